Background: an optimization exercise with open tools, aiming at small area. Do not read the settings as production practice. At most, simulation tests tie the RTL to the original design; equivalence was not proved. Runs are listed by start time; runs that overlapped did not see each other's results, and the first one shown may already differ from the original design. Not every run is shown, and edits may drop behaviour that the tests do not exercise. The RTL of runs 6, 12 and 13 was laid out without a check of its function.

`run.sh`:
```
#!/bin/bash
# synth_recipe.tcl (not shown) runs the flow's synth.tcl, then flattens the netlist and writes it again
# the make line also repeats each setting of config.mk as NAME=value (left out here)
make -C /OpenROAD-flow-scripts/flow DESIGN_CONFIG=/design/flow/config.mk WORK_HOME=/design/flow/orfs CLKGATE_MAP_FILE= SYNTH_SCRIPT=/design/flow/synth_recipe.tcl finish
```
`config.mk`:
```
export PLATFORM = sky130hd
export DESIGN_NAME = ccu_muldiv_seq
export DESIGN_NICKNAME = ccu_muldiv_seq
export VERILOG_FILES = /design/flow/design.v
export SDC_FILE = /design/flow/constraint.sdc
export NUM_CORES = 4
export LEC_CHECK = 0
export CAP_MARGIN = 20
export CORE_MARGIN = 2
export CORE_UTILIZATION = 40
export SLEW_MARGIN = 20
```
`constraint.sdc`:
```
create_clock -name core_clock -period 10.5 [get_ports {clk}]
set_input_delay 2.1000 -clock core_clock [delete_from_list [all_inputs] [get_ports {clk}]]
set_output_delay 2.1000 -clock core_clock [all_outputs]
set_load 0.01 [all_outputs]
```
`design.v`:
```
module ccu_muldiv_seq #(
    parameter int WIDTH   = 32,
    parameter int MUL_LAT = 2,
    parameter int CNT_W   = 6
) (
    input  logic             clk,
    input  logic             rst,
    input  logic             start,
    input  logic [7:0]       alu_mode,
    input  logic [WIDTH-1:0] src1,
    input  logic [WIDTH-1:0] src2,
    input  logic             flush,
    output logic             stall,
    output logic             done,
    output logic [WIDTH-1:0] result,
    output logic             ccu_ans_mux_sel,
    output logic [1:0]       state_dbg
);
    typedef enum logic [1:0] {
        S_IDLE = 2'd0,
        S_MUL  = 2'd1,
        S_DIV  = 2'd2,
        S_DONE = 2'd3
    } state_t;
    localparam logic [WIDTH-1:0] INT_MIN = {1'b1, {(WIDTH-1){1'b0}}};
    state_t             state;
    logic [CNT_W-1:0]   cnt;
    logic [WIDTH-1:0]   a_r;
    logic [WIDTH-1:0]   b_r;
    logic [2:0]         op_r;
    logic [WIDTH-1:0]   quo_r;
    logic [WIDTH-1:0]   rem_r;
    logic [WIDTH-1:0]   dvs_r;
    logic [2*WIDTH-1:0] prod_r;
    logic               is_md;
    logic               accept;
    logic               in_signed;
    logic               div_zero;
    logic               div_ovf;
    logic               special;
    logic [WIDTH-1:0]   special_res;
    logic [WIDTH-1:0]   abs1;
    logic [WIDTH-1:0]   abs2;
    assign is_md     = (alu_mode[7:4] == 4'h4);
    assign accept    = (state == S_IDLE) & start & is_md & ~flush;
    assign in_signed = ~alu_mode[0];
    assign div_zero  = (src2 == '0);
    assign div_ovf   = in_signed & (src1 == INT_MIN) & (src2 == '1);
    assign special   = alu_mode[2] & (div_zero | div_ovf);
    assign abs1      = (in_signed & src1[WIDTH-1]) ? (-src1) : src1;
    assign abs2      = (in_signed & src2[WIDTH-1]) ? (-src2) : src2;
    always_comb begin
        special_res = '0;
        if (div_zero)
            special_res = alu_mode[1] ? src1 : '1;
        else
            special_res = alu_mode[1] ? '0 : INT_MIN;
    end
    logic               a_sext;
    logic               b_sext;
    logic [WIDTH:0]     a_sx;
    logic [WIDTH:0]     b_sx;
    logic [2*WIDTH-1:0] prod_c;
    logic [2*WIDTH-1:0] prod_sel;
    logic [WIDTH-1:0]   mul_res;
    assign a_sext   = ((op_r[1:0] == 2'd1) | (op_r[1:0] == 2'd2)) & a_r[WIDTH-1];
    assign b_sext   = (op_r[1:0] == 2'd1) & b_r[WIDTH-1];
    assign a_sx     = {a_sext, a_r};
    assign b_sx     = {b_sext, b_r};
    assign prod_c   = {{(WIDTH-1){a_sx[WIDTH]}}, a_sx} * {{(WIDTH-1){b_sx[WIDTH]}}, b_sx};
    assign prod_sel = (MUL_LAT == 1) ? prod_c : prod_r;
    assign mul_res  = (op_r[1:0] == 2'd0) ? prod_sel[WIDTH-1:0] : prod_sel[2*WIDTH-1:WIDTH];
    logic [WIDTH:0]     shifted;
    logic [WIDTH:0]     diff;
    logic               ge;
    logic [WIDTH-1:0]   rem_n;
    logic [WIDTH-1:0]   quo_n;
    logic               neg_q;
    logic               neg_r;
    logic [WIDTH-1:0]   div_res;
    logic [WIDTH-1:0]   fin_res;
    assign shifted = {rem_r, quo_r[WIDTH-1]};
    assign diff    = shifted - {1'b0, dvs_r};
    assign ge      = ~diff[WIDTH];
    assign rem_n   = ge ? diff[WIDTH-1:0] : shifted[WIDTH-1:0];
    assign quo_n   = {quo_r[WIDTH-2:0], ge};
    assign neg_q   = ~op_r[0] & (a_r[WIDTH-1] ^ b_r[WIDTH-1]);
    assign neg_r   = ~op_r[0] & a_r[WIDTH-1];
    assign div_res = op_r[1] ? (neg_r ? (-rem_n) : rem_n)
                             : (neg_q ? (-quo_n) : quo_n);
    assign fin_res = op_r[2] ? div_res : mul_res;
    always_ff @(posedge clk or posedge rst) begin
        if (rst) begin
            state  <= S_IDLE;
            cnt    <= '0;
            a_r    <= '0;
            b_r    <= '0;
            op_r   <= '0;
            quo_r  <= '0;
            rem_r  <= '0;
            dvs_r  <= '0;
            prod_r <= '0;
            result <= '0;
        end else begin
            case (state)
                S_IDLE: begin
                    if (accept) begin
                        a_r   <= src1;
                        b_r   <= src2;
                        op_r  <= alu_mode[2:0];
                        cnt   <= '0;
                        quo_r <= abs1;
                        rem_r <= '0;
                        dvs_r <= abs2;
                        if (!alu_mode[2]) begin
                            state <= S_MUL;
                        end else if (special) begin
                            result <= special_res;
                            state  <= S_DONE;
                        end else begin
                            state <= S_DIV;
                        end
                    end
                end
                S_MUL: begin
                    if (flush) begin
                        state <= S_IDLE;
                    end else begin
                        prod_r <= prod_c;
                        cnt    <= cnt + 1'b1;
                        if (cnt == CNT_W'(MUL_LAT - 1)) begin
                            result <= fin_res;
                            state  <= S_DONE;
                        end
                    end
                end
                S_DIV: begin
                    if (flush) begin
                        state <= S_IDLE;
                    end else begin
                        rem_r <= rem_n;
                        quo_r <= quo_n;
                        cnt   <= cnt + 1'b1;
                        if (cnt == CNT_W'(WIDTH - 1)) begin
                            result <= fin_res;
                            state  <= S_DONE;
                        end
                    end
                end
                default: begin
                    state <= S_IDLE;
                end
            endcase
        end
    end
    assign stall           = accept | (state == S_MUL) | (state == S_DIV);
    assign done            = (state == S_DONE);
    assign ccu_ans_mux_sel = done;
    assign state_dbg       = state;
endmodule
```
==> results of run 1 <==
worst min-delay path: stages, from the launching register on:
cell and delay [ns]:
dfrtp_1 0.34, nand2_1 0.05, nand2_1 0.06
sequential cells by signal (all words and copies together) (netlist names):
signal / count
op_r: 3
prod_r: 64
a_r: 32
state: 2
result: 32
dvs_r: 31
cnt: 6
rem_r: 32
quo_r: 32
b_r: 32
metal layers:
| metal | global-route usage [%] | vias up | share of wire [%] |
|---|---|---|---|
| li1 | - | 18700 | - |
| met1 | 32.2 | 21700 | 42 |
| met2 | 39.9 | 1394 | 48 |
| met3 | 2.72 | 286 | 6.1 |
| met4 | 8.08 | 6 | 4.0 |
| met5 | 0 | - | 0.022 |
cell families (layout without fill, tap and decap cells):
kind of cell / Yosys count / count (layout) / synth area share, %
xor gates and xnor gates: 213 / 213 / 3.43
adders and majority gates: 1384 / 1384 / 47.4
other: 0 / 1 / 0
DFF: 266 / 266 / 12.2
AOI/OAI and AO/OA: 752 / 752 / 8.60
buffers and inverters: 1611 / 1552 / 11.2
and+or+nand+nor: 1962 / 1962 / 16.0
muxes: 60 / 60 / 1.16
metrics by stage:
step / worst slack [ns] / hold WS, ns / area (sq um) / util [%]
6_report: 0.572 / 0.476 / 58500 / 43.3
5_1_grt: 0.139 / 0.505 / 58500 / 43.3
4_1_cts: 0.325 / 0.479 / 58500 / 43.3
3_5_place_dp: 0.381 / 0.464 / 57400 / 42.4
3_3_place_gp: 0.489 / 0.459 / 57400 / 42.4
2_1_floorplan: 1.07 / 0.442 / 54400 / -
worst paths after layout:
check | end | slack, ns | startpoint
setup / recovery | prod_r[63] | 0.57 | op_r[0]
hold / removal | b_r[11] | 0.48 | b_r[11]
setup reg to reg | prod_r[63] | 0.57 | op_r[0]
hold reg to reg | b_r[11] | 0.48 | b_r[11]
max in group asynchronous | b_r[19] | 7.04 | rst
min in group asynchronous | prod_r[63] | 1.97 | rst
area by class of cell:
cell class	instances	area share (%)
clock inverter	22	0.517
timing repair buffer	231	3.54
clock buffer	36	1.41
tap	1781	3.81
antenna	1	0.00428
inverter	1263	8.11
multi-input combinational	4371	71.2
sequential	266	11.4
cells in the final DEF (no fill, tap or decap), drive strengths merged, types with 33 or more instances in the layout:
cell type      instances
fa                  1126
xnor2                121
a31oi                 39
a21o                  44
clkbuf                36
nand3                 38
and2                 267
clkdlybuf4s50        111
nor3                  40
xor2                  92
mux2i                 40
nand2               1249
buf                  120
ha                   258
inv                 1267
o21ai                280
a21oi                183
nor2                 186
dfrtp                266
o31ai                 33
what timing repair did:
| item | in CTS | in global routing |
|---|---|---|
| hold endpoints to repair | 0 | 0 |
| setup endpoints to repair | 0 | 1 |
| resized for setup | 0 | 1 |
==> results.ini, run 1 <==
[status]
status = finished clean

[clocking]
cts_sinks = 266
post-cts-setup-buffers = 0
cts_tree = done
htreeDepth = 1
clockBufferDepth = 3
holdBufCountCts = 0
clk_latency_ns = 0.61
clk_pin_slew_worst_paths_ns = 0.07
cts_root_buf = clkbuf_16
cts_buffers = 31

[setup_path]
path_depth = 31
crit_arrival_ns = 10.42
critPathRequiredTime_ns = 10.99
path_buf_inv = 6
path_delay_family = adder cells
cp-start-kind = flop
slowest_stage = fa_1
slowest_delay_ns = 0.71
worst-r2r-cell-count = 31
worstSetupPathType = flop to flop
critPathMaxFanout = 10
path_common_cell = fa_1
end_kind = flop

[sta]
fin_crit_sh_pct = 94.6
finalHoldViolCount = 0
setup_tns_ns = 0
min_period_ns = 9.93
setup_viol = 0
rsz0062_at_grt = no
slew_headroom_pct = 21.7
fin_worst_skew_ns = 0.0243
drv_slew = 0
fmax_mhz = 101
tightestPinTransition_ns = 1.17

[yosys]
ys_warn_count = 1
synth.net_count = 7708
syn_area_per_cell_sq_um = 8.71
synth-async-reset-ratio_pct = 100
ys_types = 99
ys_top_cells_by_count = 1,260 x inv_1, 1,247 x nand2_1, 1,126 x fa_1
seq_area_frac_synth_pct = 12.2
synthCells = 6248
synth_top_area_share_pct = 41.4
synthTopCellsByArea = fa_1 41%, dfrtp_1 12%, inv_1 8.7%
synth-edff-count = 0
synth_flop_cell = dfrtp_1
ys_seq_elements = 266
yosys.area.top_type = fa_1
synth.most_common_cell = inv_1
synth_area_sq_um = 54400

[final_layout]
area_growth_pct = 7.59
nFillCells = 13300
multi_input_area_sq_um = 41700
register_area_sq_um = 6670
finalNetCount = 7624
finalNonFillerCells = 7971
final_layout_size_suffix_gt1_share_pct = 4.35

[detailed_routing]
wl_per_cell_um = 20.6
ant_nets = 0
routed_wl_um = 164000
viasPerCell = 5.28
route.vias.total = 42100
post-route-drc-count = 0
first_pass_iters = 6
first_iter_violations = 3091

[grt]
track_usage_pct = 23.9
grt_pass1_vias = 44100
antenna_found_initial = 5
grt_max_degree = 107
grt_pass1_wl_um = 259000
grt_overflow = 0

[place]
placed_cells = 7912
hpwl_um = 132000
place_congestion = 0.971
port_buffers = 111

[die]
rows = 135
io_pins = 113
initial_core_util_pct = 40.2
fp.coreArea_sq_um = 135000
dieArea_sq_um = 139000
dieHeight_um = 373
die_w_um = 373

[hold_path]
hold_path_class = flop to flop
hold_depth = 2

[job]
cap_viol_max_count = 0

Power of run 1 is not shown: the default activity estimate is doubtful for this run.
==> inputs of run 2 (changes only) <==
==> design.v (replaced) <==
module ccu_muldiv_seq (
    input  logic        clk,
    input  logic        rst,
    input  logic        start,
    input  logic [7:0]  alu_mode,
    input  logic [31:0] src1,
    input  logic [31:0] src2,
    input  logic        flush,
    output logic        stall,
    output logic        done,
    output logic [31:0] result,
    output logic        ccu_ans_mux_sel,
    output logic [1:0]  state_dbg
);
    logic [1:0]  st;
    logic [5:0]  cnt;
    logic [2:0]  op;
    logic [32:0] a;      
    logic [31:0] b;      
    logic [31:0] d;      
    logic        negn;   
    logic        c;      
    wire idle   = (st == 2'd0);
    wire busy   = st[0] ^ st[1];
    wire is_md  = (alu_mode[7:4] == 4'h4);
    wire accept = idle & start & is_md & ~flush;
    wire post   = cnt[5];
    wire last   = &cnt[4:0];
    wire divm   = st[1] & ~post;
    wire mstep  = ~st[1] & ~post;
    wire is_div = op[2] & ~op[1];
    wire is_rem = op[2] & op[1];
    wire msign  = ~op[2] & ~op[1] & op[0];           
    wire sgn_d  = op[2] ? ~op[0] : msign;
    wire negd   = sgn_d & d[31];
    wire        gate = divm | (mstep & b[0]);
    wire        sub  = divm ? ~negd : (mstep & last & b[0] & ~op[2] & (op[1] ^ op[0]));
    wire [32:0] y    = ({33{gate}} & {negd, d}) ^ {33{sub}};
    wire [32:0] s    = a + y + {32'd0, sub};
    wire        ge   = ~s[32];
    wire        e_n  = (&s) | (c & a[0]);
    wire q1     = b[30];                             
    wire negn_e = negn & ~(is_div & q1);             
    wire inv_e  = is_div ? (negn_e ^ negd) : negn_e;
    wire c0     = is_rem ? (negn & e_n) : (inv_e ^ (negn_e & e_n));
    wire inv    = op[2] & (is_div ? (negn ^ negd) : negn);
    wire sin    = op[2] ? (op[1] ? a[1] : b[0]) : ((op[1] | op[0]) ? a[0] : b[0]);
    wire t      = sin ^ inv;
    wire o      = is_rem ? (t & ~c) : (t ^ c);
    always_ff @(posedge clk or posedge rst) begin
        if (rst) begin
            st <= 2'd0;
        end else begin
            case (st)
                2'd0: if (accept) st <= alu_mode[2] ? 2'd2 : 2'd1;
                2'd3: st <= 2'd0;
                default: begin
                    if (flush) st <= 2'd0;
                    else if (&cnt) st <= 2'd3;
                end
            endcase
        end
    end
    always_ff @(posedge clk) begin
        if (idle) begin
            cnt  <= '0;
            op   <= alu_mode[2:0];
            d    <= src2;
            b    <= src1;
            a    <= {32'd0, src1[31] & alu_mode[2] & alu_mode[0]};
            negn <= alu_mode[2] & ~alu_mode[0] & src1[31];
            c    <= 1'b0;
        end else begin
            cnt <= cnt + 6'd1;
            if (divm) begin
                a <= {ge ? s[31:0] : a[31:0], b[30] ^ negn};
                b <= {b[30:0], ge};
                if (last) begin
                    c    <= c0;
                    negn <= negn_e;
                end else begin
                    c <= e_n;
                end
            end else begin
                a <= {msign & s[32], s[32:1]};
                if (post) begin
                    b <= {o, b[31:1]};
                    if (is_div) c <= c & t;
                end else begin
                    b <= {s[0], b[31:1]};
                end
            end
        end
    end
    assign stall           = accept | busy;
    assign done            = (st == 2'd3);
    assign ccu_ans_mux_sel = done;
    assign state_dbg       = st;
    assign result          = b;
endmodule
==> run 2 against run 1 <==
Net effect:
- worst setup slack improved by 4.2 ns
- utilization increased by 5.9 points
- design area decreased by 85%
- flip-flop and latch count decreased by 156
- register-to-register slack improved by 4.4 ns
- routed wire length decreased by 89%
- global-route usage decreased by 4.7 points
- critical path depth decreased by 26
==> results.ini, run 2 <==
[final_layout]
final_common_cell = nand2_1
final_cell_mix = 123 x nand2_1, 111 x clkdlybuf4s50_1, 72 x dfxtp_1
regMostFlops = a
area_growth_pct = 21.5
largestRegisters = a x33, b x32, d x32
final_util_pct = 49.1  ; +5.9 points
finalNetCount = 1015  ; -87%
largest_reg_flops = 33  ; -48%
final_layout_size_suffix_gt1_share_pct = 6.10  ; +1.8 points
antenna_cells = 0  ; -1

[sta]
tightestPinTransition_ns = 0.949  ; -0.226 ns
min_period_ns = 5.74  ; -4.19 ns
setup_viol = 0  ; unchanged
slew_headroom_pct = 36.7  ; +15 points
finalHoldViolCount = 0  ; unchanged
fin_worst_skew_ns = 0.00915  ; -0.0152 ns
setup_tns_ns = 0  ; unchanged
fmax_mhz = 174  ; +73%
fin_crit_sh_pct = 54.6  ; -40 points
drv_slew = 0  ; unchanged
rsz0062_at_grt = no

[setup_path]
r2r_slack_ns = 4.95  ; +4.38 ns
crit_arrival_ns = 3.64  ; -6.78 ns
critPathRequiredTime_ns = 8.40  ; -2.59 ns
crit_chain = clkdlybuf4s50_1 > nor4b_1 > nand4b_1 > nand2b_1 > clkdlybuf4s50_1
path_common_cell = clkdlybuf4s50_1
cp-start-kind = input port
slowest_stage = clkdlybuf4s50_1
end_kind = primary output
worst-r2r-cell-count = 21  ; -32%
slowest_delay_ns = 0.55  ; -0.16 ns
r2r_start = cnt[0]
regToRegEndpoint = c
worstSetupPathType = input port to primary output
critPathMaxFanout = 2  ; -8

[die]
dieArea_sq_um = 19100  ; -86%
io_pins = 113  ; unchanged
initial_core_util_pct = 40.5  ; +0.24 points
die_w_um = 138  ; -63%
fp.coreArea_sq_um = 17800  ; -87%
dieHeight_um = 138  ; -63%
rows = 49  ; -64%

[clocking]
post-cts-setup-buffers = 0  ; unchanged
cts_tree = done
cts_sinks = 110  ; -59%
cts_buffers = 9  ; -71%
cts_root_buf = clkbuf_16
holdBufCountCts = 0  ; unchanged
ctsResizeCount = 0  ; unchanged
clk_latency_ns = 0.37  ; -0.24 ns
htreeDepth = 3  ; +2
clockBufferDepth = 2  ; -1
clk_pin_slew_worst_paths_ns = 0.08  ; about the same

[status]
status = finished clean

[hold_path]
hold_depth = 1  ; -1
min_to = cnt[0]
hold_path_startpoint = cnt[0]
hold_path_class = flop to flop

[detailed_routing]
routed_wl_um = 18000  ; -89%
wl_per_cell_um = 16.0  ; -22%
ant_nets = 0  ; unchanged
route.vias.total = 6046  ; -86%
post-route-drc-count = 0  ; unchanged
viasPerCell = 5.35  ; +1.3%
first_pass_iters = 4  ; -2
first_iter_violations = 296  ; -90%

[yosys]
synth.most_common_cell = nand2_1
synth_flop_cell = dfxtp_1
syn_area_per_cell_sq_um = 8.82  ; +1.3%
synthCells = 818  ; -87%
ys_seq_elements = 110  ; -59%
synth_top_area_share_pct = 20.0  ; -21 points
ys_top_cells_by_count = 124 x nand2_1, 72 x dfxtp_1, 66 x o21ai_0
synth.net_count = 936  ; -88%
synth-async-reset-ratio_pct = 1.82  ; -98 points
seq_area_frac_synth_pct = 35.6  ; +23 points
synthTopCellsByArea = dfxtp_1 20%, edfxtp_1 15%, mux2i_1 7.6%
synth-edff-count = 36  ; +36
synth_area_sq_um = 7220  ; -87%
yosys.area.top_type = dfxtp_1
ys_warn_count = 1  ; unchanged
ys_types = 76  ; -23%

[grt]
grt_pass1_wl_um = 30300  ; -88%
track_usage_pct = 19.1  ; -4.7 points
grt_max_degree = 91  ; -15%
grt_overflow = 0  ; unchanged
grt_pass1_vias = 6108  ; -86%
antenna_found_initial = 0  ; -5

[place]
port_buffers = 111  ; unchanged
place_congestion = 0.877  ; -9.6%
hpwl_um = 13200  ; -90%

[job]
cap_viol_max_count = 0  ; unchanged

[run 2: worst max-delay path, delay by kind of cell]
kind          cells  cell delay (ns)
buf+inv           2             0.96
simple gates      3             0.59
[run 2: cell families (layout without fill, tap and decap cells)]
group,count (synthesis),count (layout),synth area share (%)
and+or+nand+nor,264,264,17.1
adders and majority gates,42,42,7.39
AOI/OAI and AO/OA,208,208,18.6
buffers and inverters,66,150,4.06
xor gates and xnor gates,67,67,8.65
DFF,110,110,35.6
muxes,61,61,8.56
[run 2: per-stage QoR]
step | hold WS [ns] | instances | setup slack [ns] | area (sq um)
after global placement | 0.415 | 1115 | 4.76 | 8460
after global routing | 0.445 | 1131 | 4.56 | 8770
after detailed placement | 0.417 | 1115 | 4.77 | 8460
after CTS | 0.438 | 1131 | 4.75 | 8770
final | 0.438 | 1131 | 4.76 | 8770
after floorplan | 0.402 | 818 | 5.74 | 7220
[run 2: how the worst max path moves through the flow]
stage | start | endpoint | slack (ns) | cells after the start
final | alu_mode[4] | stall | 4.76 | 5
after CTS | alu_mode[4] | stall | 4.75 | 5
after floorplan | cnt[0] | c | 5.74 | 21
after global placement | alu_mode[4] | stall | 4.76 | 5
after detailed placement | alu_mode[4] | stall | 4.77 | 5
after global routing | cnt[0] | c | 4.56 | 20
[run 2: layout make-up]
| class | count | area, sq um |
|---|---|---|
| Timing Repair Buffer | 116 | 1150 |
| Sequential cell | 110 | 2570 |
| Fill cell | 1682 | 9070 |
| Multi-Input combinational cell | 642 | 4380 |
| Inverter | 18 | 67.6 |
| Clock inverter | 7 | 81.3 |
| Clock buffer | 9 | 225 |
| Tap cell | 229 | 287 |
[run 2: routing by layer]
layer  share of wire [%]  global-route usage [%]
met2                  46                    30.9
met4                 2.3                    6.87
met5                   0                       0
met1                  46                    24.5
met3                 5.9                    5.54
Power of run 2 is not shown: the default activity estimate is doubtful for this run.
==> inputs of run 3 (changes only) <==
==> design.v (replaced) <==
module ccu_muldiv_seq (
    input  logic        clk,
    input  logic        rst,
    input  logic        start,
    input  logic [7:0]  alu_mode,
    input  logic [31:0] src1,
    input  logic [31:0] src2,
    input  logic        flush,
    output logic        stall,
    output logic        done,
    output logic [31:0] result,
    output logic        ccu_ans_mux_sel,
    output logic [1:0]  state_dbg
);
    logic [1:0]  st;
    logic [5:0]  cnt;
    logic [2:0]  op;
    logic [33:0] a;      
    logic [31:0] b;      
    logic [31:0] d;      
    logic        negn;   
    logic        c;      
    wire idle   = (st == 2'd0);
    wire busy   = st[0] ^ st[1];
    wire is_md  = (alu_mode[7:4] == 4'h4);
    wire accept = idle & start & is_md & ~flush;
    wire step   = ~cnt[5];
    wire last   = &cnt[4:0];
    wire dv     = (st == 2'd2) & step;               
    wire mstep  = (st == 2'd1) & step;               
    wire is_div = op[2] & ~op[1];
    wire is_rem = op[2] & op[1];
    wire msign  = ~op[2] & ~op[1] & op[0];           
    wire mhigh  = ~op[2] & (op[1] | op[0]);          
    wire sgn_d  = op[2] ? ~op[0] : msign;
    wire negd   = sgn_d & d[31];
    wire align  = is_rem & cnt[5] & (cnt[4:0] == 5'd0);
    wire corr   = is_rem & cnt[5] & (cnt[4:0] == 5'd1);
    wire fix    = cnt[5] & ~align;                   
    wire term   = cnt[5] & (&cnt[4:1]) & (cnt[0] | ~is_rem);
    wire        gate = dv | (mstep & b[0]) | (corr & a[32]);
    wire        sub  = dv ? (~a[33] ^ negd)
                          : ((mstep & last & b[0] & (op[1] ^ op[0]) & ~op[2]) | (corr & negd));
    wire [32:0] y    = ({33{gate}} & {sgn_d & d[31], d}) ^ {33{sub}};
    logic [32:0] s;
    mds_add33 u_add (.x(a[32:0]), .y(y), .ci(sub), .s(s));
    wire        e_n  = (&s) | (c & a[0]);
    wire q1     = b[30];                             
    wire negn_e = negn & ~(is_div & q1);             
    wire inv_e  = is_div ? (negn_e ^ negd) : negn_e;
    wire c0     = is_rem ? (negn & e_n) : (inv_e ^ (negn_e & e_n));
    wire inv    = op[2] & (is_div ? (negn ^ negd) : negn);
    wire sin    = (is_rem | mhigh) ? s[0] : b[0];
    wire t      = sin ^ inv;
    wire o      = is_rem ? (t & ~c) : (t ^ c);
    always_ff @(posedge clk or posedge rst) begin
        if (rst) begin
            st <= 2'd0;
        end else begin
            case (st)
                2'd0: if (accept) st <= alu_mode[2] ? 2'd2 : 2'd1;
                2'd3: st <= 2'd0;
                default: begin
                    if (flush) st <= 2'd0;
                    else if (term) st <= 2'd3;
                end
            endcase
        end
    end
    wire        ml   = busy & ~dv;                   
    wire        a32  = align ? a[33] : (msign & s[32]);
    wire [33:0] a_dv = {s[32], s[32:0], b[30] ^ negn};
    wire [33:0] a_ml = {s[32], a32, s[32:1]};
    wire [33:0] a_in = {33'd0, src1[31] & alu_mode[2] & alu_mode[0]};
    wire [33:0] a_n  = ({34{dv}} & a_dv) | ({34{ml}} & a_ml) | ({34{idle}} & a_in);
    wire [31:0] b_dv = {b[30:0], ~s[32]};
    wire [31:0] b_ml = {fix ? o : s[0], b[31:1]};
    wire [31:0] b_n  = ({32{idle}} & src1) | ({32{dv}} & b_dv) | ({32{ml}} & b_ml);
    always_ff @(posedge clk) begin
        a <= a_n;
        b <= b_n;
        if (idle) begin
            cnt  <= '0;
            op   <= alu_mode[2:0];
            d    <= src2;
            negn <= alu_mode[2] & ~alu_mode[0] & src1[31];
            c    <= 1'b0;
        end else begin
            cnt <= cnt + 6'd1;
            if (dv) begin
                if (last) begin
                    c    <= c0;
                    negn <= negn_e;
                end else begin
                    c <= e_n;
                end
            end else if (fix & is_div) begin
                c <= c & t;
            end
        end
    end
    assign stall           = accept | busy;
    assign done            = (st == 2'd3);
    assign ccu_ans_mux_sel = done;
    assign state_dbg       = st;
    assign result          = {o, b[31:1]};
endmodule
module mds_add33 (
    input  logic [32:0] x,
    input  logic [32:0] y,
    input  logic        ci,
    output logic [32:0] s
);
    logic g0, p0, g1, p1, c11, c22;
    mds_gp #(.W(11)) u_gp0 (.x(x[10:0]),  .y(y[10:0]),  .g(g0), .p(p0));
    mds_gp #(.W(11)) u_gp1 (.x(x[21:11]), .y(y[21:11]), .g(g1), .p(p1));
    assign c11 = g0 | (p0 & ci);
    assign c22 = g1 | (p1 & c11);
    mds_rca #(.W(11)) u_r0 (.x(x[10:0]),  .y(y[10:0]),  .ci(ci),  .s(s[10:0]));
    mds_rca #(.W(11)) u_r1 (.x(x[21:11]), .y(y[21:11]), .ci(c11), .s(s[21:11]));
    mds_rca #(.W(11)) u_r2 (.x(x[32:22]), .y(y[32:22]), .ci(c22), .s(s[32:22]));
endmodule
module mds_gp #(
    parameter int W = 11
) (
    input  logic [W-1:0] x,
    input  logic [W-1:0] y,
    output logic         g,
    output logic         p
);
    always_comb begin
        g = 1'b0;
        for (int i = 0; i < W; i++) g = (x[i] & y[i]) | ((x[i] | y[i]) & g);
    end
    assign p = &(x | y);
endmodule
module mds_rca #(
    parameter int W = 11
) (
    input  logic [W-1:0] x,
    input  logic [W-1:0] y,
    input  logic         ci,
    output logic [W-1:0] s
);
    logic [W:0] c;
    always_comb begin
        c[0] = ci;
        for (int i = 0; i < W; i++) begin
            s[i]   = x[i] ^ y[i] ^ c[i];
            c[i+1] = (x[i] & y[i]) | (c[i] & (x[i] ^ y[i]));
        end
    end
endmodule
--- a/config.mk
+++ b/config.mk
@@ -9,3 +9,5 @@
 export CORE_MARGIN = 2
 export CORE_UTILIZATION = 40
 export SLEW_MARGIN = 20
+export SYNTH_HIERARCHICAL = 1
+export SYNTH_MINIMUM_KEEP_SIZE = 0
==> run 3 against run 2 <==
Net effect:
- routed wire length fell by 26%
- register-to-register slack lost 3.3 ns
- critical path type is now flop to flop
- count of clock-buffer cells in the layout increased by 2
- area after synthesis fell by 16%
- critical path depth is 24 higher
- critical endpoint is now c
- utilization decreased by 0.20 points
- cell count down 28%
- worst setup slack worse by 3.1 ns
==> results.ini, run 3 <==
[setup_path]
critPathRequiredTime_ns = 10.77  ; +2.37 ns
worstSetupPathType = flop to flop
critPathMaxFanout = 17  ; +15
crit_arrival_ns = 9.13  ; +5.49 ns
path_common_cell = fa_1
slowest_delay_ns = 0.73  ; +0.18 ns
end_kind = flop
cp-start-kind = flop
slowest_stage = o22ai_2
worst-r2r-cell-count = 29  ; +38%

[yosys]
synth-async-reset-ratio_pct = 1.80  ; -0.016 points
synth.most_common_cell = dfxtp_1
yosys.area.top_type = dfxtp_1
synth-edff-count = 36  ; unchanged
ys_types = 60  ; -21%
syn_area_per_cell_sq_um = 10.9  ; +23%
synth_flop_cell = dfxtp_1
ys_top_cells_by_count = 73 x dfxtp_1, 60 x inv_1, 48 x nand2_1
synth_top_area_share_pct = 24.1  ; +4.1 points
ys_warn_count = 9  ; +8
synthCells = 558  ; -32%
synth_area_sq_um = 6070  ; -16%
ys_seq_elements = 111  ; +0.91%
synth.net_count = 675  ; -28%
synthTopCellsByArea = dfxtp_1 24%, edfxtp_1 18%, fa_1 9.9%
seq_area_frac_synth_pct = 42.7  ; +7.1 points

[detailed_routing]
wl_per_cell_um = 16.5  ; +3.1%
ant_nets = 0  ; unchanged
post-route-drc-count = 0  ; unchanged
routed_wl_um = 13400  ; -26%
route.vias.total = 4387  ; -27%
first_pass_iters = 7  ; +3
first_iter_violations = 292  ; -1.4%
viasPerCell = 5.38  ; +0.69%

[clocking]
holdBufCountCts = 0  ; unchanged
ctsResizeCount = 0  ; unchanged
cts_root_buf = clkbuf_16
cts_tree = done
post-cts-setup-buffers = 0  ; unchanged
clk_latency_ns = 0.36  ; about the same
clk_pin_slew_worst_paths_ns = 0.08  ; about the same
clockBufferDepth = 2  ; unchanged
htreeDepth = 3  ; unchanged
cts_buffers = 9  ; unchanged
cts_sinks = 111  ; +0.91%

[grt]
grt_overflow = 0  ; unchanged
grt_max_degree = 82  ; -9.9%
grt_pass1_wl_um = 21800  ; -28%
antenna_found_initial = 0  ; unchanged
grt_pass1_vias = 4474  ; -27%
track_usage_pct = 16.9  ; -2.2 points

[place]
placed_cells = 799  ; -28%
port_buffers = 111  ; unchanged
place_congestion = 0.815  ; -7.0%
place_ws_ns = 1.68  ; -3.09 ns
hpwl_um = 9300  ; -30%

[die]
fp.coreArea_sq_um = 15000  ; -16%
io_pins = 113  ; unchanged
dieHeight_um = 127  ; -8.0%
initial_core_util_pct = 40.4  ; -0.069 points
rows = 45  ; -8.2%
dieArea_sq_um = 16200  ; -15%
die_w_um = 127  ; -8.0%

[final_layout]
final_cell_mix = 111 x clkdlybuf4s50_1, 73 x dfxtp_1, 60 x inv_1
area_growth_pct = 21.2
finalNetCount = 739  ; -27%
largest_reg_flops = 34  ; +3.0%
final_util_pct = 48.9  ; -0.20 points
largestRegisters = a x34, b x32, d x32
final_common_cell = clkdlybuf4s50_1
final_layout_size_suffix_gt1_share_pct = 5.58  ; -0.52 points
finalNonFillerCells = 815  ; -28%
antenna_cells = 0  ; unchanged
regMostFlops = a

[sta]
setup_viol = 0  ; unchanged
finalHoldViolCount = 0  ; unchanged
setup_tns_ns = 0  ; unchanged
fin_worst_skew_ns = 0.00759  ; -0.00155 ns
worst_slack_ns = 1.64  ; -3.12 ns
rsz0062_at_grt = no
tightestPinTransition_ns = 0.939  ; -0.0104 ns
slew_headroom_pct = 37.2  ; +0.46 points
drv_slew = 0  ; unchanged
fin_crit_sh_pct = 84.3  ; +30 points
min_period_ns = 8.86  ; +3.12 ns
fmax_mhz = 113  ; -35%

[status]
status = finished clean

[hold_path]
hold_path_class = flop to flop
hold_depth = 2  ; +1

[job]
cap_viol_max_count = 0  ; unchanged

[run 3: changes by cell type in the layout (fill, tap and decap cells not counted), moves of 29 or more]
cell	previous run	this run
a211oi_1	31	1
inv_1	18	60
xnor2_1	46	4
fa_1	1	30
a21oi_1	43	8
nor2_1	54	14
mux2i_1	55	2
a222oi_1	0	30
ha_1	40	10
a22o_1	1	30
nand2_1	123	48
o21ai_0	66	9
[run 3: critical path, delay by kind of cell, from the launching register on]
family,cells,cell delay (ns)
and+or+nand+nor,8,1.44
DFF,1,0.61
AOI/OAI and AO/OA,5,1.58
buffers and inverters,3,0.46
muxes,1,0.28
xor gates and xnor gates,2,0.71
adders and majority gates,10,3.68
[run 3: final cells by class]
class                   count  area (sq um)
multi-input cells         325          2840
clock inverters             5          48.8
fillers                  1394          7680
flip-flops and latches    111          2590
repair buffers            115          1140
inverters                  60           225
well taps                 188           235
clock buffers              11           275
[run 3: metal layers]
layer | wire [um] | vias to the layer above | track usage (%)
met5 | 0 | - | 0
met4 | 243 | 0 | 6.14
met3 | 688 | 16 | 4.48
met2 | 6630 | 124 | 27.9
met1 | 5850 | 2153 | 21.4
li1 | - | 2094 | -
[run 3: logic make-up (layout without fill, tap and decap cells)]
logic type      after synthesis  after routing  synth area share, %
compound gates              123            123                 16.7
buf+inv                     122            191                 10.8
simple gates                114            114                 10.0
flops                       111            111                 42.7
xor+xnor                     43             43                 6.95
fa+ha+maj                    41             41                 12.2
mux                           4              4                0.701
[run 3: metrics by stage]
step                hold WS, ns  instance area (sq um)
floorplan                 0.450                   6070
global placement          0.468                   7030
detailed placement        0.477                   7030
CTS                       0.502                   7360
global route              0.532                   7360
finish                    0.498                   7360
[run 3: final timing paths]
path | startpoint | end | slack [ns]
max in group asynchronous | rst | st[0] | 8.48
min in group asynchronous | rst | st[1] | 1.90
worst min register to register | b[31] | b[30] | 0.50
worst max register to register | cnt[5] | c | 1.64
worst min-delay path | b[31] | b[30] | 0.50
worst max-delay path | cnt[5] | c | 1.64
[run 3: per-module statistics from Yosys, one instance, submodules excluded, excerpt]
| module | area, sq um | cells | flip-flops and latches |
|---|---|---|---|
| ccu_muldiv_seq | 5010 | 458 | 111 |
| mds_add33 | 15.0 | 2 | 0 |
Power of run 3 is not shown: the default activity estimate is doubtful for this run.
==> inputs of run 4 (changes only) <==
==> flow/run.sh (new file) <==
#!/bin/bash
set -euo pipefail
export BUFFER_PORTS_ARGS="-buffer_cell sky130_fd_sc_hd__buf_1"
bash standard.sh > flow_make.log 2>&1
==> standard.sh (new file) <==
#!/bin/bash
# synth_recipe.tcl (not shown) runs the flow's synth.tcl, then flattens the netlist and writes it again
# the make line also repeats each setting of config.mk as NAME=value (left out here)
make -C /OpenROAD-flow-scripts/flow DESIGN_CONFIG=/design/flow/config.mk WORK_HOME=/design/flow/orfs CLKGATE_MAP_FILE= SYNTH_SCRIPT=/design/flow/synth_recipe.tcl "${@:-finish}"
removed: run.sh
==> run 4 against run 3 <==
Net effect:
- maximum frequency grew 0.53%
- sequential share of layout area grew 3.8 points
- critical path depth is the same
- routed wire length shrank 4.3%
- still clean on timing, DRC and antenna
- global-route usage shrank 0.54 points
- design area shrank 9.7%
- first-iteration DRC count grew 17%
- highest routed layer unchanged
==> results.ini, run 4 <==
[yosys]
synth.most_common_cell = dfxtp_1
ys_seq_elements = 111  ; unchanged
seq_area_frac_synth_pct = 42.7  ; unchanged
synthTopCellsByArea = dfxtp_1 24%, edfxtp_1 18%, fa_1 9.9%
synth-async-reset-ratio_pct = 1.80  ; unchanged
synthCells = 558  ; unchanged
synth-edff-count = 36  ; unchanged
yosys.area.top_type = dfxtp_1
ys_warn_count = 9  ; unchanged
synth_area_sq_um = 6070  ; unchanged
syn_area_per_cell_sq_um = 10.9  ; unchanged
synth.net_count = 675  ; unchanged
synth_top_area_share_pct = 24.1  ; unchanged
ys_types = 60  ; unchanged
ys_top_cells_by_count = 73 x dfxtp_1, 60 x inv_1, 48 x nand2_1
synth_flop_cell = dfxtp_1

[die]
die_w_um = 127  ; unchanged
rows = 45  ; unchanged
dieArea_sq_um = 16200  ; unchanged
initial_core_util_pct = 40.4  ; unchanged
dieHeight_um = 127  ; unchanged
io_pins = 113  ; unchanged
fp.coreArea_sq_um = 15000  ; unchanged

[grt]
grt_pass1_vias = 4326  ; -3.3%
grt_pass1_wl_um = 21200  ; -2.8%
antenna_found_initial = 0  ; unchanged
grt_max_degree = 82  ; unchanged
grt_overflow = 0  ; unchanged
track_usage_pct = 16.4  ; -0.54 points

[setup_path]
end_kind = flop
crit_arrival_ns = 9.09  ; -0.04 ns
path_common_cell = fa_1
critPathRequiredTime_ns = 10.78  ; about the same
critPathMaxFanout = 19  ; +2
cp-start-kind = flop
slowest_delay_ns = 0.63  ; -0.10 ns
worstSetupPathType = flop to flop
slowest_stage = o22ai_2

[place]
port_buffers = 111  ; unchanged
place_ws_ns = 1.73  ; +0.0468 ns
hpwl_um = 8980  ; -3.4%
place_congestion = 0.799  ; -2.1%

[clocking]
htreeDepth = 3  ; unchanged
cts_root_buf = clkbuf_16
ctsResizeCount = 0  ; unchanged
cts_tree = done
clk_pin_slew_worst_paths_ns = 0.08  ; about the same
clockBufferDepth = 2  ; unchanged
holdBufCountCts = 0  ; unchanged
cts_buffers = 9  ; unchanged
post-cts-setup-buffers = 0  ; unchanged
cts_sinks = 111  ; unchanged
clk_latency_ns = 0.36  ; about the same

[sta]
worst_slack_ns = 1.69  ; +0.0463 ns
fin_crit_sh_pct = 83.9  ; -0.44 points
fmax_mhz = 114  ; +0.53%
drv_slew = 0  ; unchanged
slew_headroom_pct = 41.1  ; +3.9 points
tightestPinTransition_ns = 0.884  ; -0.0551 ns
rsz0062_at_grt = no
fin_worst_skew_ns = 0.00906  ; +0.00146 ns
min_period_ns = 8.81  ; -0.0463 ns
setup_viol = 0  ; unchanged
finalHoldViolCount = 0  ; unchanged
setup_tns_ns = 0  ; unchanged

[final_layout]
antenna_cells = 0  ; unchanged
largest_reg_flops = 34  ; unchanged
largestRegisters = a x34, b x32, d x32
final_common_cell = buf_1
final_layout_size_suffix_gt1_share_pct = 5.58  ; unchanged
finalNetCount = 739  ; unchanged
area_growth_pct = 9.44
regMostFlops = a
final_cell_mix = 111 x buf_1, 73 x dfxtp_1, 60 x inv_1
nFillCells = 1418  ; +1.7%

[detailed_routing]
route.vias.total = 4352  ; -0.80%
first_iter_violations = 343  ; +17%
post-route-drc-count = 0  ; unchanged
first_pass_iters = 8  ; +1
ant_nets = 0  ; unchanged
wl_per_cell_um = 15.7  ; -4.3%
routed_wl_um = 12800  ; -4.3%
viasPerCell = 5.34  ; -0.80%

[status]
status = finished clean

[job]
cap_viol_max_count = 0  ; unchanged

[hold_path]
hold_path_class = flop to flop

==> run 4: cell counts after synthesis <==
No cell type changed its count.
==> run 4: through the flow <==
stage | area (sq um) | util (%) | instances | hold WS (ns)
after global routing | 6640 | 44.2 | 815 | 0.539
after detailed placement | 6340 | 42.2 | 799 | 0.479
after CTS | 6640 | 44.2 | 815 | 0.509
final | 6640 | 44.2 | 815 | 0.508
after floorplan | 6070 | - | 558 | 0.450
after global placement | 6330 | 42.1 | 799 | 0.475
==> run 4: cell type report <==
cell class	instances	area (sq um)	area share [%]
Clock buffer	10	250	3.77
Clock inverter	6	55.1	0.829
Inverter	60	225	3.39
Multi-Input combinational cell	325	2840	42.7
Sequential cell	111	2590	39.0
Tap cell	188	235	3.54
Timing Repair Buffer	115	447	6.72
==> run 4: Yosys stat by module, one instance, submodules excluded, a selection <==
module / flops+latches / cell area [sq um] / copies in the design
ccu_muldiv_seq: 111 / 5010 / 1
mds_add33: 0 / 15.0 / 1
==> run 4: logic make-up after synthesis <==
group / synth area share [%]
compound gates: 16.7
mux: 0.701
xor+xnor: 6.95
buf+inv: 10.8
flops: 42.7
fa+ha+maj: 12.2
simple gates: 10.0
==> run 4: critical path: cells and delay by family, from the launching register on <==
kind,cells,cell delay [ns]
fa+ha+maj,10,3.69
simple gates,8,1.49
compound gates,5,1.46
xor+xnor,2,0.69
flops,1,0.61
buf+inv,3,0.49
mux,1,0.30
==> run 4: path summary, 6_finish.rpt <==
path / start / to / slack (ns) / depth (start not counted)
setup / recovery: cnt[5] / c / 1.69 / 29
hold / removal: b[16] / b[15] / 0.51 / 2
setup reg to reg: cnt[5] / c / 1.69 / 29
hold reg to reg: b[16] / b[15] / 0.51 / 2
max in group asynchronous: rst / st[0] / 8.83 / 2
min in group asynchronous: rst / st[1] / 1.56 / 2
==> run 4: per-layer routing <==
metal / global-route usage [%] / vias to the layer above / part of all wire (%)
met5: 0 / - / 0
met4: 5.17 / 0 / 1.4
met3: 4.44 / 11 / 5.7
met2: 26.7 / 130 / 48
met1: 21.3 / 2108 / 45
li1: - / 2103 / -
Power of run 4 is not shown: the default activity estimate is doubtful for this run.
==> inputs of run 5 (changes only) <==
--- a/config.mk
+++ b/config.mk
@@ -8,6 +8,7 @@
 export CAP_MARGIN = 20
 export CORE_MARGIN = 2
 export CORE_UTILIZATION = 40
+export CTS_BUF_LIST = sky130_fd_sc_hd__clkbuf_8
 export SLEW_MARGIN = 20
 export SYNTH_HIERARCHICAL = 1
 export SYNTH_MINIMUM_KEEP_SIZE = 0
==> run 5 against run 4 <==
Net effect:
- still clean
- maximum frequency is 0.21% higher
- non-clock buffer count stayed put
- register-to-register slack better by 0.02 ns
- first-iteration DRC count decreased by 2.3%
- flip-flop and latch count unchanged
- utilization decreased by 0.64 points
- via count increased by 0.41%
- critical path depth unchanged
- design area decreased by 1.5%
- die area did not move
- global-route usage down 0.18 points
- critical endpoint unchanged
- largest cell class unchanged
==> results.ini, run 5 <==
[status]
status = finished clean

[final_layout]
final_util_pct = 43.6  ; -0.64 points
antenna_cells = 0  ; unchanged
largestRegisters = a x34, b x32, d x32
stdcell_area_sq_um = 6550  ; -1.5%
area_growth_pct = 7.85
final_layout_size_suffix_gt1_share_pct = 5.58  ; unchanged
regMostFlops = a
final_common_cell = buf_1
finalNetCount = 739  ; unchanged
largest_reg_flops = 34  ; unchanged
final_cell_mix = 111 x buf_1, 73 x dfxtp_1, 60 x inv_1

[setup_path]
worst-r2r-cell-count = 29  ; unchanged
worstSetupPathType = flop to flop
crit_arrival_ns = 9.10  ; about the same
critPathCapture = c
r2r_start = cnt[5]
r2r_slack_ns = 1.71  ; +0.02 ns
regToRegEndpoint = c
slowest_delay_ns = 0.64  ; about the same
slowest_stage = o22ai_2
path_common_cell = fa_1
cp-start-kind = flop
critPathMaxFanout = 19  ; unchanged
end_kind = flop
critPathRequiredTime_ns = 10.81  ; +0.03 ns
startpoint = cnt[5]

[clocking]
holdBufCountCts = 0  ; unchanged
post-cts-setup-buffers = 0  ; unchanged
clk_latency_ns = 0.39  ; +0.03 ns
cts_root_buf = clkbuf_8
ctsResizeCount = 0  ; unchanged
cts_sinks = 111  ; unchanged
clockBufferDepth = 2  ; unchanged
htreeDepth = 3  ; unchanged
cts_tree = done
clk_pin_slew_worst_paths_ns = 0.12  ; +0.04 ns
cts_buffers = 9  ; unchanged

[sta]
finalHoldViolCount = 0  ; unchanged
fin_worst_skew_ns = 0.0150  ; +0.00595 ns
fin_crit_sh_pct = 83.7  ; -0.18 points
rsz0062_at_grt = no
drv_slew = 0  ; unchanged
fmax_mhz = 114  ; +0.21%
min_period_ns = 8.79  ; -0.0189 ns
setup_tns_ns = 0  ; unchanged
slew_headroom_pct = 40.4  ; -0.68 points
worst_slack_ns = 1.71  ; +0.0189 ns
setup_viol = 0  ; unchanged
tightestPinTransition_ns = 0.894  ; +0.0102 ns

[place]
port_buffers = 111  ; unchanged
place_ws_ns = 1.73  ; unchanged
hpwl_um = 8980  ; unchanged
place_area_sq_um = 6340  ; unchanged
place_congestion = 0.799  ; unchanged

[job]
cap_viol_max_count = 0  ; unchanged

[detailed_routing]
first_iter_violations = 335  ; -2.3%
route.vias.total = 4370  ; +0.41%
viasPerCell = 5.36  ; +0.41%
ant_nets = 0  ; unchanged
post-route-drc-count = 0  ; unchanged
wl_per_cell_um = 15.7  ; -0.42%
routed_wl_um = 12800  ; -0.42%
first_pass_iters = 7  ; -1

[yosys]
synth-edff-count = 36  ; unchanged
syn_area_per_cell_sq_um = 10.9  ; unchanged
ys_warn_count = 9  ; unchanged
synth_area_sq_um = 6070  ; unchanged
ys_seq_elements = 111  ; unchanged
synth-async-reset-ratio_pct = 1.80  ; unchanged
seq_area_frac_synth_pct = 42.7  ; unchanged
synth_top_area_share_pct = 24.1  ; unchanged
synth.most_common_cell = dfxtp_1
yosys.area.top_type = dfxtp_1
ys_top_cells_by_count = 73 x dfxtp_1, 60 x inv_1, 48 x nand2_1
synth.net_count = 675  ; unchanged
synthTopCellsByArea = dfxtp_1 24%, edfxtp_1 18%, fa_1 9.9%
ys_types = 60  ; unchanged
synthCells = 558  ; unchanged
synth_flop_cell = dfxtp_1

[grt]
grt_overflow = 0  ; unchanged
grt_max_degree = 82  ; unchanged
grt_pass1_vias = 4317  ; -0.21%
track_usage_pct = 16.2  ; -0.18 points
antenna_found_initial = 0  ; unchanged
grt_pass1_wl_um = 21100  ; -0.46%

[die]
dieHeight_um = 127  ; unchanged
io_pins = 113  ; unchanged
rows = 45  ; unchanged
die_w_um = 127  ; unchanged
dieArea_sq_um = 16200  ; unchanged
initial_core_util_pct = 40.4  ; unchanged
fp.coreArea_sq_um = 15000  ; unchanged

[hold_path]
hold_path_class = flop to flop
hold_depth = 2  ; unchanged

## run 5: changes by cell type in the layout (fill, tap and decap cells not counted)
cell / previous run / this run
clkbuf_16: 10 / 0
clkbuf_8: 0 / 9
bufinv_16: 0 / 1
## run 5: critical path: cells and delay by family (launching register included)
kind | cells | cell delay [ns]
multiplexers | 1 | 0.30
buffers and inverters | 3 | 0.49
AND/OR/NAND/NOR | 8 | 1.47
XOR/XNOR | 2 | 0.68
adder cells (fa/ha/maj) | 10 | 3.69
AO/OA/AOI/OAI | 5 | 1.47
flip-flops | 1 | 0.62
## run 5: cell families after synthesis
logic type	synth area share, %
AO/OA/AOI/OAI	16.7
buffers and inverters	10.8
AND/OR/NAND/NOR	10.0
multiplexers	0.701
XOR/XNOR	6.95
adder cells (fa/ha/maj)	12.2
flip-flops	42.7
## run 5: final cells by class
cell class	instances	area [sq um]
Inverter	60	225
Clock inverter	7	85.1
Tap cell	188	235
Multi-Input combinational cell	325	2840
Fill cell	1426	8490
Clock buffer	9	124
Timing Repair Buffer	115	447
Sequential cell	111	2590
## run 5: worst min path at each step
stage,startpoint,endpoint,slack [ns]
after floorplan,b[31],b[30],0.45
final,b[16],b[15],0.51
after CTS,b[31],b[30],0.52
after global routing,b[25],b[24],0.54
after detailed placement,b[31],b[30],0.48
after global placement,b[31],b[30],0.47
## run 5: Yosys stat by module, one instance, submodules excluded, a selection
module / cell area, sq um / flops+latches / cells
ccu_muldiv_seq: 5010 / 111 / 458
mds_add33: 15.0 / 0 / 2
## run 5: stage by stage
step,instances,hold WS (ns)
2_1_floorplan,558,0.450
3_3_place_gp,799,0.475
3_5_place_dp,799,0.479
4_1_cts,815,0.518
5_1_grt,815,0.543
6_report,815,0.515
## run 5: per-layer routing
metal	vias up	share of wire, %	global-route usage (%)
met1	2124	45	21.3
li1	2102	-	-
met2	132	48	26.4
met5	-	0	0
met4	0	0.96	4.01
met3	12	6.1	4.69
Power of run 5 is not shown: the default activity estimate is doubtful for this run.
==> inputs of run 6 (changes only) <==
--- a/design.v
+++ b/design.v
@@ -15,7 +15,7 @@
     logic [1:0]  st;
     logic [5:0]  cnt;
     logic [2:0]  op;
-    logic [33:0] a;      
+    logic [32:0] a;      
     logic [31:0] b;      
     logic [31:0] d;      
     logic        negn;   
@@ -39,11 +39,12 @@
     wire fix    = cnt[5] & ~align;                   
     wire term   = cnt[5] & (&cnt[4:1]) & (cnt[0] | ~is_rem);
     wire        gate = dv | (mstep & b[0]) | (corr & a[32]);
-    wire        sub  = dv ? (~a[33] ^ negd)
+    wire        first = ~|cnt;
+    wire        sub  = dv ? ((b[0] | first) ^ negd)
                           : ((mstep & last & b[0] & (op[1] ^ op[0]) & ~op[2]) | (corr & negd));
     wire [32:0] y    = ({33{gate}} & {sgn_d & d[31], d}) ^ {33{sub}};
     logic [32:0] s;
-    mds_add33 u_add (.x(a[32:0]), .y(y), .ci(sub), .s(s));
+    mds_add33 u_add (.x(a), .y(y), .ci(sub), .s(s));
     wire        e_n  = (&s) | (c & a[0]);
     wire q1     = b[30];                             
     wire negn_e = negn & ~(is_div & q1);             
@@ -68,11 +69,11 @@
         end
     end
     wire        ml   = busy & ~dv;                   
-    wire        a32  = align ? a[33] : (msign & s[32]);
-    wire [33:0] a_dv = {s[32], s[32:0], b[30] ^ negn};
-    wire [33:0] a_ml = {s[32], a32, s[32:1]};
-    wire [33:0] a_in = {33'd0, src1[31] & alu_mode[2] & alu_mode[0]};
-    wire [33:0] a_n  = ({34{dv}} & a_dv) | ({34{ml}} & a_ml) | ({34{idle}} & a_in);
+    wire        a32  = align ? ~b[0] : (msign & s[32]);
+    wire [32:0] a_dv = {s[31:0], b[30] ^ negn};
+    wire [32:0] a_ml = {a32, s[32:1]};
+    wire [32:0] a_in = {32'd0, src1[31] & alu_mode[2] & alu_mode[0]};
+    wire [32:0] a_n  = ({33{dv}} & a_dv) | ({33{ml}} & a_ml) | ({33{idle}} & a_in);
     wire [31:0] b_dv = {b[30:0], ~s[32]};
     wire [31:0] b_ml = {fix ? o : s[0], b[31:1]};
     wire [31:0] b_n  = ({32{idle}} & src1) | ({32{dv}} & b_dv) | ({32{ml}} & b_ml);
==> flow/run.sh (replaced) <==
#!/bin/bash
# The standard layout with two changes, passed to ORFS through its own
# variables: single-drive buffers on the ports, and a clock tree of
# clkbuf_8 cells without dummy balancing loads. Make's full output (every
# ORFS step also keeps its own log under orfs/logs) goes to flow_make.log.
set -euo pipefail
export BUFFER_PORTS_ARGS="-buffer_cell sky130_fd_sc_hd__buf_1"
export CTS_ARGS="-sink_clustering_enable -repair_clock_nets -buf_list sky130_fd_sc_hd__clkbuf_8 -dont_use_dummy_load"
bash standard.sh > flow_make.log 2>&1
==> run 6 against run 5 <==
Net effect:
- worst setup slack worse by 0.098 ns
- non-clock buffer count is 1 higher
- routed wire length is 2.1% higher
- still clean on timing, DRC and antenna
- synthesized cell count is 0.72% higher
- maximum frequency is 1.1% lower
- sequential share of layout area is 0.18 points higher
- cell count is 0.49% lower
- register-to-register slack worse by 0.098 ns
- area after synthesis is 0.80% lower
- count of clock-buffer cells in the layout stayed put
- first-iteration DRC count is 1.2% higher
- utilization is 0.61 points higher
==> results.ini, run 6 <==
[hold_path]
hold_path_class = flop to flop
hold_path_startpoint = b[4]
min_to = b[3]
hold_depth = 2  ; unchanged

[sta]
worst_slack_ns = 1.61  ; -0.0975 ns
fin_crit_sh_pct = 84.7  ; +0.93 points
slew_headroom_pct = 40.8  ; +0.39 points
min_period_ns = 8.89  ; +0.0975 ns
finalHoldViolCount = 0  ; unchanged
setup_viol = 0  ; unchanged
fmax_mhz = 113  ; -1.1%
fin_worst_skew_ns = 0.0388  ; +0.0238 ns
tightestPinTransition_ns = 0.888  ; -0.00586 ns
drv_slew = 0  ; unchanged
setup_tns_ns = 0  ; unchanged
rsz0062_at_grt = no

[clocking]
post-cts-setup-buffers = 0  ; unchanged
clk_pin_slew_worst_paths_ns = 0.11  ; about the same
cts_tree = done
cts_buffers = 9  ; unchanged
ctsResizeCount = 0  ; unchanged
clk_latency_ns = 0.40  ; about the same
clockBufferDepth = 2  ; unchanged
cts_root_buf = clkbuf_8
htreeDepth = 3  ; unchanged
holdBufCountCts = 0  ; unchanged
cts_sinks = 110  ; -0.90%

[final_layout]
final_layout_size_suffix_gt1_share_pct = 4.47  ; -1.1 points
nFillCells = 1428  ; +0.14%
final_util_pct = 44.2  ; +0.61 points
final_common_cell = buf_1
stdcell_area_sq_um = 6470  ; -1.2%
finalNetCount = 746  ; +0.95%
largestRegisters = a x33, b x32, d x32
area_growth_pct = 7.40
largest_reg_flops = 33  ; -2.9%
antenna_cells = 0  ; unchanged
regMostFlops = a
final_cell_mix = 111 x buf_1, 72 x dfxtp_1, 56 x inv_1

[yosys]
synth_compound_area_share_pct = 17.1  ; +0.43 points
ys_seq_elements = 110  ; -0.90%
synth_area_sq_um = 6020  ; -0.80%
syn_area_per_cell_sq_um = 10.7  ; -1.5%
synth-async-reset-ratio_pct = 1.82  ; +0.016 points
synth.most_common_cell = dfxtp_1
ys_top_cells_by_count = 72 x dfxtp_1, 56 x inv_1, 51 x nand2_1
synth_flop_cell = dfxtp_1
synth_mux_area_share_pct = 0.374  ; -0.33 points
synth_top_area_share_pct = 23.9  ; -0.14 points
synthXorXnorAreaFrac_pct = 7.00  ; +0.056 points
seq_area_frac_synth_pct = 42.7  ; about the same
synthCells = 562  ; +0.72%
ys_warn_count = 9  ; unchanged
synth_comb_area_leader = compound AO/OA/AOI/OAI gates
synth.net_count = 679  ; +0.59%
synthTopCellsByArea = dfxtp_1 24%, edfxtp_1 18%, fa_1 10%
ys_types = 59  ; -1.7%
synthSimpleGateAreaFrac_pct = 10.7  ; +0.62 points
yosys.area.top_type = dfxtp_1
synth-adder-area-share_pct = 12.3  ; +0.099 points
synth-edff-count = 36  ; unchanged

[detailed_routing]
post-route-drc-count = 0  ; unchanged
ant_nets = 0  ; unchanged
wl_per_cell_um = 16.1  ; +2.6%
routed_wl_um = 13100  ; +2.1%
route.vias.total = 4460  ; +2.1%
first_pass_iters = 9  ; +2
first_iter_violations = 339  ; +1.2%
viasPerCell = 5.50  ; +2.6%

[place]
port_buffers = 111  ; unchanged
place_area_sq_um = 6340  ; about the same
hpwl_um = 9140  ; +1.8%
place_ws_ns = 1.59  ; -0.136 ns
place_congestion = 0.822  ; +3.0%

[die]
dieHeight_um = 127  ; -0.39%
initial_core_util_pct = 41.1  ; +0.74 points
io_pins = 113  ; unchanged
fp.coreArea_sq_um = 14600  ; -2.6%
die_w_um = 127  ; -0.39%
rows = 44  ; -2.2%
dieArea_sq_um = 16100  ; -0.78%

[grt]
antenna_found_initial = 0  ; unchanged
grt_max_degree = 82  ; unchanged
grt_pass1_wl_um = 21100  ; -0.23%
grt_overflow = 0  ; unchanged
grt_pass1_vias = 4293  ; -0.56%
track_usage_pct = 16.3  ; +0.14 points

[status]
status = finished clean

[setup_path]
worstSetupPathType = flop to flop
critPathMaxFanout = 22  ; +3
r2r_start = cnt[0]
regToRegEndpoint = c
path_buf_inv = 3  ; unchanged
worst-r2r-cell-count = 32  ; +10%
crit_arrival_ns = 9.19  ; +0.09 ns
path_common_cell = fa_1
end_kind = flop
r2r_slack_ns = 1.61  ; -0.10 ns
cp-start-kind = flop
path_delay_family = adder cells
critPathRequiredTime_ns = 10.80  ; about the same
slowest_delay_ns = 0.52  ; -0.12 ns
slowest_stage = xor3_1

[job]
cap_viol_max_count = 0  ; unchanged

[run 6: cell count changes in the layout (fill, tap and decap cells not counted), moves of 4 or more]
| cell | before | now |
|---|---|---|
| o21ai_1 | 0 | 4 |
| o21ai_0 | 9 | 1 |
| nand4_1 | 9 | 13 |
| inv_1 | 60 | 56 |
[run 6: area by class of cell]
type | count | area (sq um) | area share (%)
timing repair buffer | 116 | 454 | 7.02
tap | 184 | 230 | 3.56
inverter | 59 | 221 | 3.42
clock buffer | 9 | 124 | 1.92
sequential | 110 | 2570 | 39.8
multi-input combinational | 333 | 2870 | 44.3
[run 6: worst register-to-register path: cells and delay by family, from the launching register on]
kind / cells / cell delay [ns]
AOI/OAI and AO/OA: 8 / 1.74
xor gates and xnor gates: 2 / 0.74
adders and majority gates: 12 / 4.12
buffers and inverters: 3 / 0.55
DFF: 1 / 0.38
and+or+nand+nor: 7 / 1.26
[run 6: worst max-delay path by stage]
stage	start	end	slack (ns)	depth (start not counted)
after floorplan	cnt[0]	c	2.45	33
after global placement	cnt[0]	c	1.71	32
after detailed placement	cnt[0]	c	1.59	32
after CTS	cnt[0]	c	1.56	32
after global routing	cnt[0]	c	1.13	32
final	cnt[0]	c	1.61	32
[run 6: cells by family (layout without fill, tap and decap cells)]
logic type / count (synthesis) / in the layout
AO/OA/AOI/OAI: 124 / 124
buffers and inverters: 119 / 184
multiplexers: 2 / 2
XOR/XNOR: 43 / 43
AND/OR/NAND/NOR: 123 / 123
adder cells (fa/ha/maj): 41 / 41
flip-flops: 110 / 110
[run 6: per-module statistics from Yosys (local to each module, per instance), excerpt]
module / cell area [sq um] / flip-flops and latches / cells inside
mds_add33: 15.0 / 0 / 2
ccu_muldiv_seq: 4960 / 110 / 462
[run 6: routing by layer]
layer | part of all wire, % | up-vias | global-route usage, %
met5 | 0 | - | 0
met4 | 1.4 | 0 | 4.27
met3 | 5.3 | 18 | 5.02
met2 | 47 | 111 | 26.8
met1 | 46 | 2199 | 21.2
li1 | - | 2132 | -
[run 6: stage by stage]
stage,cells,hold WS [ns]
2_1_floorplan,562,0.450
3_3_place_gp,802,0.477
3_5_place_dp,802,0.483
4_1_cts,811,0.497
5_1_grt,811,0.550
6_report,811,0.501
Power of run 6 is not shown: the default activity estimate is doubtful for this run.
==> inputs of run 7 (changes only) <==
--- a/design.v
+++ b/design.v
@@ -15,7 +15,7 @@
     logic [1:0]  st;
     logic [5:0]  cnt;
     logic [2:0]  op;
-    logic [32:0] a;      
+    logic [33:0] a;      
     logic [31:0] b;      
     logic [31:0] d;      
     logic        negn;   
@@ -39,12 +39,11 @@
     wire fix    = cnt[5] & ~align;                   
     wire term   = cnt[5] & (&cnt[4:1]) & (cnt[0] | ~is_rem);
     wire        gate = dv | (mstep & b[0]) | (corr & a[32]);
-    wire        first = ~|cnt;
-    wire        sub  = dv ? ((b[0] | first) ^ negd)
+    wire        sub  = dv ? (~a[33] ^ negd)
                           : ((mstep & last & b[0] & (op[1] ^ op[0]) & ~op[2]) | (corr & negd));
     wire [32:0] y    = ({33{gate}} & {sgn_d & d[31], d}) ^ {33{sub}};
     logic [32:0] s;
-    mds_add33 u_add (.x(a), .y(y), .ci(sub), .s(s));
+    mds_add33 u_add (.x(a[32:0]), .y(y), .ci(sub), .s(s));
     wire        e_n  = (&s) | (c & a[0]);
     wire q1     = b[30];                             
     wire negn_e = negn & ~(is_div & q1);             
@@ -69,11 +68,11 @@
         end
     end
     wire        ml   = busy & ~dv;                   
-    wire        a32  = align ? ~b[0] : (msign & s[32]);
-    wire [32:0] a_dv = {s[31:0], b[30] ^ negn};
-    wire [32:0] a_ml = {a32, s[32:1]};
-    wire [32:0] a_in = {32'd0, src1[31] & alu_mode[2] & alu_mode[0]};
-    wire [32:0] a_n  = ({33{dv}} & a_dv) | ({33{ml}} & a_ml) | ({33{idle}} & a_in);
+    wire        a32  = align ? a[33] : (msign & s[32]);
+    wire [33:0] a_dv = {s[32], s[32:0], b[30] ^ negn};
+    wire [33:0] a_ml = {s[32], a32, s[32:1]};
+    wire [33:0] a_in = {33'd0, src1[31] & alu_mode[2] & alu_mode[0]};
+    wire [33:0] a_n  = ({34{dv}} & a_dv) | ({34{ml}} & a_ml) | ({34{idle}} & a_in);
     wire [31:0] b_dv = {b[30:0], ~s[32]};
     wire [31:0] b_ml = {fix ? o : s[0], b[31:1]};
     wire [31:0] b_n  = ({32{idle}} & src1) | ({32{dv}} & b_dv) | ({32{ml}} & b_ml);
==> run 7 against run 6 <==
Net effect:
- via count decreased by 3.2%
- die area increased by 0.78%
- register-to-register slack improved by 0.12 ns
- design area about the same
- hold slack got worse by 0.013 ns
- maximum frequency increased by 1.3%
- critical endpoint unchanged
- utilization decreased by 1.2 points
- routed wire length decreased by 2.3%
- area after synthesis increased by 0.81%
- non-clock buffer count decreased by 1
==> results.ini, run 7 <==
[place]
hpwl_um = 8980  ; -1.8%
place_area_sq_um = 6340  ; about the same
place_ws_ns = 1.73  ; +0.136 ns
place_congestion = 0.799  ; -2.9%
port_buffers = 111  ; unchanged

[die]
fp.coreArea_sq_um = 15000  ; +2.7%
io_pins = 113  ; unchanged
dieHeight_um = 127  ; +0.39%
die_w_um = 127  ; +0.39%
rows = 45  ; +2.3%
dieArea_sq_um = 16200  ; +0.78%
initial_core_util_pct = 40.4  ; -0.74 points

[detailed_routing]
first_iter_violations = 402  ; +19%
routed_wl_um = 12800  ; -2.3%
first_pass_iters = 7  ; -2
route.vias.total = 4318  ; -3.2%
wl_per_cell_um = 15.8  ; -1.9%
viasPerCell = 5.34  ; -2.8%
post-route-drc-count = 0  ; unchanged
ant_nets = 0  ; unchanged

[final_layout]
finalNetCount = 739  ; -0.94%
largestRegisters = a x34, b x32, d x32
final_layout_size_suffix_gt1_share_pct = 4.52  ; +0.050 points
regMostFlops = a
final_common_cell = buf_1
stdcell_area_sq_um = 6460  ; about the same
final_cell_mix = 111 x buf_1, 73 x dfxtp_1, 60 x inv_1
antenna_cells = 0  ; unchanged
area_growth_pct = 6.45
largest_reg_flops = 34  ; +3.0%

[sta]
slew_headroom_pct = 41.1  ; +0.29 points
worst_slack_ns = 1.73  ; +0.117 ns
tightestPinTransition_ns = 0.883  ; -0.00437 ns
finalHoldViolCount = 0  ; unchanged
fin_worst_skew_ns = 0.0371  ; -0.00168 ns
rsz0062_at_grt = no
drv_slew = 0  ; unchanged
setup_tns_ns = 0  ; unchanged
setup_viol = 0  ; unchanged
fmax_mhz = 114  ; +1.3%
fin_crit_sh_pct = 83.5  ; -1.1 points
min_period_ns = 8.77  ; -0.117 ns

[yosys]
synthTopCellsByArea = dfxtp_1 24%, edfxtp_1 18%, fa_1 9.9%
syn_area_per_cell_sq_um = 10.9  ; +1.5%
ys_warn_count = 9  ; unchanged
synth_area_sq_um = 6070  ; +0.81%
synth_flop_cell = dfxtp_1
synthCells = 558  ; -0.71%
synth_top_area_share_pct = 24.1  ; +0.14 points
synth.most_common_cell = dfxtp_1
ys_types = 60  ; +1.7%
ys_seq_elements = 111  ; +0.91%
ys_top_cells_by_count = 73 x dfxtp_1, 60 x inv_1, 48 x nand2_1
synth-edff-count = 36  ; unchanged
seq_area_frac_synth_pct = 42.7  ; about the same
synth.net_count = 675  ; -0.59%
synth-async-reset-ratio_pct = 1.80  ; -0.016 points
yosys.area.top_type = dfxtp_1

[setup_path]
cp-start-kind = flop
slowest_stage = o22ai_2
path_common_cell = fa_1
critPathMaxFanout = 19  ; -14%
critPathRequiredTime_ns = 10.79  ; about the same
worstSetupPathType = flop to flop
end_kind = flop
slowest_delay_ns = 0.62  ; +0.10 ns
crit_arrival_ns = 9.06  ; -0.13 ns

[clocking]
clk_latency_ns = 0.39  ; about the same
clk_pin_slew_worst_paths_ns = 0.12  ; about the same
cts_tree = done
htreeDepth = 3  ; unchanged
ctsResizeCount = 0  ; unchanged
cts_sinks = 111  ; +0.91%
post-cts-setup-buffers = 0  ; unchanged
cts_root_buf = clkbuf_8
clockBufferDepth = 2  ; unchanged
holdBufCountCts = 0  ; unchanged
cts_buffers = 9  ; unchanged

[grt]
antenna_found_initial = 0  ; unchanged
grt_pass1_vias = 4308  ; +0.35%
track_usage_pct = 16.2  ; -0.14 points
grt_pass1_wl_um = 21100  ; about the same
grt_max_degree = 82  ; unchanged
grt_overflow = 0  ; unchanged

[hold_path]
hold_path_class = flop to flop

[job]
cap_viol_max_count = 0  ; unchanged

[status]
status = finished clean

[run 7: cell types whose count changed in the layout (fill, tap and decap cells not counted), sizes merged, moves of 3 or more]
cell   delta
o21ai     +5
nand2     -3
nand4     -4
a22o      -3
[run 7: cell type report]
cell class | count | area [sq um]
tap | 188 | 235
fill | 1431 | 8570
timing repair buffer | 115 | 447
sequential | 111 | 2590
clock buffer | 9 | 124
inverter | 60 | 225
multi-input combinational | 325 | 2840
[run 7: critical path: cells and delay by family (launching register included)]
family / cells / cell delay [ns]
adders and majority gates: 10 / 3.69
AOI/OAI and AO/OA: 5 / 1.45
DFF: 1 / 0.60
muxes: 1 / 0.30
xor gates and xnor gates: 2 / 0.68
buffers and inverters: 3 / 0.48
and+or+nand+nor: 8 / 1.49
[run 7: metrics by stage]
step,hold WS (ns),cells,util (%)
floorplan,0.450,558,-
global placement,0.475,799,42.1
detailed placement,0.479,799,42.2
CTS,0.493,808,43.0
global route,0.508,808,43.0
finish,0.488,808,43.0
[run 7: layer usage]
layer	track usage [%]	part of all wire, %	vias up
li1	-	-	2096
met1	21.1	45	2089
met2	26.7	48	125
met3	4.82	5.8	8
met4	3.94	0.85	0
met5	0	0	-
[run 7: cell families after synthesis]
| group | synth area share (%) |
|---|---|
| compound gates | 16.7 |
| xor+xnor | 6.95 |
| fa+ha+maj | 12.2 |
| buf+inv | 10.8 |
| flops | 42.7 |
| mux | 0.701 |
| simple gates | 10.0 |
[run 7: per-module statistics from Yosys (local to each module, per instance), a selection]
module          times used  cell area [sq um]  flops+latches
ccu_muldiv_seq           1               5010            111
mds_add33                1               15.0              0
[run 7: final timing paths]
path | start | end | slack (ns) | cells after the start
max | cnt[5] | c | 1.73 | 29
min | b[26] | b[27] | 0.49 | 2
max reg2reg | cnt[5] | c | 1.73 | 29
min reg2reg | b[26] | b[27] | 0.49 | 2
max in group asynchronous | rst | st[0] | 8.83 | 2
min in group asynchronous | rst | st[1] | 1.56 | 2
Power of run 7 is not shown: the default activity estimate is doubtful for this run.
==> inputs of run 8 (changes only) <==
==> flow/run.sh (replaced) <==
#!/bin/bash
# The standard layout with two changes, passed to ORFS through its own
# variables: single-drive buffers on the ports, and a clock tree of
# clkbuf_8 cells without dummy balancing loads, and
# power recovery (downsizing gates off the critical paths) after global route. Make's full output (every
# ORFS step also keeps its own log under orfs/logs) goes to flow_make.log.
set -euo pipefail
export BUFFER_PORTS_ARGS="-buffer_cell sky130_fd_sc_hd__buf_1"
export RECOVER_POWER=100
export CTS_ARGS="-sink_clustering_enable -repair_clock_nets -buf_list sky130_fd_sc_hd__clkbuf_8 -dont_use_dummy_load"
bash standard.sh > flow_make.log 2>&1
==> run 8 against run 7 <==
Net effect:
- the layout now fails its checks (max-capacitance violations, max-slew violations)
- sequential share of layout area rose by 0.12 points
- global-route usage did not move
- worst setup slack got worse by 0.45 ns
- hold slack got worse by 0.0024 ns
- first-iteration DRC count fell by 5.7%
- synthesized cell count did not move
- non-clock buffer count did not move
- count of clock-buffer cells in the layout did not move
==> results.ini, run 8 <==
[setup_path]
crit_arrival_ns = 9.51  ; +0.45 ns
slowest_stage = o22ai_1
regToRegEndpoint = c
path_common_cell = fa_1
end_kind = flop
worst-r2r-cell-count = 29  ; unchanged
slowest_delay_ns = 1.01  ; +0.39 ns
worstSetupPathType = flop to flop
r2r_start = cnt[5]
cp-start-kind = flop
r2r_slack_ns = 1.28  ; -0.45 ns
critPathRequiredTime_ns = 10.79  ; about the same
critPathMaxFanout = 19  ; unchanged

[clocking]
cts_root_buf = clkbuf_8
clk_pin_slew_worst_paths_ns = 0.12  ; about the same
clockBufferDepth = 2  ; unchanged
ctsResizeCount = 0  ; unchanged
post-cts-setup-buffers = 0  ; unchanged
cts_tree = done
cts_sinks = 111  ; unchanged
clk_latency_ns = 0.39  ; about the same
htreeDepth = 3  ; unchanged
cts_buffers = 9  ; unchanged
holdBufCountCts = 0  ; unchanged

[place]
port_buffers = 111  ; unchanged
hpwl_um = 8980  ; unchanged
place_congestion = 0.799  ; unchanged
placed_cells = 799  ; unchanged

[hold_path]
hold_path_startpoint = b[26]
hold_depth = 2  ; unchanged
min_to = b[27]
hold_path_class = flop to flop

[job]
cap_viol_max_count = 1  ; +1

[detailed_routing]
post-route-drc-count = 0  ; unchanged
viasPerCell = 5.36  ; +0.30%
wl_per_cell_um = 15.8  ; about the same
ant_nets = 0  ; unchanged
first_iter_violations = 379  ; -5.7%
route.vias.total = 4331  ; +0.30%
routed_wl_um = 12800  ; about the same
first_pass_iters = 8  ; +1

[die]
rows = 45  ; unchanged
io_pins = 113  ; unchanged
initial_core_util_pct = 40.4  ; unchanged
dieHeight_um = 127  ; unchanged
dieArea_sq_um = 16200  ; unchanged
die_w_um = 127  ; unchanged
fp.coreArea_sq_um = 15000  ; unchanged

[yosys]
synthTopCellsByArea = dfxtp_1 24%, edfxtp_1 18%, fa_1 9.9%
ys_warn_count = 9  ; unchanged
yosys.area.top_type = dfxtp_1
synth-async-reset-ratio_pct = 1.80  ; unchanged
ys_types = 60  ; unchanged
synth.most_common_cell = dfxtp_1
synthCells = 558  ; unchanged
synth-edff-count = 36  ; unchanged
ys_seq_elements = 111  ; unchanged
synth_top_area_share_pct = 24.1  ; unchanged
synth.net_count = 675  ; unchanged
synth_area_sq_um = 6070  ; unchanged
syn_area_per_cell_sq_um = 10.9  ; unchanged
synth_flop_cell = dfxtp_1
seq_area_frac_synth_pct = 42.7  ; unchanged
ys_top_cells_by_count = 73 x dfxtp_1, 60 x inv_1, 48 x nand2_1

[final_layout]
nFillCells = 1436  ; +0.35%
final_layout_size_suffix_gt1_share_pct = 3.87  ; -0.65 points
largest_reg_flops = 34  ; unchanged
finalNetCount = 739  ; unchanged
area_growth_pct = 6.14
regMostFlops = a
antenna_cells = 0  ; unchanged
final_cell_mix = 111 x buf_1, 73 x dfxtp_1, 60 x inv_1
finalNonFillerCells = 808  ; unchanged
largestRegisters = a x34, b x32, d x32
final_common_cell = buf_1

[sta]
fin_crit_sh_pct = 87.8  ; +4.3 points
setup_tns_ns = 0  ; unchanged
slew_headroom_pct = -152  ; -190 points
min_period_ns = 9.22  ; +0.449 ns
drv_slew = 82  ; +82
fmax_mhz = 108  ; -4.9%
setup_viol = 0  ; unchanged
tightestPinTransition_ns = 3.77  ; +2.89 ns
finalHoldViolCount = 0  ; unchanged
rsz0062_at_grt = no
fin_worst_skew_ns = 0.0372  ; +0.000116 ns

[grt]
grt_overflow = 0  ; unchanged
grt_pass1_vias = 4308  ; unchanged
grt_max_degree = 82  ; unchanged
antenna_found_initial = 0  ; unchanged
track_usage_pct = 16.2  ; unchanged
grt_pass1_wl_um = 21100  ; unchanged

[status]
check.faults = max-capacitance violations, max-slew violations
status = complete, but fails checks

run 8: cell counts after synthesis:
Identical to the previous run, type by type.
run 8: routing by layer:
layer | global-route usage, % | share of wire (%) | up-vias
li1 | - | - | 2091
met1 | 21.1 | 45 | 2094
met2 | 26.7 | 48 | 137
met3 | 4.82 | 5.8 | 9
met4 | 3.94 | 0.90 | 0
met5 | 0 | 0 | -
run 8: modules after synthesis, one instance, submodules excluded, a selection:
module	cells	copies in the design	flip-flops and latches
ccu_muldiv_seq	458	1	111
mds_add33	2	1	0
run 8: stage by stage:
step	util, %	area [sq um]	hold slack (ns)	worst slack, ns
6_report	42.9	6440	0.486	1.28
5_1_grt	42.9	6440	0.508	0.638
4_1_cts	43.0	6460	0.493	1.71
3_5_place_dp	42.2	6340	0.479	1.73
3_3_place_gp	42.1	6330	0.475	1.81
2_1_floorplan	-	6070	0.450	2.72
run 8: worst max-delay path, delay by kind of cell, from the launching register on:
family	cells	cell delay, ns
flops	1	0.59
buf+inv	3	0.53
xor+xnor	2	0.68
mux	1	0.30
fa+ha+maj	10	3.69
simple gates	8	1.52
compound gates	5	1.84
run 8: logic make-up after synthesis:
kind of cell	share of synthesized area, %
compound gates	16.7
flops	42.7
xor+xnor	6.95
mux	0.701
fa+ha+maj	12.2
buf+inv	10.8
simple gates	10.0
run 8: worst max-delay path by stage:
stage,start,to,slack [ns],depth (start not counted)
5_1_grt,cnt[5],c,0.64,29
6_report,cnt[5],c,1.28,29
4_1_cts,cnt[5],c,1.71,29
3_5_place_dp,cnt[5],c,1.73,29
2_1_floorplan,st[0],c,2.72,32
3_3_place_gp,cnt[5],c,1.81,29
run 8: layout make-up:
cell class	count	area, sq um	area share (%)
timing repair buffer	115	443	6.87
sequential	111	2590	40.2
inverter	60	225	3.50
multi-input combinational	325	2820	43.8
clock buffer	9	124	1.92
tap	188	235	3.65
Power of run 8 is not shown: the default activity estimate is doubtful for this run.
==> inputs of run 9 (changes only) <==
--- a/config.mk
+++ b/config.mk
@@ -5,10 +5,10 @@
 export SDC_FILE = /design/flow/constraint.sdc
 export NUM_CORES = 4
 export LEC_CHECK = 0
-export CAP_MARGIN = 20
+export CAP_MARGIN = 0
 export CORE_MARGIN = 2
 export CORE_UTILIZATION = 40
 export CTS_BUF_LIST = sky130_fd_sc_hd__clkbuf_8
-export SLEW_MARGIN = 20
+export SLEW_MARGIN = 0
 export SYNTH_HIERARCHICAL = 1
 export SYNTH_MINIMUM_KEEP_SIZE = 0
==> run 9 against run 8 <==
Net effect:
- die area unchanged
- hold slack got worse by 0.0017 ns
- synthesized cell count unchanged
- clock skew about the same
- still fails the layout checks on max-capacitance violations, max-slew violations
- maximum frequency increased by 0.80%
- utilization about the same
- via count increased by 0.42%
- first-iteration DRC count decreased by 13%
- non-clock buffer count unchanged
- flip-flop and latch count unchanged
==> results.ini, run 9 <==
[status]
status = complete, but fails checks
check.faults = max-capacitance violations, max-slew violations

[clocking]
post-cts-setup-buffers = 0  ; unchanged
cts_buffers = 9  ; unchanged
clk_latency_ns = 0.40  ; about the same
holdBufCountCts = 0  ; unchanged
clk_pin_slew_worst_paths_ns = 0.12  ; about the same
htreeDepth = 3  ; unchanged
cts_tree = done
cts_sinks = 111  ; unchanged
ctsResizeCount = 0  ; unchanged
clockBufferDepth = 2  ; unchanged
cts_root_buf = clkbuf_8

[detailed_routing]
ant_nets = 0  ; unchanged
first_pass_iters = 7  ; -1
route.vias.total = 4349  ; +0.42%
wl_per_cell_um = 15.7  ; -0.78%
first_iter_violations = 328  ; -13%
viasPerCell = 5.38  ; +0.42%
post-route-drc-count = 0  ; unchanged
routed_wl_um = 12700  ; -0.78%

[setup_path]
slowest_stage = o22ai_1
crit_arrival_ns = 9.44  ; -0.07 ns
end_kind = flop
worstSetupPathType = flop to flop
path_delay_family = adder cells
slowest_delay_ns = 0.97  ; -0.04 ns
path_common_cell = fa_1
critPathMaxFanout = 19  ; unchanged
path_buf_inv = 3  ; unchanged
critPathRequiredTime_ns = 10.79  ; about the same
cp-start-kind = flop

[yosys]
synth_top_area_share_pct = 24.1  ; unchanged
synth_area_sq_um = 6070  ; unchanged
ys_types = 60  ; unchanged
ys_seq_elements = 111  ; unchanged
synthCells = 558  ; unchanged
seq_area_frac_synth_pct = 42.7  ; unchanged
ys_top_cells_by_count = 73 x dfxtp_1, 60 x inv_1, 48 x nand2_1
synth-edff-count = 36  ; unchanged
yosys.area.top_type = dfxtp_1
synth.most_common_cell = dfxtp_1
synth.net_count = 675  ; unchanged
syn_area_per_cell_sq_um = 10.9  ; unchanged
synth-async-reset-ratio_pct = 1.80  ; unchanged
ys_warn_count = 9  ; unchanged
synthTopCellsByArea = dfxtp_1 24%, edfxtp_1 18%, fa_1 9.9%
synth_flop_cell = dfxtp_1

[sta]
rsz0062_at_grt = no
tightestPinTransition_ns = 3.77  ; -0.00493 ns
drv_slew = 82  ; unchanged
fmax_mhz = 109  ; +0.80%
setup_viol = 0  ; unchanged
slew_headroom_pct = -151  ; +0.33 points
finalHoldViolCount = 0  ; unchanged
min_period_ns = 9.15  ; -0.0735 ns
fin_crit_sh_pct = 87.1  ; -0.70 points
setup_tns_ns = 0  ; unchanged
fin_worst_skew_ns = 0.0368  ; -0.000401 ns
hold_ws_ns = 0.484  ; -0.00172 ns
worst_slack_ns = 1.35  ; +0.0735 ns

[place]
place_ws_ns = 1.77  ; +0.0423 ns
place_congestion = 0.799  ; unchanged
hpwl_um = 8930  ; -0.48%
port_buffers = 111  ; unchanged

[grt]
grt_max_degree = 82  ; unchanged
antenna_found_initial = 0  ; unchanged
grt_pass1_vias = 4237  ; -1.6%
grt_overflow = 0  ; unchanged
grt_pass1_wl_um = 20800  ; -1.5%
track_usage_pct = 16.0  ; -0.20 points

[die]
initial_core_util_pct = 40.4  ; unchanged
io_pins = 113  ; unchanged
dieArea_sq_um = 16200  ; unchanged
rows = 45  ; unchanged
die_w_um = 127  ; unchanged
fp.coreArea_sq_um = 15000  ; unchanged
dieHeight_um = 127  ; unchanged

[final_layout]
final_common_cell = buf_1
area_growth_pct = 6.08  ; about the same
final_cell_mix = 111 x buf_1, 73 x dfxtp_1, 60 x inv_1
largest_reg_flops = 34  ; unchanged
nFillCells = 1455  ; +1.3%
regMostFlops = a
finalNetCount = 739  ; unchanged
antenna_cells = 0  ; unchanged
largestRegisters = a x34, b x32, d x32
final_layout_size_suffix_gt1_share_pct = 3.87  ; unchanged

[hold_path]
hold_path_class = flop to flop

[job]
cap_viol_max_count = 1  ; unchanged

run 9: cell counts after synthesis:
Identical to the previous run, type by type.
run 9: cell type report:
| class | count | area [sq um] | share of cell area (%) |
|---|---|---|---|
| timing repair buffer | 115 | 443 | 6.88 |
| clock buffer | 9 | 124 | 1.92 |
| multi-input combinational | 325 | 2820 | 43.8 |
| sequential | 111 | 2590 | 40.3 |
| inverter | 60 | 225 | 3.50 |
| tap | 188 | 235 | 3.65 |
run 9: modules after synthesis (local to each module, per instance), a selection:
| module | cells | cell area (sq um) |
|---|---|---|
| ccu_muldiv_seq | 458 | 5010 |
| mds_add33 | 2 | 15.0 |
run 9: path summary, 6_finish.rpt:
kind | from | end | slack (ns) | cells after the start
min in group asynchronous | rst | st[1] | 1.55 | 2
setup / recovery | cnt[5] | c | 1.35 | 29
max in group asynchronous | rst | st[0] | 8.84 | 2
hold / removal | b[26] | b[27] | 0.48 | 2
hold reg to reg | b[26] | b[27] | 0.48 | 2
setup reg to reg | cnt[5] | c | 1.35 | 29
run 9: per-stage QoR:
| stage | instance area (sq um) | std cells | util [%] |
|---|---|---|---|
| 3_5_place_dp | 6330 | 799 | 42.1 |
| 2_1_floorplan | 6070 | 558 | - |
| 4_1_cts | 6460 | 808 | 43.0 |
| 3_3_place_gp | 6330 | 799 | 42.1 |
| 6_report | 6440 | 808 | 42.8 |
| 5_1_grt | 6440 | 808 | 42.8 |
run 9: kinds of logic (layout without fill, tap and decap cells):
kind of cell               after synthesis  in the layout  synth area share [%]
and+or+nand+nor                        114            114                  10.0
xor gates and xnor gates                43             43                  6.95
buffers and inverters                  122            184                  10.8
DFF                                    111            111                  42.7
muxes                                    4              4                 0.701
adders and majority gates               41             41                  12.2
AOI/OAI and AO/OA                      123            123                  16.7
run 9: worst register-to-register path: cells and delay by family, from the launching register on:
| kind | cells | cell delay (ns) |
|---|---|---|
| AOI/OAI and AO/OA | 5 | 1.79 |
| xor gates and xnor gates | 2 | 0.69 |
| adders and majority gates | 10 | 3.69 |
| buffers and inverters | 3 | 0.53 |
| DFF | 1 | 0.58 |
| muxes | 1 | 0.30 |
| and+or+nand+nor | 8 | 1.50 |
run 9: per-layer routing:
| metal | vias to the layer above | track usage [%] | routed length, um |
|---|---|---|---|
| met5 | - | 0 | 0 |
| met3 | 10 | 4.94 | 730 |
| li1 | 2093 | - | - |
| met4 | 0 | 4.78 | 166 |
| met1 | 2127 | 20.6 | 5710 |
| met2 | 119 | 26.0 | 6060 |
Power of run 9 is not shown: the default activity estimate is doubtful for this run.
==> inputs of run 10 (changes only) <==
==> flow/run.sh (replaced) <==
#!/bin/bash
# The standard layout with two changes, passed to ORFS through its own
# variables: single-drive buffers on the ports, and a clock tree of
# clkbuf_8 cells without dummy balancing loads.
# ORFS step also keeps its own log under orfs/logs) goes to flow_make.log.
set -euo pipefail
export BUFFER_PORTS_ARGS="-buffer_cell sky130_fd_sc_hd__buf_1"
export CTS_ARGS="-sink_clustering_enable -repair_clock_nets -buf_list sky130_fd_sc_hd__clkbuf_8 -dont_use_dummy_load"
bash standard.sh > flow_make.log 2>&1
==> run 10 against run 9 <==
Net effect:
- the run now finishes clean
- utilization grew 0.12 points
- die area is the same
- flip-flop and latch count is the same
- sequential share of layout area shrank 0.12 points
- clock skew shrank 0.0017 ns
- synthesized cell count is the same
- maximum frequency grew 4.5%
- non-clock buffer count is the same
- global-route usage is the same
- count of clock-buffer cells in the layout is the same
- routed wire length is essentially flat
==> results.ini, run 10 <==
[sta]
finalHoldViolCount = 0  ; unchanged
drv_slew = 0  ; -100%
fmax_mhz = 114  ; +4.5%
tightestPinTransition_ns = 1.24  ; -2.53 ns
slew_headroom_pct = 17.5  ; +170 points
fin_worst_skew_ns = 0.0351  ; -0.00170 ns
rsz0062_at_grt = no
fin_crit_sh_pct = 83.3  ; -3.8 points
min_period_ns = 8.75  ; -0.397 ns
setup_tns_ns = 0  ; unchanged
hold_ws_ns = 0.493  ; +0.00945 ns
setup_viol = 0  ; unchanged

[grt]
grt_pass1_vias = 4237  ; unchanged
grt_max_degree = 82  ; unchanged
grt_overflow = 0  ; unchanged
grt_pass1_wl_um = 20800  ; unchanged
track_usage_pct = 16.0  ; unchanged
antenna_found_initial = 0  ; unchanged

[yosys]
synthTopCellsByArea = dfxtp_1 24%, edfxtp_1 18%, fa_1 9.9%
ys_types = 60  ; unchanged
yosys.area.top_type = dfxtp_1
ys_seq_elements = 111  ; unchanged
synth_area_sq_um = 6070  ; unchanged
synthCells = 558  ; unchanged
ys_warn_count = 9  ; unchanged
synth_flop_cell = dfxtp_1
synth_comb_area_leader = compound AO/OA/AOI/OAI gates
seq_area_frac_synth_pct = 42.7  ; unchanged
synthXorXnorAreaFrac_pct = 6.95  ; unchanged
synth.net_count = 675  ; unchanged
synth-edff-count = 36  ; unchanged
synth.most_common_cell = dfxtp_1
synth_mux_area_share_pct = 0.701  ; unchanged
ys_top_cells_by_count = 73 x dfxtp_1, 60 x inv_1, 48 x nand2_1
syn_area_per_cell_sq_um = 10.9  ; unchanged
synth-async-reset-ratio_pct = 1.80  ; unchanged
synth-adder-area-share_pct = 12.2  ; unchanged
synth_top_area_share_pct = 24.1  ; unchanged
synthSimpleGateAreaFrac_pct = 10.0  ; unchanged
synth_compound_area_share_pct = 16.7  ; unchanged

[setup_path]
path_common_cell = fa_1
r2r_slack_ns = 1.75  ; +0.40 ns
startpoint = cnt[5]
slowest_stage = o22ai_2
worstSetupPathType = flop to flop
cp-start-kind = flop
worst-r2r-cell-count = 29  ; unchanged
regToRegEndpoint = c
critPathRequiredTime_ns = 10.79  ; about the same
crit_arrival_ns = 9.04  ; -0.40 ns
r2r_start = cnt[5]
slowest_delay_ns = 0.61  ; -0.36 ns
end_kind = flop
critPathMaxFanout = 19  ; unchanged

[status]
status = finished clean

[clocking]
htreeDepth = 3  ; unchanged
clk_pin_slew_worst_paths_ns = 0.12  ; about the same
clk_latency_ns = 0.40  ; about the same
cts_sinks = 111  ; unchanged
cts_buffers = 9  ; unchanged
holdBufCountCts = 0  ; unchanged
clockBufferDepth = 2  ; unchanged
ctsResizeCount = 0  ; unchanged
cts_root_buf = clkbuf_8
post-cts-setup-buffers = 0  ; unchanged
cts_tree = done

[detailed_routing]
wl_per_cell_um = 15.7  ; about the same
post-route-drc-count = 0  ; unchanged
first_iter_violations = 311  ; -5.2%
route.vias.total = 4360  ; +0.25%
ant_nets = 0  ; unchanged
viasPerCell = 5.40  ; +0.25%
first_pass_iters = 8  ; +1
routed_wl_um = 12700  ; about the same

[die]
io_pins = 113  ; unchanged
dieHeight_um = 127  ; unchanged
fp.coreArea_sq_um = 15000  ; unchanged
die_w_um = 127  ; unchanged
initial_core_util_pct = 40.4  ; unchanged
dieArea_sq_um = 16200  ; unchanged
rows = 45  ; unchanged

[final_layout]
final_common_cell = buf_1
stdcell_area_sq_um = 6460  ; +0.29%
largestRegisters = a x34, b x32, d x32
finalNetCount = 739  ; unchanged
regMostFlops = a
area_growth_pct = 6.39
final_cell_mix = 111 x buf_1, 73 x dfxtp_1, 60 x inv_1
nFillCells = 1453  ; -0.14%
antenna_cells = 0  ; unchanged
finalNonFillerCells = 808  ; unchanged
final_layout_size_suffix_gt1_share_pct = 4.52  ; +0.65 points
largest_reg_flops = 34  ; unchanged

[place]
hpwl_um = 8930  ; unchanged
place_area_sq_um = 6330  ; unchanged
port_buffers = 111  ; unchanged
placed_cells = 799  ; unchanged
place_congestion = 0.799  ; unchanged

[hold_path]
min_to = b[24]
hold_path_class = flop to flop
hold_depth = 2  ; unchanged
hold_path_startpoint = b[25]

[job]
cap_viol_max_count = 0  ; -1

[run 10: cell types whose count changed in the layout (fill, tap and decap cells not counted)]
cell and delta:
nor4b_1 -1, buf_4 +1, clkbuf_1 -1, o22ai_2 +1
nor4b_2 +1, ha_1 -1, ha_2 +1, o22ai_1 -1
[run 10: kinds of logic (layout without fill, tap and decap cells)]
family,Yosys count,in the layout
compound gates,123,123
buf+inv,122,184
simple gates,114,114
flops,111,111
xor+xnor,43,43
fa+ha+maj,41,41
mux,4,4
[run 10: how the worst max path moves through the flow]
stage,endpoint,slack (ns),cells after the start
2_1_floorplan,c,2.72,32
3_3_place_gp,c,1.81,29
3_5_place_dp,c,1.77,29
4_1_cts,c,1.72,29
5_1_grt,c,1.13,29
6_report,c,1.75,29
[run 10: layout make-up]
cell class	count	area, sq um	area share (%)
Multi-Input combinational cell	325	2840	43.9
Sequential cell	111	2590	40.1
Timing Repair Buffer	115	447	6.92
Tap cell	188	235	3.64
Inverter	60	225	3.49
Clock buffer	9	124	1.92
[run 10: Yosys stat by module (local to each module, per instance), a selection]
module          copies in the design  flops+latches
ccu_muldiv_seq                     1            111
mds_add33                          1              0
[run 10: per-layer routing]
| metal | vias to the layer above | global-route usage (%) | wire (um) |
|---|---|---|---|
| met2 | 119 | 26.0 | 6010 |
| li1 | 2091 | - | - |
| met5 | - | 0 | 0 |
| met1 | 2138 | 20.6 | 5760 |
| met4 | 0 | 4.78 | 171 |
| met3 | 12 | 4.94 | 725 |
[run 10: through the flow]
stage	setup slack, ns	util (%)
floorplan	2.72	-
global placement	1.81	42.1
detailed placement	1.77	42.1
CTS	1.72	43.0
global route	1.13	43.0
finish	1.75	43.0
[run 10: critical path, delay by kind of cell, from the launching register on]
family	cells	cell delay [ns]
AO/OA/AOI/OAI	5	1.43
XOR/XNOR	2	0.69
adder cells (fa/ha/maj)	10	3.69
buffers and inverters	3	0.48
flip-flops	1	0.60
multiplexers	1	0.30
AND/OR/NAND/NOR	8	1.48
Power of run 10 is not shown: the default activity estimate is doubtful for this run.
==> inputs of run 11 (changes only) <==
--- a/config.mk
+++ b/config.mk
@@ -5,10 +5,10 @@
 export SDC_FILE = /design/flow/constraint.sdc
 export NUM_CORES = 4
 export LEC_CHECK = 0
-export CAP_MARGIN = 0
+export CAP_MARGIN = 20
 export CORE_MARGIN = 2
-export CORE_UTILIZATION = 40
+export CORE_UTILIZATION = 60
 export CTS_BUF_LIST = sky130_fd_sc_hd__clkbuf_8
-export SLEW_MARGIN = 0
+export SLEW_MARGIN = 20
 export SYNTH_HIERARCHICAL = 1
 export SYNTH_MINIMUM_KEEP_SIZE = 0
==> run 11 against run 10 <==
Net effect:
- routed wire length is 3.9% lower
- worst setup slack worse by 0.16 ns
- cell count is 6.8% lower
- synthesized cell count stayed put
- critical path depth stayed put
- still clean on timing, DRC and antenna
- global-route usage is 7.5 points higher
- first-iteration DRC count is 14% lower
- clock skew is 0.0057 ns higher
- critical endpoint unchanged
- highest routed layer unchanged
- die area is 32% lower
- via count hardly changed
- largest cell class unchanged
==> results.ini, run 11 <==
[clocking]
cts_buffers = 9  ; unchanged
ctsResizeCount = 0  ; unchanged
cts_root_buf = clkbuf_8
clk_pin_slew_worst_paths_ns = 0.11  ; about the same
clockBufferDepth = 2  ; unchanged
cts_sinks = 111  ; unchanged
post-cts-setup-buffers = 0  ; unchanged
htreeDepth = 3  ; unchanged
clk_latency_ns = 0.39  ; about the same
holdBufCountCts = 0  ; unchanged
cts_tree = done

[setup_path]
end_kind = flop
critPathRequiredTime_ns = 10.78  ; about the same
critPathMaxFanout = 23  ; +4
slowest_delay_ns = 0.82  ; +0.21 ns
crit_arrival_ns = 9.19  ; +0.15 ns
cp-start-kind = flop
worstSetupPathType = flop to flop
path_common_cell = fa_1
slowest_stage = o21ai_4

[place]
port_buffers = 111  ; unchanged
place_congestion = 0.857  ; +7.4%
place_area_sq_um = 6270  ; -1.1%
place_ws_ns = 1.65  ; -0.122 ns
hpwl_um = 8670  ; -3.0%

[yosys]
synth_area_sq_um = 6070  ; unchanged
yosys.area.top_type = dfxtp_1
seq_area_frac_synth_pct = 42.7  ; unchanged
synth_mux_area_share_pct = 0.701  ; unchanged
ys_top_cells_by_count = 73 x dfxtp_1, 60 x inv_1, 48 x nand2_1
synth.most_common_cell = dfxtp_1
synth_flop_cell = dfxtp_1
synth.net_count = 675  ; unchanged
synth-async-reset-ratio_pct = 1.80  ; unchanged
synth-adder-area-share_pct = 12.2  ; unchanged
synthXorXnorAreaFrac_pct = 6.95  ; unchanged
ys_warn_count = 9  ; unchanged
ys_types = 60  ; unchanged
synth_top_area_share_pct = 24.1  ; unchanged
synth_comb_area_leader = compound AO/OA/AOI/OAI gates
synthTopCellsByArea = dfxtp_1 24%, edfxtp_1 18%, fa_1 9.9%
syn_area_per_cell_sq_um = 10.9  ; unchanged
ys_seq_elements = 111  ; unchanged
synth-edff-count = 36  ; unchanged
synth_compound_area_share_pct = 16.7  ; unchanged
synthSimpleGateAreaFrac_pct = 10.0  ; unchanged
synthCells = 558  ; unchanged

[grt]
grt_pass1_vias = 4393  ; +3.7%
grt_overflow = 0  ; unchanged
track_usage_pct = 23.5  ; +7.5 points
grt_max_degree = 82  ; unchanged
antenna_found_initial = 0  ; unchanged
grt_pass1_wl_um = 20700  ; -0.30%

[final_layout]
largest_reg_flops = 34  ; unchanged
antenna_cells = 0  ; unchanged
regMostFlops = a
stdcell_area_sq_um = 6390  ; -1.0%
final_cell_mix = 111 x buf_1, 73 x dfxtp_1, 60 x inv_1
final_layout_size_suffix_gt1_share_pct = 4.52  ; unchanged
finalNetCount = 739  ; unchanged
area_growth_pct = 5.32
nFillCells = 859  ; -41%
final_common_cell = buf_1
largestRegisters = a x34, b x32, d x32

[die]
dieHeight_um = 105  ; -18%
io_pins = 113  ; unchanged
fp.coreArea_sq_um = 9820  ; -35%
rows = 36  ; -20%
dieArea_sq_um = 10900  ; -32%
initial_core_util_pct = 61.8  ; +21 points
die_w_um = 105  ; -18%

[sta]
finalHoldViolCount = 0  ; unchanged
fin_crit_sh_pct = 84.9  ; +1.5 points
worst_slack_ns = 1.59  ; -0.160 ns
fmax_mhz = 112  ; -1.8%
drv_slew = 0  ; unchanged
tightestPinTransition_ns = 0.938  ; -0.300 ns
min_period_ns = 8.91  ; +0.160 ns
slew_headroom_pct = 37.2  ; +20 points
rsz0062_at_grt = no
setup_viol = 0  ; unchanged
setup_tns_ns = 0  ; unchanged
fin_worst_skew_ns = 0.0408  ; +0.00569 ns

[detailed_routing]
routed_wl_um = 12200  ; -3.9%
wl_per_cell_um = 16.2  ; +3.1%
viasPerCell = 5.79  ; +7.3%
post-route-drc-count = 0  ; unchanged
route.vias.total = 4361  ; +0.023%
first_iter_violations = 267  ; -14%
ant_nets = 0  ; unchanged
first_pass_iters = 7  ; -1

[job]
cap_viol_max_count = 0  ; unchanged

[status]
status = finished clean

[hold_path]
hold_path_class = flop to flop

[run 11: kinds of logic (layout without fill, tap and decap cells)]
kind of cell / count (synthesis) / in the layout
AO/OA/AOI/OAI: 123 / 123
adder cells (fa/ha/maj): 41 / 41
multiplexers: 4 / 4
XOR/XNOR: 43 / 43
AND/OR/NAND/NOR: 114 / 114
flip-flops: 111 / 111
buffers and inverters: 122 / 184
[run 11: final cells by class]
cell class | count | area (sq um) | share of cell area, %
multi-input cells | 325 | 2840 | 44.4
flip-flops and latches | 111 | 2590 | 40.5
repair buffers | 115 | 447 | 6.99
inverters | 60 | 225 | 3.52
well taps | 133 | 166 | 2.60
clock buffers | 9 | 124 | 1.94
[run 11: critical path: cells and delay by family, from the launching register on]
kind                     cells  cell delay [ns]
multiplexers                 1             0.29
flip-flops                   1             0.44
XOR/XNOR                     2             0.81
adder cells (fa/ha/maj)     11             3.95
AO/OA/AOI/OAI                6             1.96
buffers and inverters        3             0.26
AND/OR/NAND/NOR              6             1.09
[run 11: metrics by stage]
step / utilization (%) / hold WS, ns / std cells
finish: 65.1 / 0.496 / 753
global route: 65.1 / 0.519 / 753
CTS: 65.1 / 0.500 / 753
detailed placement: 63.8 / 0.475 / 744
global placement: 63.8 / 0.472 / 744
floorplan: - / 0.450 / 558
[run 11: final timing paths]
check	startpoint	endpoint	slack (ns)	depth (start not counted)
setup / recovery	st[0]	c	1.59	29
hold / removal	b[31]	b[30]	0.50	2
setup reg to reg	st[0]	c	1.59	29
hold reg to reg	b[31]	b[30]	0.50	2
max in group asynchronous	rst	st[0]	8.85	2
min in group asynchronous	rst	st[1]	1.53	2
[run 11: routing by layer]
metal,vias up,routed length (um),track usage (%),share of wire [%]
met1,2159,5260,29.9,43
met3,15,580,6.80,4.8
met5,-,0,0,0
met4,0,200,6.67,1.6
li1,2091,-,-,-
met2,96,6130,39.4,50
[run 11: Yosys stat by module (local to each module, per instance), excerpt]
module / cells inside / cell area [sq um] / flops+latches / copies in the design
ccu_muldiv_seq: 458 / 5010 / 111 / 1
mds_add33: 2 / 15.0 / 0 / 1
Power of run 11 is not shown: the default activity estimate is doubtful for this run.
==> inputs of run 12 (changes only) <==
--- a/design.v
+++ b/design.v
@@ -38,9 +38,9 @@
     wire corr   = is_rem & cnt[5] & (cnt[4:0] == 5'd1);
     wire fix    = cnt[5] & ~align;                   
     wire term   = cnt[5] & (&cnt[4:1]) & (cnt[0] | ~is_rem);
-    wire        gate = dv | (mstep & b[0]) | (corr & a[32]);
+    wire        gate = dv | (mstep & b[0]) | (corr & (a[32] ^ c));
     wire        sub  = dv ? (~a[33] ^ negd)
-                          : ((mstep & last & b[0] & (op[1] ^ op[0]) & ~op[2]) | (corr & negd));
+                          : ((mstep & last & b[0] & (op[1] ^ op[0]) & ~op[2]) | (corr & ~(negd ^ a[32])));
     wire [32:0] y    = ({33{gate}} & {sgn_d & d[31], d}) ^ {33{sub}};
     logic [32:0] s;
     mds_add33 u_add (.x(a[32:0]), .y(y), .ci(sub), .s(s));
@@ -52,7 +52,7 @@
     wire inv    = op[2] & (is_div ? (negn ^ negd) : negn);
     wire sin    = (is_rem | mhigh) ? s[0] : b[0];
     wire t      = sin ^ inv;
-    wire o      = is_rem ? (t & ~c) : (t ^ c);
+    wire o      = t ^ (c & ~op[1]);
     always_ff @(posedge clk or posedge rst) begin
         if (rst) begin
             st <= 2'd0;
@@ -94,7 +94,7 @@
                 end else begin
                     c <= e_n;
                 end
-            end else if (fix & is_div) begin
+            end else if (fix) begin
                 c <= c & t;
             end
         end
--- a/config.mk
+++ b/config.mk
@@ -5,10 +5,10 @@
 export SDC_FILE = /design/flow/constraint.sdc
 export NUM_CORES = 4
 export LEC_CHECK = 0
-export CAP_MARGIN = 20
+export CAP_MARGIN = 0
 export CORE_MARGIN = 2
-export CORE_UTILIZATION = 60
+export CORE_UTILIZATION = 40
 export CTS_BUF_LIST = sky130_fd_sc_hd__clkbuf_8
-export SLEW_MARGIN = 20
+export SLEW_MARGIN = 0
 export SYNTH_HIERARCHICAL = 1
 export SYNTH_MINIMUM_KEEP_SIZE = 0
==> run 12 against run 11 <==
Net effect:
- still clean
- area after synthesis up 1.0%
- first-iteration DRC count grew 0.37%
- global-route usage shrank 7.2 points
- synthesized cell count grew 2.3%
- sequential share of layout area is 0.78 points lower
==> results.ini, run 12 <==
[yosys]
synthCells = 571  ; +2.3%
synth_area_sq_um = 6130  ; +1.0%
synth.net_count = 686  ; +1.6%
synth_flop_cell = dfxtp_1
synth.most_common_cell = dfxtp_1
syn_area_per_cell_sq_um = 10.7  ; -1.3%
synth_top_area_share_pct = 23.8  ; -0.25 points
ys_types = 63  ; +5.0%
synthTopCellsByArea = dfxtp_1 24%, edfxtp_1 18%, fa_1 9.8%
ys_seq_elements = 111  ; unchanged
synth-edff-count = 36  ; unchanged
synth-async-reset-ratio_pct = 1.80  ; unchanged
ys_top_cells_by_count = 73 x dfxtp_1, 61 x nand2_1, 58 x inv_1
seq_area_frac_synth_pct = 42.3  ; -0.44 points
yosys.area.top_type = dfxtp_1
ys_warn_count = 9  ; unchanged

[final_layout]
final_common_cell = buf_1
largestRegisters = a x34, b x32, d x32
area_growth_pct = 6.28
finalNetCount = 750  ; +1.5%
final_cell_mix = 111 x buf_1, 73 x dfxtp_1, 61 x nand2_1
final_layout_size_suffix_gt1_share_pct = 5.21  ; +0.70 points
multi_input_area_sq_um = 2900  ; +2.0%
antenna_cells = 0  ; unchanged
stdcell_area_sq_um = 6520  ; +2.0%
nFillCells = 1462  ; +70%
largest_reg_flops = 34  ; unchanged
final_util_pct = 43.2  ; -22 points
register_area_sq_um = 2590  ; unchanged
regMostFlops = a

[sta]
slew_headroom_pct = 40.6  ; +3.4 points
fmax_mhz = 113  ; +0.34%
fin_crit_sh_pct = 84.6  ; -0.29 points
drv_slew = 0  ; unchanged
fin_worst_skew_ns = 0.0359  ; -0.00487 ns
hold_ws_ns = 0.497  ; +0.00114 ns
rsz0062_at_grt = no
setup_viol = 0  ; unchanged
min_period_ns = 8.88  ; -0.0302 ns
tightestPinTransition_ns = 0.891  ; -0.0469 ns
finalHoldViolCount = 0  ; unchanged
setup_tns_ns = 0  ; unchanged

[die]
rows = 45  ; +25%
dieHeight_um = 128  ; +22%
dieArea_sq_um = 16300  ; +49%
die_w_um = 128  ; +22%
io_pins = 113  ; unchanged
initial_core_util_pct = 40.6  ; -21 points
fp.coreArea_sq_um = 15100  ; +54%

[clocking]
cts_buffers = 9  ; unchanged
clk_latency_ns = 0.39  ; about the same
ctsResizeCount = 0  ; unchanged
clockBufferDepth = 2  ; unchanged
clk_pin_slew_worst_paths_ns = 0.11  ; about the same
htreeDepth = 3  ; unchanged
holdBufCountCts = 0  ; unchanged
cts_tree = done
cts_sinks = 111  ; unchanged
post-cts-setup-buffers = 0  ; unchanged
cts_root_buf = clkbuf_8

[detailed_routing]
met1_length_um = 5810  ; +10%
viasPerCell = 5.45  ; -5.8%
met2WireLength_um = 6090  ; -0.70%
route.vias.total = 4478  ; +2.7%
ant_nets = 0  ; unchanged
first_pass_iters = 7  ; unchanged
first_iter_violations = 268  ; +0.37%
wl_per_cell_um = 15.5  ; -3.9%
dr.max_layer_used = met4
routed_wl_um = 12700  ; +4.7%
post-route-drc-count = 0  ; unchanged
wl_met3_um = 674  ; +16%

[setup_path]
path_common_cell = fa_1
slowest_delay_ns = 0.58  ; -0.24 ns
critPathRequiredTime_ns = 10.82  ; +0.04 ns
cp-start-kind = flop
r2r_slack_ns = 1.62  ; +0.03 ns
worstSetupPathType = flop to flop
crit_arrival_ns = 9.20  ; about the same
critPathMaxFanout = 19  ; -17%
end_kind = flop
slowest_stage = o41ai_1

[job]
cap_viol_max_count = 0  ; unchanged

[place]
place_area_sq_um = 6390  ; +2.1%
place_congestion = 0.832  ; -3.0%
port_buffers = 111  ; unchanged
hpwl_um = 8910  ; +2.7%

[grt]
track_usage_pct = 16.3  ; -7.2 points
grt_pass1_wl_um = 21300  ; +2.7%
grt_pass1_vias = 4283  ; -2.5%
grt_overflow = 0  ; unchanged
antenna_found_initial = 0  ; unchanged
grt_max_degree = 81  ; -1.2%

[status]
status = finished clean

[hold_path]
hold_path_class = flop to flop

## run 12: cell count changes in the layout (fill, tap and decap cells not counted), sizes merged, moves of 3 or more
cell,before,now
a21o,2,5
nand2,48,61
nand2b,3,6
o21ai,11,6
## run 12: final timing paths
check                      startpoint     to  cells after the start
max                            cnt[0]      c                     31
min                             b[31]  b[30]                      2
max reg2reg                    cnt[0]      c                     31
min reg2reg                     b[31]  b[30]                      2
max in group asynchronous         rst  st[1]                      2
min in group asynchronous         rst  st[0]                      2
## run 12: stage by stage
step	worst slack, ns	std cells
2_1_floorplan	2.71	571
3_3_place_gp	1.71	812
3_5_place_dp	1.65	812
4_1_cts	1.61	821
5_1_grt	0.945	821
6_report	1.62	821
## run 12: cell families after synthesis
family          after synthesis  share of synthesized area (%)
buf+inv                     121                           10.8
simple gates                131                           11.2
flops                       111                           42.3
compound gates              121                           16.3
xor+xnor                     43                           6.87
mux                           5                          0.877
fa+ha+maj                    39                           11.6
## run 12: modules after synthesis, one instance, submodules excluded, a selection
module          copies in the design  flip-flops and latches  area, sq um
ccu_muldiv_seq                     1                     111         5070
mds_add33                          1                       0         15.0
## run 12: cell type report
type | instances | share of cell area (%)
tap | 188 | 3.61
timing repair buffer | 116 | 6.97
sequential | 111 | 39.8
inverter | 58 | 3.34
clock buffer | 9 | 1.90
multi-input combinational | 339 | 44.4
## run 12: per-layer routing
metal | up-vias | GRT usage, %
met1 | 2212 | 21.8
li1 | 2135 | -
met3 | 12 | 4.67
met4 | 0 | 5.24
met2 | 119 | 25.8
met5 | - | 0
## run 12: critical path: cells and delay by family, from the launching register on
kind                     cells  cell delay (ns)
buffers and inverters        3             0.45
flip-flops                   1             0.43
AO/OA/AOI/OAI                7             2.01
XOR/XNOR                     2             0.71
adder cells (fa/ha/maj)     12             4.15
AND/OR/NAND/NOR              7             1.03
Power of run 12 is not shown: the default activity estimate is doubtful for this run.
==> inputs of run 13 (changes only) <==
==> design.v: back to that of run 6 <==
==> run 13 against run 12 <==
Net effect:
- clock skew grew 0.0028 ns
- via count decreased by 0.40%
- largest cell class unchanged
- critical endpoint unchanged
- first-iteration DRC count increased by 26%
- flip-flop and latch count fell by 1
- still clean on timing, DRC and antenna
==> results.ini, run 13 <==
[setup_path]
end_kind = flop
path_delay_family = adder cells
path_common_cell = fa_1
crit_arrival_ns = 9.19  ; about the same
slowest_stage = xor3_1
path_buf_inv = 3  ; unchanged
slowest_delay_ns = 0.52  ; -0.06 ns
worstSetupPathType = flop to flop
cp-start-kind = flop
critPathMaxFanout = 22  ; +3
critPathRequiredTime_ns = 10.80  ; -0.02 ns

[clocking]
clockBufferDepth = 2  ; unchanged
cts_sinks = 110  ; -0.90%
clk_pin_slew_worst_paths_ns = 0.11  ; about the same
holdBufCountCts = 0  ; unchanged
clk_latency_ns = 0.40  ; about the same
post-cts-setup-buffers = 0  ; unchanged
ctsResizeCount = 0  ; unchanged
cts_root_buf = clkbuf_8
cts_tree = done
cts_buffers = 9  ; unchanged
htreeDepth = 3  ; unchanged

[detailed_routing]
wl_per_cell_um = 16.1  ; +3.6%
routed_wl_um = 13100  ; +2.4%
viasPerCell = 5.50  ; +0.83%
first_iter_violations = 339  ; +26%
ant_nets = 0  ; unchanged
route.vias.total = 4460  ; -0.40%
post-route-drc-count = 0  ; unchanged
first_pass_iters = 9  ; +2

[sta]
rsz0062_at_grt = no
fin_crit_sh_pct = 84.7  ; about the same
finalHoldViolCount = 0  ; unchanged
setup_viol = 0  ; unchanged
worst_slack_ns = 1.61  ; -0.00870 ns
setup_tns_ns = 0  ; unchanged
hold_ws_ns = 0.501  ; +0.00396 ns
drv_slew = 0  ; unchanged
fin_worst_skew_ns = 0.0388  ; +0.00284 ns
min_period_ns = 8.89  ; +0.00870 ns
tightestPinTransition_ns = 0.888  ; -0.00335 ns
fmax_mhz = 113  ; about the same
slew_headroom_pct = 40.8  ; +0.22 points

[final_layout]
area_growth_pct = 7.40
final_cell_mix = 111 x buf_1, 72 x dfxtp_1, 56 x inv_1
final_common_cell = buf_1
largest_reg_flops = 33  ; -2.9%
antenna_cells = 0  ; unchanged
regMostFlops = a
final_layout_size_suffix_gt1_share_pct = 4.47  ; -0.75 points
largestRegisters = a x33, b x32, d x32
finalNetCount = 746  ; -0.53%

[yosys]
ys_types = 59  ; -6.3%
synth.most_common_cell = dfxtp_1
synth_top_area_share_pct = 23.9  ; +0.11 points
seq_area_frac_synth_pct = 42.7  ; +0.45 points
syn_area_per_cell_sq_um = 10.7  ; -0.24%
synthTopCellsByArea = dfxtp_1 24%, edfxtp_1 18%, fa_1 10%
synth_flop_cell = dfxtp_1
ys_top_cells_by_count = 72 x dfxtp_1, 56 x inv_1, 51 x nand2_1
yosys.area.top_type = dfxtp_1
synth_area_sq_um = 6020  ; -1.8%
ys_warn_count = 9  ; unchanged
synth-async-reset-ratio_pct = 1.82  ; +0.016 points
synth.net_count = 679  ; -1.0%
ys_seq_elements = 110  ; -0.90%
synth-edff-count = 36  ; unchanged
synthCells = 562  ; -1.6%

[grt]
antenna_found_initial = 0  ; unchanged
grt_overflow = 0  ; unchanged
grt_pass1_wl_um = 21100  ; -0.84%
grt_pass1_vias = 4293  ; +0.23%
grt_max_degree = 82  ; +1.2%
track_usage_pct = 16.3  ; about the same

[die]
rows = 44  ; -2.2%
fp.coreArea_sq_um = 14600  ; -3.0%
io_pins = 113  ; unchanged
dieHeight_um = 127  ; -0.88%
initial_core_util_pct = 41.1  ; +0.48 points
dieArea_sq_um = 16100  ; -1.8%
die_w_um = 127  ; -0.88%

[place]
port_buffers = 111  ; unchanged
place_ws_ns = 1.59  ; -0.0553 ns
hpwl_um = 9140  ; +2.6%
place_congestion = 0.822  ; -1.1%

[status]
status = finished clean

[job]
cap_viol_max_count = 0  ; unchanged

[hold_path]
hold_path_class = flop to flop

## run 13: final cells by class
| class | count | area [sq um] |
|---|---|---|
| fillers | 1428 | 8180 |
| multi-input cells | 333 | 2870 |
| flip-flops and latches | 110 | 2570 |
| repair buffers | 116 | 454 |
| well taps | 184 | 230 |
| inverters | 59 | 221 |
| clock buffers | 9 | 124 |
## run 13: final timing paths
check	from	end	slack, ns	depth (start not counted)
worst max-delay path	cnt[0]	c	1.61	32
worst min-delay path	b[4]	b[3]	0.50	2
worst max register to register	cnt[0]	c	1.61	32
worst min register to register	b[4]	b[3]	0.50	2
max in group asynchronous	rst	st[1]	8.87	2
min in group asynchronous	rst	st[0]	1.52	2
## run 13: modules after synthesis (local to each module, per instance), excerpt
module | cells inside | cell area [sq um] | flip-flops and latches
mds_add33 | 2 | 15.0 | 0
ccu_muldiv_seq | 462 | 4960 | 110
## run 13: logic make-up after synthesis
logic type,synth area share (%)
compound gates,17.1
simple gates,10.7
buf+inv,9.87
flops,42.7
xor+xnor,7.00
fa+ha+maj,12.3
mux,0.374
## run 13: per-layer routing
layer / part of all wire [%] / global-route usage, %
met4: 1.4 / 4.27
met5: 0 / 0
met3: 5.3 / 5.02
met2: 47 / 26.8
met1: 46 / 21.2
## run 13: through the flow
step | cell area [sq um] | utilization (%) | std cells
6_report | 6470 | 44.2 | 811
5_1_grt | 6470 | 44.2 | 811
4_1_cts | 6470 | 44.2 | 811
3_5_place_dp | 6340 | 43.3 | 802
3_3_place_gp | 6340 | 43.3 | 802
2_1_floorplan | 6020 | - | 562
## run 13: worst register-to-register path, delay by kind of cell, from the launching register on
family                     cells  cell delay [ns]
adders and majority gates     12             4.12
AOI/OAI and AO/OA              8             1.74
and+or+nand+nor                7             1.26
xor gates and xnor gates       2             0.74
buffers and inverters          3             0.55
DFF                            1             0.38
Power of run 13 is not shown: the default activity estimate is doubtful for this run.

==> port drivers added, routing unchanged <==
No port has a modelled driver above. Below, the same layouts with a new extraction and two added sets of constraints. Step 1, drivers: a clkbuf_16 drives clk and a buf_2 each remaining input, both assumed. Step 2 adds t to the input delays and takes it off the output delays; t is the mean of the earliest and latest rising clock arrival at the registers after step 1. Input paths then give back, and output paths get back, about the clock's delay inside the block. Slacks: ideal / step 1 / step 2; pairs: ideal / step 1.
run	t (ns)	setup WS [ns]	slew at the worst register clock pin (ns)	pins driven straight from the clock port
run 1	0.655	0.572 / 0.572 / 0.572	0.07 / 0.07	1
run 2	0.405	4.762 / 4.741 / 4.741	0.09 / 0.09	1
run 3	0.397	1.644 / 1.644 / 1.644	0.08 / 0.08	1
run 4	0.401	1.690 / 1.690 / 1.690	0.08 / 0.08	1
run 5	0.424	1.709 / 1.709 / 1.709	0.12 / 0.12	1
run 6	0.420	1.611 / 1.611 / 1.611	0.11 / 0.11	1
run 7	0.411	1.728 / 1.728 / 1.728	0.12 / 0.12	1
run 8	0.415	1.279 / 1.279 / 1.279	0.12 / 0.12	1
run 9	0.421	1.352 / 1.352 / 1.352	0.12 / 0.12	1
run 10	0.421	1.749 / 1.749 / 1.749	0.12 / 0.12	1
run 11	0.409	1.590 / 1.590 / 1.590	0.11 / 0.11	1
run 12	0.414	1.620 / 1.620 / 1.620	0.11 / 0.11	1
run 13	0.420	1.611 / 1.611 / 1.611	0.11 / 0.11	1
For run 2, which loses most, drivers alone change the setup slack by -0.021 ns; drivers and shift together by -0.021 ns.
